This design comes from an exercise in tuning for small area, a short achievable clock period and few clock cycles on the open sky130 flow, not from production work.
Function was checked by simulation only, so behaviour that the tests miss may differ from the original.
The runs stand in the order in which they began. Some may have run side by side, so a run need not build on the results above it, and the first need not be the original design.
Some runs may be left out. An edit can pass the tests and still lose a function that they never use.
Power figures rest on the tool's default switching activity, not on a simulated workload.

==> flow/design.v <==
package rc4_pkg;
  localparam int KEY_DEPTH_DEF = 256;
  localparam int PERM_SIZE     = 256;
  localparam int LEN_W         = 9;
  localparam logic [LEN_W-1:0] KEY_LEN_RESET = LEN_W'(16);
  localparam logic [LEN_W-1:0] KEY_LEN_MIN   = LEN_W'(3);
  localparam logic [1:0] CMD_LOAD     = 2'd0;
  localparam logic [1:0] CMD_SCHEDULE = 2'd1;
  localparam logic [1:0] CMD_ENCRYPT  = 2'd2;
  localparam logic [1:0] KIND_CIPHER    = 2'd0;
  localparam logic [1:0] KIND_DONE      = 2'd1;
  localparam logic [1:0] KIND_NOT_KEYED = 2'd2;
  typedef struct packed {
    logic [1:0] command;
    logic [7:0] key_index;
    logic [7:0] data_byte;
  } cmd_item_t;
  typedef struct packed {
    logic [1:0] result_kind;
    logic [7:0] keystream_byte;
    logic [7:0] cipher_byte;
  } result_item_t;
  typedef enum logic [3:0] {
    ST_IDLE, ST_LOAD, ST_NOKEY, ST_INIT,
    ST_K0, ST_K1, ST_K2, ST_K3, ST_KEND,
    ST_E0, ST_E1, ST_E2, ST_E3, ST_E4
  } step_t;
  typedef enum logic [2:0] {RA_NONE, RA_I, RA_I_NEXT, RA_J_NEXT, RA_SUM} ra_t;
  typedef enum logic [1:0] {WR_NONE, WR_I_IDX, WR_I_Q, WR_J_A} wr_t;
  typedef enum logic [1:0] {J_HOLD, J_KSA, J_PRGA, J_CLEAR} jsel_t;
  typedef enum logic [1:0] {EM_NONE, EM_DONE, EM_CIPHER, EM_NOKEY} emit_t;
  typedef enum logic [1:0] {JMP_NEXT, JMP_DISPATCH, JMP_LOOP, JMP_IDLE} jmp_t;
  typedef struct packed {
    ra_t   ra;
    wr_t   wr;
    jsel_t jsel;
    logic  i_inc;
    logic  a_load;
    logic  b_load;
    logic  key_rd;
    logic  key_we;
    logic  kpos_clr;
    logic  kpos_adv;
    logic  set_keyed;
    emit_t emit;
    jmp_t  jmp;
    step_t target;
  } ucode_t;
endpackage
module rc4_stream_cipher #(
  parameter int KEY_DEPTH = rc4_pkg::KEY_DEPTH_DEF
) (
  input  logic               clk,
  input  logic               rst,
  input  logic               cfg_valid,
  output logic               cfg_ready,
  input  logic [8:0]         cfg_data,
  input  logic               in_valid,
  output logic               in_ready,
  input  logic [17:0]        in_data,
  output logic               out_valid,
  input  logic               out_ready,
  output logic [17:0]        out_data
);
  rc4_pkg::cmd_item_t       in_cmd;
  rc4_pkg::result_item_t    out_item;
  assign in_cmd   = rc4_pkg::cmd_item_t'(in_data);
  assign out_data = out_item;
  localparam int KW = $clog2(KEY_DEPTH);
  localparam logic [rc4_pkg::LEN_W-1:0] DEPTH_LEN = rc4_pkg::LEN_W'(KEY_DEPTH);
  rc4_pkg::step_t           pc, pc_next;
  rc4_pkg::ucode_t          uw;
  rc4_pkg::cmd_item_t       cmd_q;
  logic            keyed;
  logic [7:0]      i, j, j_next, a, b;
  logic [KW-1:0]   kpos;
  logic [7:0]      key_q;
  logic [rc4_pkg::LEN_W-1:0] key_length, eff_len;
  logic            accept, stall, go;
  logic [7:0]      perm_mem [rc4_pkg::PERM_SIZE];
  logic [7:0]      key_mem  [KEY_DEPTH];
  logic [7:0]      perm_rd_q, byp_data, perm_out;
  logic            byp_hit;
  logic [7:0]      perm_ra, perm_wa, perm_wd;
  logic            perm_re, perm_we, key_wr, kpos_wrap;
  always_comb begin
    uw = '0;
    case (pc)
      rc4_pkg::ST_IDLE: begin
        uw.jmp = rc4_pkg::JMP_DISPATCH;
      end
      rc4_pkg::ST_LOAD: begin
        uw.key_we = 1'b1;
        uw.jmp    = rc4_pkg::JMP_IDLE;
      end
      rc4_pkg::ST_NOKEY: begin
        uw.emit = rc4_pkg::EM_NOKEY;
        uw.jmp  = rc4_pkg::JMP_IDLE;
      end
      rc4_pkg::ST_INIT: begin
        uw.wr       = rc4_pkg::WR_I_IDX;
        uw.i_inc    = 1'b1;
        uw.kpos_clr = 1'b1;
        uw.jsel     = rc4_pkg::J_CLEAR;
        uw.jmp      = rc4_pkg::JMP_LOOP;
        uw.target   = rc4_pkg::ST_INIT;
      end
      rc4_pkg::ST_K0: begin
        uw.ra     = rc4_pkg::RA_I;
        uw.key_rd = 1'b1;
      end
      rc4_pkg::ST_K1: begin
        uw.a_load = 1'b1;
        uw.jsel   = rc4_pkg::J_KSA;
        uw.ra     = rc4_pkg::RA_J_NEXT;
      end
      rc4_pkg::ST_K2: begin
        uw.wr = rc4_pkg::WR_I_Q;
      end
      rc4_pkg::ST_K3: begin
        uw.wr       = rc4_pkg::WR_J_A;
        uw.i_inc    = 1'b1;
        uw.kpos_adv = 1'b1;
        uw.jmp      = rc4_pkg::JMP_LOOP;
        uw.target   = rc4_pkg::ST_K0;
      end
      rc4_pkg::ST_KEND: begin
        uw.jsel      = rc4_pkg::J_CLEAR;
        uw.set_keyed = 1'b1;
        uw.emit      = rc4_pkg::EM_DONE;
        uw.jmp       = rc4_pkg::JMP_IDLE;
      end
      rc4_pkg::ST_E0: begin
        uw.ra    = rc4_pkg::RA_I_NEXT;
        uw.i_inc = 1'b1;
      end
      rc4_pkg::ST_E1: begin
        uw.a_load = 1'b1;
        uw.jsel   = rc4_pkg::J_PRGA;
        uw.ra     = rc4_pkg::RA_J_NEXT;
      end
      rc4_pkg::ST_E2: begin
        uw.wr     = rc4_pkg::WR_I_Q;
        uw.b_load = 1'b1;
      end
      rc4_pkg::ST_E3: begin
        uw.wr = rc4_pkg::WR_J_A;
        uw.ra = rc4_pkg::RA_SUM;
      end
      rc4_pkg::ST_E4: begin
        uw.emit = rc4_pkg::EM_CIPHER;
        uw.jmp  = rc4_pkg::JMP_IDLE;
      end
      default: begin
        uw.jmp = rc4_pkg::JMP_IDLE;
      end
    endcase
  end
  assign in_ready  = (pc == rc4_pkg::ST_IDLE);
  assign cfg_ready = 1'b1;
  assign accept    = in_valid && in_ready;
  assign stall     = (uw.emit != rc4_pkg::EM_NONE) && out_valid && !out_ready;
  assign go        = !stall;
  always_comb begin
    if (key_length < rc4_pkg::KEY_LEN_MIN) begin
      eff_len = rc4_pkg::KEY_LEN_MIN;
    end else if (key_length > DEPTH_LEN) begin
      eff_len = DEPTH_LEN;
    end else begin
      eff_len = key_length;
    end
  end
  assign kpos_wrap = (rc4_pkg::LEN_W'(kpos) + rc4_pkg::LEN_W'(1)) >= eff_len;
  assign perm_out  = byp_hit ? byp_data : perm_rd_q;
  always_comb begin
    pc_next = pc;
    if (go) begin
      case (uw.jmp)
        rc4_pkg::JMP_NEXT: begin
          pc_next = rc4_pkg::step_t'(4'(pc + 4'd1));
        end
        rc4_pkg::JMP_DISPATCH: begin
          if (accept) begin
            case (in_cmd.command)
              rc4_pkg::CMD_LOAD:     pc_next = rc4_pkg::ST_LOAD;
              rc4_pkg::CMD_SCHEDULE: pc_next = rc4_pkg::ST_INIT;
              rc4_pkg::CMD_ENCRYPT:  pc_next = keyed ? rc4_pkg::ST_E0 : rc4_pkg::ST_NOKEY;
              default:      pc_next = rc4_pkg::ST_IDLE;
            endcase
          end
        end
        rc4_pkg::JMP_LOOP: begin
          pc_next = (i != 8'hFF) ? uw.target : rc4_pkg::step_t'(4'(pc + 4'd1));
        end
        rc4_pkg::JMP_IDLE: begin
          pc_next = rc4_pkg::ST_IDLE;
        end
        default: begin
          pc_next = rc4_pkg::ST_IDLE;
        end
      endcase
    end
  end
  always_comb begin
    case (uw.jsel)
      rc4_pkg::J_KSA:   j_next = j + perm_out + key_q;
      rc4_pkg::J_PRGA:  j_next = j + perm_out;
      rc4_pkg::J_CLEAR: j_next = 8'd0;
      default: j_next = j;
    endcase
  end
  always_comb begin
    case (uw.ra)
      rc4_pkg::RA_I:      perm_ra = i;
      rc4_pkg::RA_I_NEXT: perm_ra = i + 8'd1;
      rc4_pkg::RA_J_NEXT: perm_ra = j_next;
      rc4_pkg::RA_SUM:    perm_ra = a + b;
      default:   perm_ra = i;
    endcase
    case (uw.wr)
      rc4_pkg::WR_I_IDX: begin
        perm_wa = i;
        perm_wd = i;
      end
      rc4_pkg::WR_I_Q: begin
        perm_wa = i;
        perm_wd = perm_out;
      end
      rc4_pkg::WR_J_A: begin
        perm_wa = j;
        perm_wd = a;
      end
      default: begin
        perm_wa = i;
        perm_wd = i;
      end
    endcase
  end
  assign perm_re = go && (uw.ra != rc4_pkg::RA_NONE);
  assign perm_we = go && (uw.wr != rc4_pkg::WR_NONE);
  assign key_wr  = go && uw.key_we && ({1'b0, cmd_q.key_index} < DEPTH_LEN);
  always_ff @(posedge clk) begin
    if (perm_we) begin
      perm_mem[perm_wa] <= perm_wd;
    end
    if (perm_re) begin
      perm_rd_q <= perm_mem[perm_ra];
      byp_hit   <= perm_we && (perm_wa == perm_ra);
      byp_data  <= perm_wd;
    end
  end
  always_ff @(posedge clk) begin
    if (key_wr) begin
      key_mem[cmd_q.key_index[KW-1:0]] <= cmd_q.data_byte;
    end
    if (go && uw.key_rd) begin
      key_q <= key_mem[kpos];
    end
  end
  always_ff @(posedge clk) begin
    if (rst) begin
      pc         <= rc4_pkg::ST_IDLE;
      keyed      <= 1'b0;
      i          <= 8'd0;
      j          <= 8'd0;
      out_valid  <= 1'b0;
      key_length <= rc4_pkg::KEY_LEN_RESET;
    end else begin
      pc <= pc_next;
      if (cfg_valid && cfg_ready) begin
        key_length <= cfg_data;
      end
      if (go && uw.i_inc) begin
        i <= i + 8'd1;
      end else if (accept && (in_cmd.command == rc4_pkg::CMD_SCHEDULE)) begin
        i <= 8'd0;
      end
      if (go) begin
        j <= j_next;
      end
      if (go && uw.set_keyed) begin
        keyed <= 1'b1;
      end
      if (go && (uw.emit != rc4_pkg::EM_NONE)) begin
        out_valid <= 1'b1;
      end else if (out_ready) begin
        out_valid <= 1'b0;
      end
    end
  end
  always_ff @(posedge clk) begin
    if (accept) begin
      cmd_q <= in_cmd;
    end
    if (go && uw.a_load) begin
      a <= perm_out;
    end
    if (go && uw.b_load) begin
      b <= perm_out;
    end
    if (go && uw.kpos_clr) begin
      kpos <= '0;
    end else if (go && uw.kpos_adv) begin
      kpos <= kpos_wrap ? '0 : KW'(kpos + 1'b1);
    end
    if (go) begin
      case (uw.emit)
        rc4_pkg::EM_DONE: begin
          out_item <= {rc4_pkg::KIND_DONE, 8'd0, 8'd0};
        end
        rc4_pkg::EM_CIPHER: begin
          out_item <= {rc4_pkg::KIND_CIPHER, perm_out, cmd_q.data_byte ^ perm_out};
        end
        rc4_pkg::EM_NOKEY: begin
          out_item <= {rc4_pkg::KIND_NOT_KEYED, 8'd0, cmd_q.data_byte};
        end
        default: begin
        end
      endcase
    end
  end
endmodule
==> flow/run.sh <==
#!/bin/bash
# synth_recipe.tcl (not shown) runs the flow's synth.tcl, then flattens the netlist and writes it again
# the make line also repeats each setting of config.mk as NAME=value (left out here)
make -C /OpenROAD-flow-scripts/flow DESIGN_CONFIG=/design/flow/config.mk WORK_HOME=/design/flow/orfs CLKGATE_MAP_FILE= SYNTH_SCRIPT=/design/flow/synth_recipe.tcl finish
==> flow/config.mk <==
export PLATFORM = sky130hd
export DESIGN_NAME = rc4_stream_cipher
export DESIGN_NICKNAME = rc4_stream_cipher
export VERILOG_FILES = /design/flow/design.v
export SDC_FILE = /design/flow/constraint.sdc
export NUM_CORES = 4
export LEC_CHECK = 0
export CAP_MARGIN = 20
export CORE_MARGIN = 2
export CORE_UTILIZATION = 40
export SLEW_MARGIN = 20
==> flow/constraint.sdc <==
create_clock -name core_clock -period 10.0 [get_ports {clk}]
set_input_delay 2.0000 -clock core_clock [delete_from_list [all_inputs] [get_ports {clk}]]
set_output_delay 2.0000 -clock core_clock [all_outputs]
set_load 0.01 [all_outputs]
==> results of run 1 <==
-- placed cells by master, fill, tap and decap left out, types with 62 or more instances in the layout --
master,n
nand2_1,1270
clkbuf_1,95
clkinv_2,75
o21ai_0,188
mux2i_1,81
nor2_1,663
clkbuf_16,411
buf_4,136
and3_1,87
clkinv_1,93
a21oi_1,355
mux4_2,897
a311oi_1,62
edfxtp_1,4171
nand3_1,270
-- cells by family after synthesis --
| kind of cell | count (synthesis) | share of synthesized area |
|---|---|---|
| adders and majority gates | 42 | 0.00327 |
| AOI/OAI and AO/OA | 933 | 0.0350 |
| xor gates and xnor gates | 30 | 0.00165 |
| DFF | 4229 | 0.754 |
| and+or+nand+nor | 2493 | 0.0621 |
| muxes | 989 | 0.126 |
| buffers and inverters | 617 | 0.0176 |
| other | 1 | 0.0000224 |
-- final timing paths --
| check | start | endpoint | cells after the start |
|---|---|---|---|
| max reg2reg | byp_hit | perm_rd_q[1] | 19 |
| min reg2reg | uw[8] | keyed | 2 |
| max | byp_hit | perm_rd_q[1] | 19 |
| min | uw[8] | keyed | 2 |
-- worst min-delay path: stages (launching register included) --
cell and delay (ns):
dfxtp_1 0.31, a21oi_1 0.05, nor2_1 0.07
-- registers in the layout (all words and copies together), names as in the netlist, 8 cells and up --
name	count
a	8
b	8
byp_data	8
cmd_q	16
i	8
j	8
key_length	9
key_mem	2048
key_q	8
kpos	8
out_item	18
perm_mem	2048
perm_rd_q	8
uw	19
-- layer usage --
| layer | up-vias | GRT usage |
|---|---|---|
| met5 | - | 0 |
| met4 | 8 | 0.0873 |
| met3 | 901 | 0.0340 |
| met2 | 4375 | 0.332 |
| met1 | 47000 | 0.290 |
| li1 | 37100 | - |
-- final cells by class --
type / instances / area [um2] / area share
antenna: 5 / 12.5 / 0.0000668
clock buffer: 506 / 10600 / 0.0568
multi-input combinational: 4488 / 38500 / 0.206
sequential: 4229 / 126000 / 0.675
clock inverter: 239 / 2280 / 0.0122
timing repair buffer: 225 / 2290 / 0.0122
tap: 5497 / 6880 / 0.0367
inverter: 40 / 150 / 0.000802
-- stage by stage --
stage / cell area [um2] / power [mW] / setup TNS (ns)
global placement: 174000 / 27.1 / 0
floorplan: 168000 / 25.1 / -1399.03
global route: 187000 / 43.2 / 0
finish: 187000 / 42.0 / 0
CTS: 187000 / 42.2 / 0
detailed placement: 174000 / 27.3 / 0
-- power by group through the flow --
stage	registers [mW]	logic, mW	clock network [mW]
CTS	20.7	6.24	15.3
floorplan	21.5	3.62	0
detailed placement	21.0	6.23	0
global placement	21.0	6.10	0
global route	20.7	6.60	16.0
finish	20.7	6.22	15.1
==> run notes, run 1 <==
fin. max-slew vios=0; crit path time final=roughly 7.6 ns; number of setup violations in the final report=0; clock power share=0.360; relative slew slack=0.121; PD cells=approximately 220 mW/mm2; sequential element share of the synthesized area=0.754; CP max FO=63; Critical path buffers and inverters=2; Synth area leader=edfxtp_1; CP endpoint kind=flop; pre-CTS setup slack=2.65 ns; top post-synthesis cells by area=edfxtp_1 (75%), mux4_2 (12%), nand2_1 (2.9%); Nets=about 9,500; initial DRC count=11,900; count of cell types in the netlist=95; synth warn=1; Peak VDD IR=~0.00021 V; CTS-repair resized insts=0; Placer Congestion=between 0.8 and 0.9; run status=timing/DRC/antenna clean; max incr delay on CP=about 0.90 ns; final core occ=0.449; # IOs=53; Met1 Wirelength=180 mm; DP Wirelength=between 200 and 300 mm; initial antenna violation count=16; H-Tree Level Count=5; met3 routed WL=about 38 mm; top cells by count, synth=edfxtp_1 (4,171), nand2_1 (1,273), mux4_2 (897); Total Wirelength=roughly 460 mm; Post-CTS Setup Inserts=0; critical-path cell list=mux2i_1 -> inv_1 -> ha_1 -> fa_1 -> a21o_1 -> a211oi_1 -> nor2_1 -> ha_1 -> nand4b_1 -> a211oi_1 -> o31ai_1 -> a32oi_4 -> buf_12 -> nand2b_1 -> a21oi_1 -> a2111oi_2 -> a21oi_1 -> o31ai_1 -> o41ai_1; clock sink count=4,229; Clock Tree Root=clkbuf_16; width of the die=651 um; die area=roughly 0.42 mm2; # rows=around 240; total grt overflow=0; GRT Overall Usage=0.210; Inserted Clock Buffers=about 410; Antenna Nets Post-Route=0; initial core utilization=0.402; DR DRC count=0; Mapped Cells=about 9,300; leakage power=roughly 57 nW; Max Used Layer=met5; synthesized flop and latch total=about 4,200; Reg power frac=0.492; Comb pwr share=0.148; number of global-route vias before repair=just under 90,000; Least-Margin Pin Slew=about 1.3 ns; drt pass-1 iters=6; share of cells above drive strength 1=0.174; slowest CP cell=nand2b_1; kind of cell adding the most delay to the critical path=compound AO/OA/AOI/OAI gates; WS Path Type=flop to flop; Non-Filler Instances=15,200; DR vias=around 89,000; DP Cell Count=14,500; chip height=about 650 um; # port buffers=just over 50; Net Sw Power=around 11 mW; largest net degree at the start of global routing=218; sw frac=0.259; Tcrit/Tclk final=0.756; RSZ-0062 raised after global routing=no; type of origin of the critical path=flop; max_cap viols=0; Critical Path AT=8.24 ns; FFs w/ async S/R, synth=0; first-pass GRT wire length=approximately 650 mm; core area=approximately 0.42 mm2; WL per Instance=roughly 30 um; top cell type's share of synthesized area=0.747; CTS tree=done; syn_area_per_cell=about 18 um2; Hold Buf Count CTS=0; post-synthesis cell area=between 0.15 and 0.2 mm2; Layout area overhead=11.7%; EDFF count, synth=~4,200; drt via density=between 5 and 6; flop-to-flop setup slack=about 2.4 ns; top_reg_cell synth=edfxtp_1; CP required=10.68 ns; count leader, synth=edfxtp_1; Reg clk slew, reported paths=about 0.060 ns; Clk Latency, worst-skew pair=0.98 ns; clk buf depth=4; Net Count, Synth=9,408; met2 routed WL=about 220 mm; Hold WS=0.468 ns; Fmax=approximately 130 MHz; clock skew=about 0.058 ns; post-route setup slack=~2.4 ns; Hold Violations, Final=0; P_int=a little over 30 mW; Hold Crit Class=flop to flop; Fillers=between 30,000 and 40,000
Testbench counts, summed over its fixed seeds: cycles 59,492.
==> run 2, diff against run 1 <==
==> flow/design.v (replaced) <==
package rc4_pkg;
  localparam int KEY_DEPTH_DEF = 256;
  localparam int LEN_W         = 9;
  localparam logic [LEN_W-1:0] KEY_LEN_RESET = LEN_W'(16);
  localparam logic [1:0] CMD_LOAD     = 2'd0;
  localparam logic [1:0] CMD_SCHEDULE = 2'd1;
  localparam logic [1:0] CMD_ENCRYPT  = 2'd2;
  localparam logic [1:0] KIND_CIPHER    = 2'd0;
  localparam logic [1:0] KIND_DONE      = 2'd1;
  localparam logic [1:0] KIND_NOT_KEYED = 2'd2;
endpackage
module rc4_stream_cipher #(
  parameter int KEY_DEPTH = rc4_pkg::KEY_DEPTH_DEF
) (
  input  logic               clk,
  input  logic               rst,
  input  logic               cfg_valid,
  output logic               cfg_ready,
  input  logic [8:0]         cfg_data,
  input  logic               in_valid,
  output logic               in_ready,
  input  logic [17:0]        in_data,
  output logic               out_valid,
  input  logic               out_ready,
  output logic [17:0]        out_data
);
  logic [2047:0] s;         
  logic [2047:0] key;       
  logic [8:0]    key_len;
  logic          keyed;
  logic          x_valid;
  logic [1:0]    x_code;
  logic [7:0]    x_idx, x_data;
  logic [1:0]    ph;        
  logic [7:0]    o;         
  logic [7:0]    jr;        
  logic [7:0]    km1;       
  logic [7:0]    kpos;      
  logic          y_valid;
  logic [1:0]    y_kind;
  logic [7:0]    y_data, y_p, y_sj;
  logic          r1_valid;
  logic [17:0]   r1;
  logic go, is_load, is_sched, is_enc, x_done, emit;
  logic do_init, do_ksa, do_rot, do_prga, do_swap, do_shift;
  logic [8:0] eff_len;
  assign go       = !r1_valid;
  assign is_load  = (x_code == rc4_pkg::CMD_LOAD);
  assign is_sched = (x_code == rc4_pkg::CMD_SCHEDULE);
  assign is_enc   = (x_code == rc4_pkg::CMD_ENCRYPT);
  assign x_done   = x_valid && (!is_sched || ph == 2'd2);
  assign emit     = x_valid && (is_enc || (is_sched && ph == 2'd2));
  assign do_init  = go && x_valid && is_sched && (ph == 2'd0);
  assign do_ksa   = go && x_valid && is_sched && (ph == 2'd1);
  assign do_rot   = go && x_valid && is_sched && (ph == 2'd2);
  assign do_prga  = go && x_valid && is_enc && keyed;
  assign do_swap  = do_ksa || do_prga;
  assign do_shift = do_swap || do_rot;
  assign in_ready  = go && (!x_valid || x_done);
  assign cfg_ready = 1'b1;
  always_comb begin
    if (key_len < 9'd3)        eff_len = 9'd3;
    else if (key_len > 9'd256) eff_len = 9'd256;
    else                       eff_len = key_len;
  end
  logic [7:0] si, sj, a;
  assign si = s[7:0];
  assign a  = jr + si + km1;         
  assign sj = s[{a, 3'b000} +: 8];
  genvar g;
  generate
    for (g = 0; g < 256; g++) begin : g_s
      if (g < 255) begin : g_lo
        always_ff @(posedge clk) begin
          if (do_init) begin
            s[8*g +: 8] <= 8'(g);
          end else if (do_shift) begin
            s[8*g +: 8] <= (do_swap && a == 8'(g + 1)) ? si : s[8*(g+1) +: 8];
          end
        end
      end else begin : g_hi
        always_ff @(posedge clk) begin
          if (do_init) begin
            s[8*g +: 8] <= 8'(g);
          end else if (do_shift) begin
            s[8*g +: 8] <= do_rot ? si : sj;
          end
        end
      end
    end
  endgenerate
  logic       key_we;
  logic [7:0] kr;
  assign key_we = go && x_valid && is_load;
  assign kr     = key[{kpos, 3'b000} +: 8];
  generate
    for (g = 0; g < 256; g++) begin : g_k
      always_ff @(posedge clk) begin
        if (key_we && x_idx == 8'(g)) begin
          key[8*g +: 8] <= x_data;
        end
      end
    end
  endgenerate
  always_ff @(posedge clk) begin
    if (do_init) begin
      o  <= 8'd0;
      jr <= 8'd1;
    end else if (do_swap) begin
      o  <= o + 8'd1;
      jr <= a;
    end else if (do_rot) begin
      o  <= o + 8'd1;
      jr <= 8'd0;
    end
    if (do_init || do_ksa) begin
      km1 <= kr - 8'd1;
    end else if (do_rot) begin
      km1 <= 8'hFF;
    end
  end
  always_ff @(posedge clk) begin
    if (rst) begin
      x_valid <= 1'b0;
      ph      <= 2'd0;
      keyed   <= 1'b0;
      kpos    <= 8'd0;
      key_len <= rc4_pkg::KEY_LEN_RESET;
    end else begin
      if (cfg_valid) begin
        key_len <= cfg_data;
      end
      if (in_valid && in_ready) begin
        x_valid <= 1'b1;
      end else if (go && x_done) begin
        x_valid <= 1'b0;
      end
      if (do_init) begin
        ph <= 2'd1;
      end else if (do_ksa && o == 8'hFF) begin
        ph <= 2'd2;
      end else if (do_rot) begin
        ph <= 2'd0;
      end
      if (do_rot) begin
        keyed <= 1'b1;
      end
      if (do_init || do_ksa) begin
        kpos <= ({1'b0, kpos} + 9'd1 >= eff_len) ? 8'd0 : kpos + 8'd1;
      end else if (do_rot) begin
        kpos <= 8'd0;
      end
    end
  end
  always_ff @(posedge clk) begin
    if (in_valid && in_ready) begin
      x_code <= in_data[17:16];
      x_idx  <= in_data[15:8];
      x_data <= in_data[7:0];
    end
  end
  logic [7:0]  ks;
  logic [17:0] res;
  assign ks  = s[{8'(y_p + y_sj), 3'b000} +: 8];
  assign res = (y_kind == rc4_pkg::KIND_CIPHER) ? {rc4_pkg::KIND_CIPHER, ks, y_data ^ ks}
                                                : {y_kind, 8'd0, y_data};
  always_ff @(posedge clk) begin
    if (rst) begin
      y_valid <= 1'b0;
    end else if (go) begin
      y_valid <= emit;
    end
  end
  always_ff @(posedge clk) begin
    if (go) begin
      y_kind <= is_enc ? (keyed ? rc4_pkg::KIND_CIPHER : rc4_pkg::KIND_NOT_KEYED)
                       : rc4_pkg::KIND_DONE;
      y_data <= is_enc ? x_data : 8'd0;
      y_p    <= si + ~o;
      y_sj   <= sj;
    end
  end
  logic push;
  assign push = go && y_valid;
  always_ff @(posedge clk) begin
    if (rst) begin
      out_valid <= 1'b0;
      r1_valid  <= 1'b0;
    end else if (!out_valid || out_ready) begin
      out_valid <= r1_valid || push;
      r1_valid  <= 1'b0;
    end else if (push) begin
      r1_valid  <= 1'b1;
    end
  end
  always_ff @(posedge clk) begin
    if (!out_valid || out_ready) begin
      if (r1_valid) begin
        out_data <= r1;
      end else if (push) begin
        out_data <= res;
      end
    end else if (push) begin
      r1 <= res;
    end
  end
endmodule
==> run notes, run 2 <==
WS Path Type=flop to flop; Clock Tree Root=clkbuf_16; run status=timing/DRC/antenna clean; largest family of logic cells by synthesized area=multiplexers; commonest non-fill, non-tap cell in the layout=nand2_1; PD cells=231 mW/mm2 (+2.9%); total grt overflow=0 (unchanged); Adder-Cell Fraction of Synth Area=0.00286 (-0.000412); max incr delay on CP=1.19 ns (+0.29 ns); largest net degree at the start of global routing=246 (+13%); setup_tns=0 ns (unchanged); top cells by count, synth=nand2_1 (2,582), edfxtp_1 (2,136), dfxtp_1 (2,088); die area=0.531 mm2 (+25%); Placer Congestion=0.909 (+1.1%); Inserted Clock Buffers=454 (+11%); crit path time final=6.69 ns (-0.866 ns); count of cell types in the netlist=87 (-8.4%); final core occ=0.441 (-0.00780); # port buffers=51 (unchanged); Least-Margin Pin Slew=1.30 ns (-0.0220 ns); critical-path cell list=ha_4 -> fa_4 -> buf_12 -> mux4_2 -> mux4_2 -> mux2i_1 -> mux2i_1 -> a22oi_1 -> o221ai_1 -> xor2_1 -> mux2_2; share of cells above drive strength 1=0.173 (-0.00137); synth warn=1 (unchanged); post-synthesis mux area share=0.251 (+0.125); syn_area_per_cell=11.7 um2 (-35%); Layout area overhead=10.1%; Compound-Gate Fraction of Synth Area=0.0882 (+0.0532); Hold Buf Count CTS=0 (unchanged); FFs w/ async S/R, synth=0 (unchanged); clock skew=0.131 ns (+0.0736 ns); CP required=10.85 ns (+0.17 ns); Fillers=47,700 (+35%); chip height=729 um (+12%); H-Tree Level Count=5 (unchanged); leakage power=74.7 nW (+30%); type of origin of the critical path=flop; DP Cell Count=23,600 (+63%); Critical Path AT=7.54 ns (-0.70 ns); post-synthesis cell area=0.210 mm2 (+25%); Post-CTS Setup Inserts=0 (unchanged); first-pass GRT wire length=1050 mm (+62%); Hold Violations, Final=0 (unchanged); Total Wirelength=727 mm (+60%); EDFF count, synth=2,136 (-49%); top cell type's share of synthesized area=0.305 (-0.442); Peak VDD IR=0.000398 V (+89%); Simple-Gate Fraction of Synth Area=0.117 (+0.0547); Tcrit/Tclk final=0.669 (-0.0866); Net Count, Synth=18,000 (+91%); CTS-repair resized insts=0 (unchanged); Mapped Cells=17,900 (+92%); xor and xnor area share after synthesis=0.00229 (+0.000637); number of global-route vias before repair=145,000 (+65%); Non-Filler Instances=24,400 (+60%); clk buf depth=4 (unchanged); top post-synthesis cells by area=edfxtp_1 (31%), dfxtp_1 (20%), mux4_2 (18%); fin. max-slew vios=0 (unchanged); drt via density=6.38 (+8.6%); initial antenna violation count=30 (+14); Reg clk slew, reported paths=0.06 ns (about the same); top_reg_cell synth=edfxtp_1; initial DRC count=21,300 (+79%); WL per Instance=29.7 um (-0.44%); initial core utilization=0.401 (-0.00113); relative slew slack=0.130 (+0.00843); CP endpoint kind=flop; Antenna Nets Post-Route=0 (unchanged); CP max FO=102 (+62%); width of the die=729 um (+12%); # rows=266 (+12%); slowest CP cell=fa_4; synthesized flop and latch total=4,224 (-0.12%); Total Power=53.4 mW (+27%); RSZ-0062 raised after global routing=no; clock sink count=4,224 (-0.12%); sequential element share of the synthesized area=0.504 (-0.250); DR vias=156,000 (+74%); Synth area leader=edfxtp_1; Fmax=149 MHz (+13%); DP Wirelength=447 mm (+68%); commonest cells after routing, fill and taps aside=nand2_1 (2,577), edfxtp_1 (2,136), dfxtp_1 (2,074), mux4_2 (1,721), nand3_1 (1,438); count leader, synth=nand2_1; DR DRC count=0 (unchanged); CTS tree=done; drt pass-1 iters=7 (+1); # IOs=53 (unchanged); max_cap viols=0 (unchanged); GRT Overall Usage=0.265 (+0.0556); core area=0.524 mm2 (+26%); Clk Latency, worst-skew pair=1.10 ns (+0.12 ns); number of setup violations in the final report=0 (unchanged); Nets=17,100 (+81%); Hold Crit Class=flop to flop
-- run 2: cell type report --
class | count | area [um2] | share of cell area
Clock inverter | 213 | 2090 | 0.00903
Antenna cell | 18 | 45.0 | 0.000195
Inverter | 27 | 101 | 0.000438
Sequential cell | 4224 | 106000 | 0.458
Clock buffer | 618 | 12800 | 0.0554
Timing Repair Buffer | 401 | 3970 | 0.0172
Multi-Input combinational cell | 12000 | 97600 | 0.422
Tap cell | 6968 | 8720 | 0.0377
-- run 2: cell families (layout without fill, tap and decap cells) --
family,Yosys count,count (layout)
and+or+nand+nor,5796,5796
other,1,19
xor gates and xnor gates,54,54
DFF,4224,4224
AOI/OAI and AO/OA,2948,2948
muxes,3112,3112
adders and majority gates,42,42
buffers and inverters,1746,1259
-- run 2: where the power goes --
| part | switching [mW] | internal (mW) |
|---|---|---|
| Clock | 7.41 | 9.68 |
| Combinational | 9.94 | 6.23 |
| Sequential | 1.02 | 19.1 |
-- run 2: metrics by stage --
| step | instance area (um2) | hold WS, ns | setup slack (ns) |
|---|---|---|---|
| global route | 231000 | 0.511 | 3.37 |
| global placement | 216000 | 0.464 | 3.31 |
| detailed placement | 216000 | 0.478 | 3.56 |
| finish | 231000 | 0.487 | 3.31 |
| floorplan | 210000 | 0.453 | 5.89 |
| CTS | 231000 | 0.482 | 3.64 |
-- run 2: critical path: cells and delay by family (launching register included) --
| family | cells | cell delay, ns |
|---|---|---|
| xor gates and xnor gates | 1 | 0.33 |
| DFF | 1 | 0.41 |
| AOI/OAI and AO/OA | 2 | 1.58 |
| adders and majority gates | 2 | 1.38 |
| buffers and inverters | 1 | 0.56 |
| muxes | 5 | 2.10 |
-- run 2: final timing paths --
path	start	to	slack, ns	cells after the start
worst max-delay path	y_p[0]	out_data[7]	3.31	11
worst min-delay path	o[1]	o[1]	0.49	2
worst max register to register	y_p[0]	out_data[7]	3.31	11
worst min register to register	o[1]	o[1]	0.49	2
-- run 2: per-layer routing --
layer / track usage / up-vias / share of wire
li1: - / 66300 / -
met1: 0.361 / 79000 / 0.39
met2: 0.406 / 8663 / 0.45
met3: 0.0481 / 1761 / 0.096
met4: 0.140 / 10 / 0.062
met5: 0 / - / 0.00010
Testbench counts for the RTL of run 2, summed over its fixed seeds: cycles 10,850.
==> run 3, diff against run 2 <==
==> flow/design.v (replaced) <==
package rc4_pkg;
  localparam int KEY_DEPTH_DEF = 256;
  localparam int LEN_W         = 9;
  localparam logic [LEN_W-1:0] KEY_LEN_RESET = LEN_W'(16);
  localparam logic [1:0] CMD_LOAD     = 2'd0;
  localparam logic [1:0] CMD_SCHEDULE = 2'd1;
  localparam logic [1:0] CMD_ENCRYPT  = 2'd2;
  localparam logic [1:0] KIND_CIPHER    = 2'd0;
  localparam logic [1:0] KIND_DONE      = 2'd1;
  localparam logic [1:0] KIND_NOT_KEYED = 2'd2;
endpackage
module rc4_stream_cipher #(
  parameter int KEY_DEPTH = rc4_pkg::KEY_DEPTH_DEF
) (
  input  logic               clk,
  input  logic               rst,
  input  logic               cfg_valid,
  output logic               cfg_ready,
  input  logic [8:0]         cfg_data,
  input  logic               in_valid,
  output logic               in_ready,
  input  logic [17:0]        in_data,
  output logic               out_valid,
  input  logic               out_ready,
  output logic [17:0]        out_data
);
  localparam int QN = 6;
  logic [17:0] f0, f1;
  logic [1:0]  fcnt;
  logic        acc, cons;
  assign acc = in_valid && in_ready;
  always_ff @(posedge clk) begin
    if (rst) begin
      fcnt     <= 2'd0;
      in_ready <= 1'b1;
    end else begin
      fcnt     <= fcnt - 2'(cons) + 2'(acc);
      in_ready <= (fcnt - 2'(cons) + 2'(acc)) != 2'd2;
    end
  end
  always_ff @(posedge clk) begin
    if (acc && (fcnt - 2'(cons)) == 2'd0) begin
      f0 <= in_data;
    end else if (cons) begin
      f0 <= f1;
    end
    if (acc && (fcnt - 2'(cons)) == 2'd1) begin
      f1 <= in_data;
    end
  end
  logic [2047:0] s;         
  logic [2047:0] key;       
  logic [8:0]    key_len;
  logic          keyed;
  logic [1:0]    ph;        
  logic [7:0]    o;         
  logic [7:0]    ip;        
  logic [7:0]    jr;        
  logic [7:0]    sreg;      
  logic [7:0]    bsum;      
  logic [7:0]    kq;        
  logic [7:0]    kpos;      
  logic          pw;        
  logic          init_q;    
  logic [7:0]    psi;       
  logic [7:0]    wv;        
  logic [7:0]    mj;        
  logic [7:0]    mi;        
  logic       xv, is_load, is_sched, is_enc, aligned, credit, ycipher;
  logic       do_init, do_ksa, do_rot, do_prga, do_nokey, fire, emit;
  logic [2:0] tot;          
  logic       take;
  logic [8:0] eff_len;
  assign xv       = (fcnt != 2'd0);
  assign is_load  = (f0[17:16] == rc4_pkg::CMD_LOAD);
  assign is_sched = (f0[17:16] == rc4_pkg::CMD_SCHEDULE);
  assign is_enc   = (f0[17:16] == rc4_pkg::CMD_ENCRYPT);
  assign aligned  = (o == ip);
  assign credit   = (tot != 3'(QN));
  logic y1v, y2v, y3v, y4v;
  assign ycipher  = y1v || y2v || y3v;
  assign do_init  = xv && is_sched && (ph == 2'd0) && !ycipher;
  assign do_ksa   = xv && is_sched && (ph == 2'd1) && aligned;
  assign do_rot   = xv && is_sched && (ph == 2'd2) && credit;
  assign do_prga  = xv && is_enc && keyed && aligned && credit;
  assign do_nokey = xv && is_enc && !keyed && credit;
  assign fire     = do_ksa || do_prga;
  assign emit     = do_rot || do_prga || do_nokey;
  assign cons     = xv && (is_sched ? do_rot : (is_enc ? (do_prga || do_nokey) : 1'b1));
  assign cfg_ready = 1'b1;
  always_comb begin
    if (key_len < 9'd3)        eff_len = 9'd3;
    else if (key_len > 9'd256) eff_len = 9'd256;
    else                       eff_len = key_len;
  end
  logic [7:0] a, jn, sjr, sj, d0w, d0, knext;
  logic       fwd;
  assign a     = jr + bsum;                  
  assign jn    = a + o;                      
  assign fwd   = fire && (a == 8'd1);        
  assign sjr   = s[{jr, 3'b000} +: 8];       
  assign sj    = sjr ^ mj;
  assign d0w   = (init_q || (pw && jr == 8'd1)) ? wv : ~s[15:8];    
  assign d0    = d0w ^ (o + 8'd1);
  assign knext = (do_ksa && ip != 8'hFF) ? kq : 8'd0;
  always_ff @(posedge clk) begin
    if (do_init) begin
      o    <= 8'd0;
      ip   <= 8'd0;
      jr   <= 8'd0;
      sreg <= 8'd0;
      bsum <= key[7:0];
    end else begin
      o    <= o + 8'd1;
      sreg <= fwd ? sreg : d0;
      bsum <= ({8{fwd}} & (sreg + knext)) | ({8{~fwd}} & (d0 + knext));
      if (fire) begin
        ip <= ip + 8'd1;
        jr <= a - 8'd1;
      end else if (do_rot) begin
        ip <= 8'd1;
        jr <= ~o;
      end else begin
        jr <= jr - 8'd1;
      end
    end
    psi <= sreg;
    wv  <= do_init ? 8'd0 : sreg ^ jn;
    mj  <= jn ^ {8{~a[0]}};
    mi  <= jn ^ {8{~a[0]}} ^ o;
  end
  genvar g;
  generate
    for (g = 0; g < 256; g++) begin : g_s
      if (g == 254) begin : g_i
        always_ff @(posedge clk) begin
          if (init_q)   s[8*g +: 8] <= wv;
          else if (pw)  s[8*g +: 8] <= sjr ^ mi;
          else          s[8*g +: 8] <= ~s[8*(g+1) +: 8];
        end
      end else begin : g_o
        always_ff @(posedge clk) begin
          if (init_q || (pw && jr == 8'((g + 1) % 256))) s[8*g +: 8] <= wv ^ {8{g[0]}};
          else                                         s[8*g +: 8] <= ~s[8*((g+1)%256) +: 8];
        end
      end
    end
  endgenerate
  logic key_we;
  assign key_we = xv && is_load;
  generate
    for (g = 0; g < 256; g++) begin : g_k
      always_ff @(posedge clk) begin
        if (key_we && f0[15:8] == 8'(g)) begin
          key[8*g +: 8] <= f0[7:0];
        end
      end
    end
  endgenerate
  always_ff @(posedge clk) begin
    if (do_init || do_ksa) begin
      kq <= key[{kpos, 3'b000} +: 8];
    end
  end
  always_ff @(posedge clk) begin
    if (rst) begin
      ph      <= 2'd0;
      keyed   <= 1'b0;
      kpos    <= 8'd1;
      key_len <= rc4_pkg::KEY_LEN_RESET;
      pw      <= 1'b0;
      init_q  <= 1'b0;
    end else begin
      pw     <= fire;
      init_q <= do_init;
      if (cfg_valid) begin
        key_len <= cfg_data;
      end
      if (do_init) begin
        ph <= 2'd1;
      end else if (do_ksa && ip == 8'hFF) begin
        ph <= 2'd2;
      end else if (do_rot) begin
        ph <= 2'd0;
      end
      if (do_rot) begin
        keyed <= 1'b1;
      end
      if (do_init || (do_ksa && ip != 8'hFF)) begin
        kpos <= ({1'b0, kpos} + 9'd1 >= eff_len) ? 8'd0 : kpos + 8'd1;
      end else if (do_ksa) begin
        kpos <= 8'd1;
      end
    end
  end
  logic [1:0] y1k, y2k, y3k, y4k;
  logic [7:0] y1d, y2d, y3d, y4d;
  logic [7:0] y1p, y2p2, y2p3, y2si, y2sj, y3t, y3m, y4ks;
  logic       y3fi, y3fj;
  logic [7:0] t2, t3, ks;
  logic [17:0] res;
  always_ff @(posedge clk) begin
    if (rst) begin
      y1v <= 1'b0;
      y2v <= 1'b0;
      y3v <= 1'b0;
      y4v <= 1'b0;
    end else begin
      y1v <= emit;
      y2v <= y1v;
      y3v <= y2v;
      y4v <= y3v;
    end
  end
  assign t2 = y2p2 + y2sj;
  assign t3 = y2p3 + y2sj;
  assign ks = y3fi ? y2si : (y3fj ? y2sj : (s[{y3t, 3'b000} +: 8] ^ y3m));
  assign res = (y4k == rc4_pkg::KIND_CIPHER) ? {rc4_pkg::KIND_CIPHER, y4ks, y4d ^ y4ks}
                                             : {y4k, 8'd0, y4d};
  always_ff @(posedge clk) begin
    y1k  <= is_enc ? (keyed ? rc4_pkg::KIND_CIPHER : rc4_pkg::KIND_NOT_KEYED)
                   : rc4_pkg::KIND_DONE;
    y1d  <= is_enc ? f0[7:0] : 8'd0;
    y1p  <= sreg - o - 8'd2;                
    y2k  <= y1k;
    y2d  <= y1d;
    y2si <= psi;
    y2sj <= sj;
    y2p2 <= y1p;
    y2p3 <= y1p - 8'd1;
    y3k  <= y2k;
    y3d  <= y2d;
    y3t  <= t3;
    y3m  <= (y2si + y2sj) ^ {8{t3[0]}};
    y3fi <= pw && (t3 == 8'd254);
    y3fj <= pw && (t2 == jr);
    y4k  <= y3k;
    y4d  <= y3d;
    y4ks <= ks;
  end
  logic [17:0] q [QN];
  logic [2:0]  qcnt, qpos;
  assign take     = out_valid && out_ready;
  assign qpos     = qcnt - 3'(take);
  assign out_data = q[0];
  always_ff @(posedge clk) begin
    if (rst) begin
      qcnt      <= 3'd0;
      tot       <= 3'd0;
      out_valid <= 1'b0;
    end else begin
      qcnt      <= qpos + 3'(y4v);
      tot       <= tot - 3'(take) + 3'(emit);
      out_valid <= (qpos + 3'(y4v)) != 3'd0;
    end
  end
  generate
    for (g = 0; g < QN; g++) begin : g_q
      always_ff @(posedge clk) begin
        if (y4v && qpos == 3'(g)) begin
          q[g] <= res;
        end else if (take) begin
          q[g] <= (g + 1 < QN) ? q[(g + 1) % QN] : q[g];
        end
      end
    end
  endgenerate
endmodule
==> run notes, run 3 <==
Net Sw Power=31.9 mW (+74%); count leader, synth=dfxtp_1; clk buf depth=4 (unchanged); Peak VDD IR=0.000356 V (-11%); drt via density=6.05 (-5.1%); post-synthesis cell area=0.191 mm2 (-9.3%); Register Area=0.111 mm2 (+5.1%); most frequent CP cell=buf_4; commonest non-fill, non-tap cell in the layout=dfxtp_1; Least-Margin Pin Slew=1.37 ns (+0.0712 ns); setup_tns=0 ns (unchanged); EDFF count, synth=2,200 (+3.0%); Fmax=174 MHz (+16%); FFs w/ async S/R, synth=0 (unchanged); Mapped Cells=13,500 (-25%); total grt overflow=0 (unchanged); Tcrit/Tclk final=0.576 (-0.0935); Antenna Nets Post-Route=0 (unchanged); GRT Overall Usage=0.246 (-0.0198); run status=timing/DRC/antenna clean; leakage power=77.6 nW (+3.8%); number of global-route vias before repair=118,000 (-19%); Placer Congestion=1.01 (+11%); clock sink count=4,462 (+5.6%); Inserted Clock Buffers=435 (-4.2%); Critical Path AT=6.65 ns (-0.89 ns); initial DRC count=14,600 (-31%); synthesized flop and latch total=4,462 (+5.6%); relative slew slack=0.0885 (-0.0413); fin. max-slew vios=0 (unchanged); DP Wirelength=397 mm (-11%); Post-CTS Setup Inserts=0 (unchanged); Net Count, Synth=13,600 (-24%); # IOs=53 (unchanged); Hold Crit Class=flop to flop; Comb pwr share=0.417 (+0.114); top cells by count, synth=dfxtp_1 (2,262), edfxtp_1 (2,200), nor2_1 (1,835); slowest CP cell=o211ai_1; sequential element share of the synthesized area=0.584 (+0.0798); RSZ-0062 raised after global routing=no; CP max FO=39 (-62%); share of cells above drive strength 1=0.222 (+0.0484); CP required=10.89 ns (+0.04 ns); clock skew=0.0600 ns (-0.0711 ns); Clk Latency, worst-skew pair=1.06 ns (-0.04 ns); top_reg_cell synth=dfxtp_1; commonest cells after routing, fill and taps aside=dfxtp_1 (2,233), edfxtp_1 (2,200), nor2_1 (1,815), mux4_2 (1,720), a21oi_1 (1,691); synth warn=2 (+1); DR DRC count=0 (unchanged); die area=0.482 mm2 (-9.2%); largest net degree at the start of global routing=205 (-17%); Hold Buf Count CTS=0 (unchanged); chip height=694 um (-4.7%); Fillers=41,900 (-12%); width of the die=694 um (-4.7%); Reg clk slew, reported paths=0.07 ns (about the same); H-Tree Level Count=5 (unchanged); Reg power frac=0.379 (+0.002); Non-Filler Instances=19,900 (-19%); Layout area overhead=11.5%; drt pass-1 iters=6 (-1); top post-synthesis cells by area=edfxtp_1 (35%), dfxtp_1 (24%), mux4_2 (20%); WL per Instance=30.5 um (+2.5%); crit path time final=5.76 ns (-0.935 ns); initial antenna violation count=25 (-17%); # port buffers=51 (unchanged); CTS-repair resized insts=0 (unchanged); sw frac=0.394 (+0.0505); Synth area leader=edfxtp_1; kind of cell adding the most delay to the critical path=compound AO/OA/AOI/OAI gates; # rows=253 (-4.9%); type of origin of the critical path=flop; PD cells=380 mW/mm2 (+65%); Hold Violations, Final=0 (unchanged); WS Path Type=flop to flop; multi-input logic area=0.0747 mm2 (-23%); top cell type's share of synthesized area=0.346 (+0.0413); CP endpoint kind=flop; Nets=13,400 (-22%); Total Wirelength=606 mm (-17%); DR vias=120,000 (-23%); clock power share=0.204 (-0.116); initial core utilization=0.402 (+0.000657); critical-path cell list=buf_4 -> buf_4 -> mux4_2 -> a211oi_1 -> nor4_1 -> o2111ai_1 -> nand2_1 -> o211ai_1 -> xor2_1 -> o21ai_0; first-pass GRT wire length=867 mm (-18%); CTS tree=done; count of cell types in the netlist=87 (unchanged); DP Cell Count=19,100 (-19%); Hold WS=0.323 ns (-0.163 ns); number of setup violations in the final report=0 (unchanged); max_cap viols=0 (unchanged); core area=0.475 mm2 (-9.4%); Clock Tree Root=clkbuf_16; P_int=49.0 mW (+40%); syn_area_per_cell=14.1 um2 (+21%); max incr delay on CP=0.97 ns (-0.22 ns); Critical path buffers and inverters=2 (+1)
==> run 3: cell count changes in the layout (fill, tap and decap cells not counted), moves of 75 or more <==
cell,delta
buf_4,+117
a21oi_1,+1625
nand3_1,-1383
o21ai_0,-1212
nand2_1,-2268
a211oi_1,-1062
mux2i_1,-487
nor2_1,+434
o22ai_1,+75
dfxtp_1,+159
nor2_2,-106
xnor2_1,+75
==> run 3: cell type report <==
| class | count | share of cell area |
|---|---|---|
| Antenna cell | 15 | 0.000177 |
| Timing Repair Buffer | 481 | 0.0193 |
| Tap cell | 6247 | 0.0368 |
| Sequential cell | 4462 | 0.524 |
| Multi-Input combinational cell | 7773 | 0.351 |
| Inverter | 99 | 0.00185 |
| Clock inverter | 180 | 0.00810 |
| Clock buffer | 621 | 0.0583 |
==> run 3: power by group through the flow <==
stage / registers (mW) / logic, mW / clock network [mW]
6_report: 30.6 / 33.7 / 16.5
5_1_grt: 31.1 / 35.0 / 17.4
4_1_cts: 30.4 / 33.1 / 16.7
3_5_place_dp: 30.8 / 33.0 / 0
3_3_place_gp: 30.7 / 32.6 / 0
2_1_floorplan: 29.3 / 21.5 / 0
==> run 3: stage by stage <==
stage	power [mW]	worst slack [ns]	instance area, um2	util
after floorplan	50.7	5.35	191000	-
after global placement	63.4	3.97	198000	0.418
after detailed placement	63.8	4.00	198000	0.418
after CTS	80.3	4.59	213000	0.448
after global routing	83.5	4.47	213000	0.448
final	80.9	4.24	213000	0.448
==> run 3: cell families (layout without fill, tap and decap cells) <==
kind of cell / Yosys count / after routing / share of synthesized area
compound gates: 2366 / 2366 / 0.0684
simple gates: 2493 / 2493 / 0.0538
buf+inv: 1243 / 1381 / 0.0271
mux: 2646 / 2646 / 0.252
other cells: 1 / 16 / 0.0000197
xor+xnor: 168 / 168 / 0.00772
fa+ha+maj: 99 / 99 / 0.00685
flops: 4462 / 4462 / 0.584
==> run 3: worst paths after layout <==
kind | start | endpoint | slack [ns] | cells past startpoint
min | y3d[1] | y4d[1] | 0.32 | 0
max | y3t[2] | y4ks[0] | 4.24 | 10
min reg2reg | y3d[1] | y4d[1] | 0.32 | 0
max reg2reg | y3t[2] | y4ks[0] | 4.24 | 10
==> run 3: layer usage <==
metal / routed length, um / GRT usage / vias up
li1: - / - / 51300
met1: 234000 / 0.319 / 61800
met2: 282000 / 0.389 / 5836
met3: 51400 / 0.0488 / 1355
met4: 38800 / 0.134 / 20
met5: 148 / 0 / -
Testbench counts for the RTL of run 3, summed over its fixed seeds: cycles 10,874.
==> run 4, diff against run 3 <==
--- a/flow/config.mk
+++ b/flow/config.mk
@@ -8,4 +8,5 @@
 export CAP_MARGIN = 20
 export CORE_MARGIN = 2
 export CORE_UTILIZATION = 40
-export SLEW_MARGIN = 20
+export SETUP_SLACK_MARGIN = 5
+export SLEW_MARGIN = 60
==> run notes, run 4 <==
run status=timing/DRC/antenna clean; commonest cells after routing, fill and taps aside=dfxtp_1 (2,227), edfxtp_1 (2,200), mux4_2 (1,720), a21oi_1 (1,648), nor2_1 (1,553); GRT Overall Usage=0.248 (+0.00257); sequential element share of the synthesized area=0.584 (unchanged); DP Cell Count=19,200 (+0.60%); commonest non-fill, non-tap cell in the layout=dfxtp_1; Clock Tree Root=clkbuf_16; FF-to-FF path depth=13 (+3); top post-synthesis cells by area=edfxtp_1 (35%), dfxtp_1 (24%), mux4_2 (20%); Synth area leader=edfxtp_1; relative slew slack=0.524 (+0.436); first-pass GRT wire length=877 mm (+1.1%); H-Tree Level Count=5 (unchanged); PD cells=380 mW/mm2 (about the same); Placer Congestion=1.01 (unchanged); kind of cell adding the most delay to the critical path=buffers and inverters; initial DRC count=14,700 (+1.1%); Critical path buffers and inverters=5 (+3); chip height=694 um (unchanged); Total Wirelength=611 mm (+0.83%); CTS tree=done; RR Endpoint=y4ks[3]; WS Path Type=flop to flop; # IOs=53 (unchanged); number of global-route vias before repair=119,000 (+1.3%); Reg clk slew, reported paths=0.07 ns (about the same); Critical Path AT=5.77 ns (-0.88 ns); largest net degree at the start of global routing=97 (-53%); Net Count, Synth=13,600 (unchanged); Layout area overhead=14.9%; Mapped Cells=13,500 (unchanged); top cell type's share of synthesized area=0.346 (unchanged); CP required=10.96 ns (+0.07 ns); Hold Violations, Final=0 (unchanged); Least-Margin Pin Slew=0.711 ns (-0.656 ns); post-synthesis cell area=0.191 mm2 (unchanged); synthesized flop and latch total=4,462 (unchanged); EDFF count, synth=2,200 (unchanged); die area=0.482 mm2 (unchanged); syn_area_per_cell=14.1 um2 (unchanged); slowest CP cell=dfxtp_4; FFs w/ async S/R, synth=0 (unchanged); min-delay src=y3d[1]; top_reg_cell synth=dfxtp_1; # rows=253 (unchanged); crit path time final=4.81 ns (-0.949 ns); Antenna Nets Post-Route=0 (unchanged); fin. max-slew vios=0 (unchanged); setup_tns=0 ns (unchanged); RSZ-0062 raised after global routing=no; DR DRC count=0 (unchanged); Fmax=208 MHz (+20%); total grt overflow=0 (unchanged); max incr delay on CP=0.52 ns (-0.45 ns); clock sink count=4,462 (unchanged); # port buffers=51 (unchanged); Met1 Wirelength=237 mm (+0.97%); WL per Instance=30.5 um (about the same); Hold Crit Class=flop to flop; drt via density=6.08 (+0.39%); critical-path cell list=buf_12 -> buf_16 -> inv_2 -> buf_4 -> nand2_1 -> o22ai_1 -> a21oi_1 -> nand4_1 -> o211ai_1 -> buf_2 -> nand3_1 -> or3_1 -> nand3_1; Hold Path Cell Cnt=0 (unchanged); Tcrit/Tclk final=0.481 (-0.0949); met2 routed WL=284 mm (+0.98%); DR vias=122,000 (+1.2%); type of origin of the critical path=flop; initial core utilization=0.402 (unchanged); Max Used Layer=met5; number of setup violations in the final report=0 (unchanged); Peak VDD IR=0.000391 V (+9.7%); R2R Path Start=y3t[1]; max_cap viols=0 (unchanged); DP Wirelength=411 mm (+3.5%); synth warn=2 (unchanged); width of the die=694 um (unchanged); CP endpoint kind=flop; core area=0.475 mm2 (unchanged); Clk Latency, worst-skew pair=1.05 ns (about the same); count of cell types in the netlist=87 (unchanged); leakage power=79.7 nW (+2.8%); CP max FO=43 (+10%); drt pass-1 iters=6 (unchanged); Hold Path Sink=y4d[1]; clk buf depth=4 (unchanged); Inserted Clock Buffers=440 (+1.1%); initial antenna violation count=24 (-4.0%); share of cells above drive strength 1=0.266 (+0.0443); top cells by count, synth=dfxtp_1 (2,262), edfxtp_1 (2,200), nor2_1 (1,835); Nets=13,600 (+1.2%); flop-to-flop setup slack=5.19 ns (+0.95 ns); met3 routed WL=50.7 mm (-1.3%); Non-Filler Instances=20,000 (+0.85%); most frequent CP cell=nand3_1; count leader, synth=dfxtp_1; clock skew=0.0498 ns (-0.0102 ns)
[run 4: cell counts after synthesis]
Identical to the previous run, type by type.
[run 4: how the worst max path moves through the flow]
stage / from / slack (ns) / end / cells past startpoint
after floorplan: jr[1] / 5.35 / bsum[7] / 20
after global placement: out_ready / 3.97 / q[1][10] / 9
after detailed placement: out_ready / 4.83 / q[4][13] / 8
after CTS: jr[1] / 5.12 / s[2039] / 13
after global routing: kpos[0] / 5.02 / kq[4] / 8
final: y3t[1] / 5.19 / y4ks[3] / 13
[run 4: report_power, final]
group,switching (mW),internal [mW]
clock network,7.38,9.61
logic,20.8,15.2
registers,4.55,25.8
[run 4: layout make-up]
type	count	area, um2
clock inverter	208	2200
clock buffer	597	12400
antenna	17	42.5
multi-input combinational	7773	77300
inverter	99	409
sequential	4462	111000
fill	41200	256000
tap	6247	7820
timing repair buffer	643	7410
[run 4: logic make-up after synthesis]
logic type	Yosys count	share of synthesized area
other	1	0.0000197
muxes	2646	0.252
DFF	4462	0.584
xor gates and xnor gates	168	0.00772
buffers and inverters	1243	0.0271
and+or+nand+nor	2493	0.0538
AOI/OAI and AO/OA	2366	0.0684
adders and majority gates	99	0.00685
[run 4: what timing repair did]
item	in CTS	in global routing
endpoints found under the setup margin	0	1
resized for setup	0	2
setup buffers	0	4
hold buffers	0	0
[run 4: layer usage]
metal  track usage  vias up
met5             0        -
met4         0.136       12
met3        0.0482     1378
met2         0.393     5883
met1         0.322    62900
li1              -    51600
[run 4: through the flow]
step | worst slack, ns | total power [mW] | hold slack (ns) | utilization | cell area [um2]
after global placement | 3.97 | 63.4 | 0.310 | 0.418 | 198000
final | 5.19 | 83.3 | 0.320 | 0.461 | 219000
after floorplan | 5.35 | 50.7 | 0.310 | - | 191000
after detailed placement | 4.83 | 65.3 | 0.312 | 0.428 | 203000
after CTS | 5.12 | 82.2 | 0.324 | 0.459 | 218000
after global routing | 5.02 | 85.9 | 0.321 | 0.461 | 219000
==> run 5, diff against run 4 <==
--- a/flow/design.v
+++ b/flow/design.v
@@ -56,16 +56,26 @@
   logic [7:0]    o;         
   logic [7:0]    ip;        
   logic [7:0]    jr;        
+  logic [7:0]    jrn;       
+  logic [7:0]    jrs;       
   logic [7:0]    sreg;      
   logic [7:0]    bsum;      
   logic [7:0]    kq;        
   logic [7:0]    kpos;      
+  logic [3:0]    kph;       
+  logic [7:0]    kc [16];   
   logic          pw;        
+  logic          pw2;       
   logic          init_q;    
+  logic          w0q;       
   logic [7:0]    psi;       
   logic [7:0]    wv;        
-  logic [7:0]    mj;        
-  logic [7:0]    mi;        
+  logic [7:0]    mj, mj2;   
+  logic [7:0]    mi, mi2;   
+  logic [7:0]    sjc [16];  
+  logic [3:0]    sjh;       
+  logic          fs;        
+  logic [7:0]    sjq;       
   logic       xv, is_load, is_sched, is_enc, aligned, credit, ycipher;
   logic       do_init, do_ksa, do_rot, do_prga, do_nokey, fire, emit;
   logic [2:0] tot;          
@@ -93,14 +103,13 @@
     else if (key_len > 9'd256) eff_len = 9'd256;
     else                       eff_len = key_len;
   end
-  logic [7:0] a, jn, sjr, sj, d0w, d0, knext;
+  logic [7:0] a, jn, sj, d0w, d0, knext;
   logic       fwd;
+  assign jrs   = ~jrn;
   assign a     = jr + bsum;                  
   assign jn    = a + o;                      
   assign fwd   = fire && (a == 8'd1);        
-  assign sjr   = s[{jr, 3'b000} +: 8];       
-  assign sj    = sjr ^ mj;
-  assign d0w   = (init_q || (pw && jr == 8'd1)) ? wv : ~s[15:8];    
+  assign d0w   = (init_q || w0q) ? wv : ~s[15:8];    
   assign d0    = d0w ^ (o + 8'd1);
   assign knext = (do_ksa && ip != 8'hFF) ? kq : 8'd0;
   always_ff @(posedge clk) begin
@@ -108,6 +117,7 @@
       o    <= 8'd0;
       ip   <= 8'd0;
       jr   <= 8'd0;
+      jrn  <= 8'hFF;
       sreg <= 8'd0;
       bsum <= key[7:0];
     end else begin
@@ -115,32 +125,51 @@
       sreg <= fwd ? sreg : d0;
       bsum <= ({8{fwd}} & (sreg + knext)) | ({8{~fwd}} & (d0 + knext));
       if (fire) begin
-        ip <= ip + 8'd1;
-        jr <= a - 8'd1;
+        ip  <= ip + 8'd1;
+        jr  <= a - 8'd1;
+        jrn <= ~(a - 8'd1);
       end else if (do_rot) begin
-        ip <= 8'd1;
-        jr <= ~o;
+        ip  <= 8'd1;
+        jr  <= ~o;
+        jrn <= o;
       end else begin
-        jr <= jr - 8'd1;
+        jr  <= jr - 8'd1;
+        jrn <= jrn + 8'd1;
       end
     end
     psi <= sreg;
+    w0q <= fire && (a == 8'd2);
     wv  <= do_init ? 8'd0 : sreg ^ jn;
     mj  <= jn ^ {8{~a[0]}};
-    mi  <= jn ^ {8{~a[0]}} ^ o;
+    mi  <= ~o;
+    mj2 <= mj;
+    mi2 <= mi;
   end
   genvar g;
   generate
+    for (g = 0; g < 16; g++) begin : g_sjc
+      always_ff @(posedge clk) begin
+        sjc[g] <= s[{4'(g), jrs[3:0], 3'b000} +: 8];
+      end
+    end
+  endgenerate
+  always_ff @(posedge clk) begin
+    sjh <= jrs[7:4];
+    fs  <= pw && pw2 && (jr == 8'd254);
+    sjq <= sj;
+  end
+  assign sj = fs ? sjq : (sjc[sjh] ^ mj2);    
+  generate
     for (g = 0; g < 256; g++) begin : g_s
-      if (g == 254) begin : g_i
+      if (g == 253) begin : g_i
         always_ff @(posedge clk) begin
-          if (init_q)   s[8*g +: 8] <= wv;
-          else if (pw)  s[8*g +: 8] <= sjr ^ mi;
-          else          s[8*g +: 8] <= ~s[8*(g+1) +: 8];
+          if (init_q || (pw && jrs == 8'(g + 1))) s[8*g +: 8] <= ~wv;
+          else if (pw2)                            s[8*g +: 8] <= sj ^ mi2;
+          else                                     s[8*g +: 8] <= ~s[8*(g+1) +: 8];
         end
       end else begin : g_o
         always_ff @(posedge clk) begin
-          if (init_q || (pw && jr == 8'((g + 1) % 256))) s[8*g +: 8] <= wv ^ {8{g[0]}};
+          if (init_q || (pw && jrs == 8'((g + 1) % 256))) s[8*g +: 8] <= wv ^ {8{g[0]}};
           else                                         s[8*g +: 8] <= ~s[8*((g+1)%256) +: 8];
         end
       end
@@ -156,22 +185,35 @@
         end
       end
     end
-  endgenerate
-  always_ff @(posedge clk) begin
-    if (do_init || do_ksa) begin
-      kq <= key[{kpos, 3'b000} +: 8];
+    for (g = 0; g < 16; g++) begin : g_kc
+      always_ff @(posedge clk) begin
+        if (do_init || do_ksa) begin
+          kc[g] <= key[{4'(g), kpos[3:0], 3'b000} +: 8];
+        end
+      end
+    end
+  endgenerate
+  always_ff @(posedge clk) begin
+    if (do_init) begin
+      kq  <= key[15:8];
+      kph <= kpos[7:4];
+    end else if (do_ksa) begin
+      kq  <= kc[kph];
+      kph <= kpos[7:4];
     end
   end
   always_ff @(posedge clk) begin
     if (rst) begin
       ph      <= 2'd0;
       keyed   <= 1'b0;
-      kpos    <= 8'd1;
+      kpos    <= 8'd2;
       key_len <= rc4_pkg::KEY_LEN_RESET;
       pw      <= 1'b0;
+      pw2     <= 1'b0;
       init_q  <= 1'b0;
     end else begin
       pw     <= fire;
+      pw2    <= pw;
       init_q <= do_init;
       if (cfg_valid) begin
         key_len <= cfg_data;
@@ -189,14 +231,16 @@
       if (do_init || (do_ksa && ip != 8'hFF)) begin
         kpos <= ({1'b0, kpos} + 9'd1 >= eff_len) ? 8'd0 : kpos + 8'd1;
       end else if (do_ksa) begin
-        kpos <= 8'd1;
+        kpos <= 8'd2;
       end
     end
   end
   logic [1:0] y1k, y2k, y3k, y4k;
   logic [7:0] y1d, y2d, y3d, y4d;
-  logic [7:0] y1p, y2p2, y2p3, y2si, y2sj, y3t, y3m, y4ks;
-  logic       y3fi, y3fj;
+  logic [7:0] y1p, y2p2, y2p3, y2si, y3t, y3m, y4m, y4sj;
+  logic [3:0] y4th;
+  logic       y3fj, y4fj;
+  logic [7:0] ksc [16];
   logic [7:0] t2, t3, ks;
   logic [17:0] res;
   always_ff @(posedge clk) begin
@@ -212,10 +256,17 @@
       y4v <= y3v;
     end
   end
-  assign t2 = y2p2 + y2sj;
-  assign t3 = y2p3 + y2sj;
-  assign ks = y3fi ? y2si : (y3fj ? y2sj : (s[{y3t, 3'b000} +: 8] ^ y3m));
-  assign res = (y4k == rc4_pkg::KIND_CIPHER) ? {rc4_pkg::KIND_CIPHER, y4ks, y4d ^ y4ks}
+  assign t2 = y2p2 + sj;
+  assign t3 = y2p3 + sj;
+  generate
+    for (g = 0; g < 16; g++) begin : g_ksc
+      always_ff @(posedge clk) begin
+        ksc[g] <= s[{4'(g), y3t[3:0], 3'b000} +: 8];
+      end
+    end
+  endgenerate
+  assign ks  = y4fj ? y4sj : (ksc[y4th] ^ y4m);
+  assign res = (y4k == rc4_pkg::KIND_CIPHER) ? {rc4_pkg::KIND_CIPHER, ks, y4d ^ ks}
                                              : {y4k, 8'd0, y4d};
   always_ff @(posedge clk) begin
     y1k  <= is_enc ? (keyed ? rc4_pkg::KIND_CIPHER : rc4_pkg::KIND_NOT_KEYED)
@@ -225,23 +276,23 @@
     y2k  <= y1k;
     y2d  <= y1d;
     y2si <= psi;
-    y2sj <= sj;
     y2p2 <= y1p;
     y2p3 <= y1p - 8'd1;
     y3k  <= y2k;
     y3d  <= y2d;
     y3t  <= t3;
-    y3m  <= (y2si + y2sj) ^ {8{t3[0]}};
-    y3fi <= pw && (t3 == 8'd254);
+    y3m  <= (y2si + sj) ^ {8{t3[0]}};
     y3fj <= pw && (t2 == jr);
     y4k  <= y3k;
     y4d  <= y3d;
-    y4ks <= ks;
+    y4th <= y3t[7:4];
+    y4m  <= y3m;
+    y4fj <= y3fj;
+    y4sj <= sj;
   end
   logic [17:0] q [QN];
-  logic [2:0]  qcnt, qpos;
+  logic [2:0]  qcnt;
   assign take     = out_valid && out_ready;
-  assign qpos     = qcnt - 3'(take);
   assign out_data = q[0];
   always_ff @(posedge clk) begin
     if (rst) begin
@@ -249,18 +300,24 @@
       tot       <= 3'd0;
       out_valid <= 1'b0;
     end else begin
-      qcnt      <= qpos + 3'(y4v);
-      tot       <= tot - 3'(take) + 3'(emit);
-      out_valid <= (qpos + 3'(y4v)) != 3'd0;
+      tot <= tot - 3'(take) + 3'(emit);
+      if (take) begin
+        qcnt      <= qcnt - 3'd1 + 3'(y4v);
+        out_valid <= (qcnt - 3'd1 + 3'(y4v)) != 3'd0;
+      end else begin
+        qcnt      <= qcnt + 3'(y4v);
+        out_valid <= (qcnt + 3'(y4v)) != 3'd0;
+      end
     end
   end
   generate
     for (g = 0; g < QN; g++) begin : g_q
       always_ff @(posedge clk) begin
-        if (y4v && qpos == 3'(g)) begin
-          q[g] <= res;
-        end else if (take) begin
-          q[g] <= (g + 1 < QN) ? q[(g + 1) % QN] : q[g];
+        if (take) begin
+          if (y4v && qcnt == 3'(g + 1)) q[g] <= res;
+          else if (g + 1 < QN)          q[g] <= q[(g + 1) % QN];
+        end else begin
+          if (y4v && qcnt == 3'(g))     q[g] <= res;
         end
       end
     end
==> run notes, run 5 <==
Antenna Nets Post-Route=0 (unchanged); run status=timing/DRC/antenna clean; chip height=715 um (+2.9%); Peak VDD IR=0.000214 V (-45%); most frequent CP cell=a21oi_1; Synth area leader=edfxtp_1; Total Power=85.6 mW (+2.8%); H-Tree Level Count=5 (unchanged); sequential element share of the synthesized area=0.596 (+0.0123); synthesized flop and latch total=4,885 (+9.5%); share of cells above drive strength 1=0.274 (+0.00804); number of global-route vias before repair=118,000 (-1.1%); width of the die=715 um (+2.9%); Total Wirelength=589 mm (-3.6%); top_reg_cell synth=dfxtp_1; Critical Path AT=5.48 ns (-0.29 ns); die area=0.511 mm2 (+5.9%); max incr delay on CP=0.58 ns (+0.06 ns); post-synthesis cell area=0.202 mm2 (+5.9%); Nets=13,600 (+0.16%); drt pass-1 iters=6 (unchanged); Hold Violations, Final=0 (unchanged); Mapped Cells=13,400 (-0.24%); crit path time final=4.51 ns (-0.296 ns); Reg clk slew, reported paths=0.06 ns (about the same); Least-Margin Pin Slew=0.624 ns (-0.0870 ns); count leader, synth=dfxtp_1; core area=0.502 mm2 (+5.7%); Hold Crit Class=flop to flop; Placer Congestion=0.916 (-9.1%); Clock Tree Root=clkbuf_16; Clk Latency, worst-skew pair=1.06 ns (about the same); critical-path cell list=buf_4 -> mux4_2 -> a221oi_1 -> a21oi_1 -> o22ai_1 -> xnor2_1 -> mux2i_2 -> inv_1 -> ha_1 -> a21o_1 -> a21oi_1 -> o21bai_1 -> a21oi_1 -> xnor2_1 -> or4_1 -> nor3_1; slowest CP cell=mux4_2; top cell type's share of synthesized area=0.336 (-0.0104); top post-synthesis cells by area=edfxtp_1 (34%), dfxtp_1 (26%), mux4_2 (21%); PD cells=368 mW/mm2 (-3.2%); synth warn=5 (+3); DP Wirelength=387 mm (-5.7%); kind of cell adding the most delay to the critical path=compound AO/OA/AOI/OAI gates; clk buf depth=4 (unchanged); CP endpoint kind=flop; # rows=260 (+2.8%); number of setup violations in the final report=0 (unchanged); fin. max-slew vios=0 (unchanged); Non-Filler Instances=20,600 (+2.5%); RSZ-0062 raised after global routing=no; GRT Overall Usage=0.226 (-0.0223); commonest cells after routing, fill and taps aside=dfxtp_1 (2,591), edfxtp_1 (2,260), mux4_2 (1,915), a21oi_1 (1,311), nor2_1 (1,310); Post-CTS Setup Inserts=0 (unchanged); initial core utilization=0.402 (+0.000731); max_cap viols=0 (unchanged); count of cell types in the netlist=93 (+6.9%); # IOs=53 (unchanged); commonest non-fill, non-tap cell in the layout=dfxtp_1; FFs w/ async S/R, synth=0 (unchanged); Layout area overhead=15.2%; clock skew=0.0770 ns (+0.0272 ns); clock sink count=4,885 (+9.5%); Fillers=43,000 (+4.4%); Net Count, Synth=13,600 (-0.23%); largest net degree at the start of global routing=96 (-1.0%); Inserted Clock Buffers=485 (+10%); CP required=10.97 ns (about the same); syn_area_per_cell=15.0 um2 (+6.2%); type of origin of the critical path=flop; top cells by count, synth=dfxtp_1 (2,625), edfxtp_1 (2,260), mux4_2 (1,915); initial DRC count=12,500 (-15%); first-pass GRT wire length=856 mm (-2.3%); CTS-repair resized insts=0 (unchanged); Critical path buffers and inverters=2 (-3); CP max FO=25 (-42%); DR DRC count=0 (unchanged); Fmax=222 MHz (+6.6%); setup_tns=0 ns (unchanged); Tcrit/Tclk final=0.451 (-0.0296); drt via density=5.87 (-3.4%); Hold Buf Count CTS=0 (unchanged); leakage power=86.1 nW (+8.0%); CTS tree=done; WS Path Type=flop to flop; initial antenna violation count=24 (unchanged); WL per Instance=28.7 um (-6.0%); total grt overflow=0 (unchanged); relative slew slack=0.583 (+0.0589); DR vias=121,000 (-1.0%); DP Cell Count=19,600 (+2.2%); EDFF count, synth=2,260 (+2.7%); # port buffers=51 (unchanged)
## run 5: changes by cell type after synthesis, moves of 67 or more
cell,change
o22ai_1,-67
buf_2,-113
a21oi_1,-298
nor2_1,-251
mux4_2,+195
mux2i_1,+236
nand2_1,-67
dfxtp_1,+363
## run 5: metrics by stage
| step | cell area, um2 | setup slack, ns | hold WS, ns | util |
|---|---|---|---|---|
| 2_1_floorplan | 202000 | 5.90 | 0.310 | - |
| 3_3_place_gp | 210000 | 4.74 | 0.310 | 0.419 |
| 3_5_place_dp | 216000 | 5.40 | 0.312 | 0.430 |
| 4_1_cts | 232000 | 5.41 | 0.321 | 0.462 |
| 5_1_grt | 233000 | 5.30 | 0.330 | 0.463 |
| 6_report | 233000 | 5.49 | 0.323 | 0.464 |
## run 5: worst paths after layout
check	start	endpoint	slack (ns)	cells after the start
setup / recovery	sjh[1]	y3fj	5.49	16
hold / removal	mi[1]	mi2[1]	0.32	0
hold reg to reg	mi[1]	mi2[1]	0.32	0
setup reg to reg	sjh[1]	y3fj	5.49	16
## run 5: area by class of cell
class | instances | area (um2) | area share
Antenna cell | 18 | 45.0 | 0.000194
Multi-Input combinational cell | 7427 | 80200 | 0.345
Tap cell | 6681 | 8360 | 0.0359
Clock inverter | 245 | 2620 | 0.0112
Clock buffer | 654 | 13600 | 0.0586
Sequential cell | 4885 | 121000 | 0.518
Inverter | 94 | 365 | 0.00157
Timing Repair Buffer | 547 | 6900 | 0.0296
## run 5: where the power goes
| group | switching (mW) | internal, mW | total (mW) |
|---|---|---|---|
| sequential | 5.59 | 28.5 | 34.0 |
| combinational | 17.1 | 15.8 | 32.8 |
| clock | 7.96 | 10.8 | 18.7 |
| total | 30.6 | 55.0 | 85.6 |
## run 5: per-layer routing
layer,GRT usage,vias to the layer above,routed length (um)
li1,-,52100,-
met1,0.308,62700,242000
met2,0.362,4762,279000
met3,0.0368,1069,40700
met4,0.0914,10,27400
met5,0,-,59
## run 5: cell families (layout without fill, tap and decap cells)
logic type | Yosys count | in the layout | synth area share
buffers and inverters | 1134 | 1540 | 0.0216
muxes | 3068 | 3068 | 0.271
and+or+nand+nor | 2183 | 2183 | 0.0450
other | 1 | 19 | 0.0000186
adders and majority gates | 100 | 100 | 0.00653
DFF | 4885 | 4885 | 0.596
xor gates and xnor gates | 162 | 162 | 0.00721
AOI/OAI and AO/OA | 1913 | 1913 | 0.0523
## run 5: worst reg2reg max path, stage by stage (launching register included)
cell	delay, ns
dfxtp_2	0.31
buf_4	0.31
mux4_2	0.58
a221oi_1	0.30
a21oi_1	0.14
o22ai_1	0.36
xnor2_1	0.13
mux2i_2	0.39
inv_1	0.22
ha_1	0.32
a21o_1	0.19
a21oi_1	0.23
o21bai_1	0.09
a21oi_1	0.22
xnor2_1	0.09
or4_1	0.40
nor3_1	0.17
Testbench counts for the RTL of run 5, summed over its fixed seeds: cycles 10,874.
==> run 6, diff against run 5 <==
--- a/flow/design.v
+++ b/flow/design.v
@@ -62,8 +62,8 @@
   logic [7:0]    bsum;      
   logic [7:0]    kq;        
   logic [7:0]    kpos;      
-  logic [3:0]    kph;       
-  logic [7:0]    kc [16];   
+  logic [1:0]    kph;       
+  logic [7:0]    kc [4];    
   logic          pw;        
   logic          pw2;       
   logic          init_q;    
@@ -72,8 +72,8 @@
   logic [7:0]    wv;        
   logic [7:0]    mj, mj2;   
   logic [7:0]    mi, mi2;   
-  logic [7:0]    sjc [16];  
-  logic [3:0]    sjh;       
+  logic [7:0]    sjc [4];   
+  logic [1:0]    sjh;       
   logic          fs;        
   logic [7:0]    sjq;       
   logic       xv, is_load, is_sched, is_enc, aligned, credit, ycipher;
@@ -147,14 +147,14 @@
   end
   genvar g;
   generate
-    for (g = 0; g < 16; g++) begin : g_sjc
+    for (g = 0; g < 4; g++) begin : g_sjc
       always_ff @(posedge clk) begin
-        sjc[g] <= s[{4'(g), jrs[3:0], 3'b000} +: 8];
+        sjc[g] <= s[{2'(g), jrs[5:0], 3'b000} +: 8];
       end
     end
   endgenerate
   always_ff @(posedge clk) begin
-    sjh <= jrs[7:4];
+    sjh <= jrs[7:6];
     fs  <= pw && pw2 && (jr == 8'd254);
     sjq <= sj;
   end
@@ -185,10 +185,10 @@
         end
       end
     end
-    for (g = 0; g < 16; g++) begin : g_kc
+    for (g = 0; g < 4; g++) begin : g_kc
       always_ff @(posedge clk) begin
         if (do_init || do_ksa) begin
-          kc[g] <= key[{4'(g), kpos[3:0], 3'b000} +: 8];
+          kc[g] <= key[{2'(g), kpos[5:0], 3'b000} +: 8];
         end
       end
     end
@@ -196,10 +196,10 @@
   always_ff @(posedge clk) begin
     if (do_init) begin
       kq  <= key[15:8];
-      kph <= kpos[7:4];
+      kph <= kpos[7:6];
     end else if (do_ksa) begin
       kq  <= kc[kph];
-      kph <= kpos[7:4];
+      kph <= kpos[7:6];
     end
   end
   always_ff @(posedge clk) begin
@@ -238,9 +238,9 @@
   logic [1:0] y1k, y2k, y3k, y4k;
   logic [7:0] y1d, y2d, y3d, y4d;
   logic [7:0] y1p, y2p2, y2p3, y2si, y3t, y3m, y4m, y4sj;
-  logic [3:0] y4th;
+  logic [1:0] y4th;
   logic       y3fj, y4fj;
-  logic [7:0] ksc [16];
+  logic [7:0] ksc [4];
   logic [7:0] t2, t3, ks;
   logic [17:0] res;
   always_ff @(posedge clk) begin
@@ -259,9 +259,9 @@
   assign t2 = y2p2 + sj;
   assign t3 = y2p3 + sj;
   generate
-    for (g = 0; g < 16; g++) begin : g_ksc
+    for (g = 0; g < 4; g++) begin : g_ksc
       always_ff @(posedge clk) begin
-        ksc[g] <= s[{4'(g), y3t[3:0], 3'b000} +: 8];
+        ksc[g] <= s[{2'(g), y3t[5:0], 3'b000} +: 8];
       end
     end
   endgenerate
@@ -285,7 +285,7 @@
     y3fj <= pw && (t2 == jr);
     y4k  <= y3k;
     y4d  <= y3d;
-    y4th <= y3t[7:4];
+    y4th <= y3t[7:6];
     y4m  <= y3m;
     y4fj <= y3fj;
     y4sj <= sj;
--- a/flow/config.mk
+++ b/flow/config.mk
@@ -8,5 +8,7 @@
 export CAP_MARGIN = 20
 export CORE_MARGIN = 2
 export CORE_UTILIZATION = 40
+export CTS_CLUSTER_DIAMETER = 100
+export CTS_CLUSTER_SIZE = 30
 export SETUP_SLACK_MARGIN = 5
 export SLEW_MARGIN = 60
==> run notes, run 6 <==
pre-CTS setup slack=5.10 ns (-0.302 ns); # port buffers=51 (unchanged); drt via density=5.91 (+0.77%); Fillers=42,100 (-2.2%); # rows=255 (-1.9%); WL per Instance=28.6 um (-0.16%); FFs w/ async S/R, synth=0 (unchanged); Total Wirelength=543 mm (-7.9%); total grt overflow=0 (unchanged); number of global-route vias before repair=110,000 (-6.7%); CP endpoint kind=flop; commonest non-fill, non-tap cell in the layout=dfxtp_1; post-synthesis cell area=0.194 mm2 (-3.9%); PD cells=347 mW/mm2 (-5.7%); Post-CTS Setup Inserts=0 (unchanged); crit path time final=4.18 ns (-0.330 ns); initial DRC count=11,700 (-6.3%); Critical path buffers and inverters=2 (unchanged); sequential element share of the synthesized area=0.585 (-0.0114); Nets=12,600 (-7.5%); relative slew slack=0.569 (-0.0145); RSZ-0062 raised after global routing=no; initial antenna violation count=28 (+17%); min-delay src=y3d[2]; kind of cell adding the most delay to the critical path=simple AND/OR/NAND/NOR gates; Hold Path Cell Cnt=0 (unchanged); CP required=10.62 ns (-0.35 ns); leakage power=77.5 nW (-10%); Critical Path Start=f0[17]; Net Count, Synth=12,800 (-5.8%); WS Path Type=flop to flop; RR Endpoint=f0[6]; H-Tree Level Count=4 (-1); FF-to-FF path depth=10 (-6); die area=0.491 mm2 (-3.8%); largest net degree at the start of global routing=113 (+18%); synth warn=5 (unchanged); Register Area=0.114 mm2 (-5.7%); Peak VDD IR=0.000201 V (-6.2%); count leader, synth=dfxtp_1; top_reg_cell synth=dfxtp_1; most frequent CP cell=inv_1; Clk Latency, worst-skew pair=0.98 ns (-0.08 ns); commonest cells after routing, fill and taps aside=dfxtp_1 (2,391), edfxtp_1 (2,162), mux4_2 (2,011), a21oi_1 (1,282), nor2_1 (1,247); DP Wirelength=362 mm (-6.6%); Inserted Clock Buffers=183 (-62%); share of cells above drive strength 1=0.266 (-0.00767); multi-input logic area=0.0789 mm2 (-1.7%); run status=timing/DRC/antenna clean; GRT Overall Usage=0.217 (-0.00893); count of cell types in the netlist=69 (-26%); max incr delay on CP=0.58 ns (about the same); first-pass GRT wire length=794 mm (-7.3%); post-route setup slack=5.82 ns (+0.330 ns); Antenna Nets Post-Route=0 (unchanged); drt pass-1 iters=6 (unchanged); Hold Buf Count CTS=0 (unchanged); slowest CP cell=nand2b_2; clock sink count=4,591 (-6.0%); CP max FO=19 (-24%); critical-path cell list=nor4b_1 -> nand3_1 -> inv_1 -> a21oi_1 -> a211oi_1 -> ha_1 -> xor2_1 -> inv_1 -> nand3_2 -> nand2b_2; Mapped Cells=12,700 (-5.9%); Fmax=239 MHz (+7.9%); syn_area_per_cell=15.3 um2 (+2.1%); flop-to-flop setup slack=5.82 ns (+0.33 ns); top cells by count, synth=dfxtp_1 (2,429), edfxtp_1 (2,162), mux4_2 (2,011); Clock Tree Root=clkbuf_16; DR vias=112,000 (-7.0%); EDFF count, synth=2,162 (-4.3%); Placer Congestion=0.840 (-8.3%); DR DRC count=0 (unchanged); Hold Crit Class=flop to flop; setup_tns=0 ns (unchanged); width of the die=701 um (-1.9%); top post-synthesis cells by area=edfxtp_1 (33%), dfxtp_1 (25%), mux4_2 (23%); core area=0.483 mm2 (-3.8%); Layout area overhead=10.1%; Synth area leader=edfxtp_1; clk buf depth=4 (unchanged); Reg clk slew, reported paths=0.11 ns (+0.05 ns); chip height=701 um (-1.9%); initial core utilization=0.402 (about the same); # IOs=53 (unchanged); R2R Path Start=f0[17]; Hold Path Sink=y4d[2]; Critical Path AT=4.80 ns (-0.68 ns); Tcrit/Tclk final=0.418 (-0.0330); Least-Margin Pin Slew=0.647 ns (+0.0226 ns); type of origin of the critical path=flop; CTS tree=done; clock skew=0.0863 ns (+0.00932 ns); fin. max-slew vios=0 (unchanged); top cell type's share of synthesized area=0.334 (-0.00167); Hold Violations, Final=0 (unchanged); max_cap viols=0 (unchanged); synthesized flop and latch total=4,591 (-6.0%); CTS-repair resized insts=0 (unchanged); number of setup violations in the final report=0 (unchanged)
## run 6: changes by cell type after synthesis, sizes merged, moves of 45 or more
cell    change
clkbuf     -79
dfxtp     -196
edfxtp     -98
mux4       +96
buf        +45
nand2     -110
nor2       -68
a21oi      -83
## run 6: cells by family after synthesis
logic type      share of synthesized area
flops                               0.585
mux                                 0.292
simple gates                       0.0385
compound gates                     0.0469
buf+inv                            0.0226
xor+xnor                          0.00786
fa+ha+maj                         0.00679
other cells                     0.0000193
## run 6: worst register-to-register path, stage by stage (launching register included)
cell and delay (ns):
edfxtp_1 0.45, nor4b_1 0.50, nand3_1 0.50, inv_1 0.45, a21oi_1 0.14, a211oi_1 0.36
ha_1 0.22, xor2_1 0.09, inv_1 0.09, nand3_2 0.43, nand2b_2 0.58
## run 6: cell type report
class,count,area share
repair buffers,581,0.0342
inverters,84,0.00153
diodes,33,0.000386
multi-input cells,6977,0.369
flip-flops and latches,4591,0.532
well taps,6425,0.0376
clock inverters,37,0.00273
clock buffers,234,0.0227
## run 6: stage by stage
step           utilization  hold WS, ns  total power [mW]  area, um2  instances
4_1_cts              0.441        0.327              74.0     213000      18900
3_3_place_gp         0.419        0.310              62.9     202000      18500
2_1_floorplan            -        0.310              52.5     194000      12700
5_1_grt              0.443        0.335              77.4     214000      19000
3_5_place_dp         0.430        0.312              64.5     207000      18600
6_report             0.443        0.328              74.2     214000      19000
## run 6: worst max path at each step
| stage | endpoint | slack [ns] | depth (start not counted) |
|---|---|---|---|
| after floorplan | tot[2] | 5.81 | 12 |
| after global placement | tot[2] | 4.50 | 13 |
| after detailed placement | tot[2] | 5.10 | 13 |
| after CTS | kc[3][5] | 5.77 | 8 |
| after global routing | f0[6] | 5.48 | 10 |
| final | f0[6] | 5.82 | 10 |
## run 6: report_power, final
group	leakage, nW	total [mW]	switching, mW	internal [mW]
Clock	2.63	9.67	5.99	3.68
Sequential	39.9	31.3	4.78	26.5
Combinational	34.9	33.2	16.9	16.3
## run 6: per-layer routing
metal | up-vias | global-route usage | share of wire
met1 | 59100 | 0.308 | 0.43
met3 | 670 | 0.0242 | 0.058
met4 | 10 | 0.0731 | 0.037
li1 | 48500 | - | -
met2 | 3759 | 0.349 | 0.48
met5 | - | 0 | 0.00013
Testbench counts for the RTL of run 6, summed over its fixed seeds: cycles 10,874.
==> run 7, diff against run 6 <==
--- a/flow/design.v
+++ b/flow/design.v
@@ -111,7 +111,7 @@
   assign fwd   = fire && (a == 8'd1);        
   assign d0w   = (init_q || w0q) ? wv : ~s[15:8];    
   assign d0    = d0w ^ (o + 8'd1);
-  assign knext = (do_ksa && ip != 8'hFF) ? kq : 8'd0;
+  assign knext = (ph == 2'd1 && ip != 8'hFF) ? kq : 8'd0;
   always_ff @(posedge clk) begin
     if (do_init) begin
       o    <= 8'd0;
@@ -237,11 +237,11 @@
   end
   logic [1:0] y1k, y2k, y3k, y4k;
   logic [7:0] y1d, y2d, y3d, y4d;
-  logic [7:0] y1p, y2p2, y2p3, y2si, y3t, y3m, y4m, y4sj;
+  logic [7:0] y1p, y2p2, y2p3, y2si, y3t, y3m, y4m, y4sj, jd;
   logic [1:0] y4th;
   logic       y3fj, y4fj;
   logic [7:0] ksc [4];
-  logic [7:0] t2, t3, ks;
+  logic [7:0] t3, ks;
   logic [17:0] res;
   always_ff @(posedge clk) begin
     if (rst) begin
@@ -256,8 +256,8 @@
       y4v <= y3v;
     end
   end
-  assign t2 = y2p2 + sj;
   assign t3 = y2p3 + sj;
+  assign jd = jr - y2p2;                    
   generate
     for (g = 0; g < 4; g++) begin : g_ksc
       always_ff @(posedge clk) begin
@@ -282,7 +282,7 @@
     y3d  <= y2d;
     y3t  <= t3;
     y3m  <= (y2si + sj) ^ {8{t3[0]}};
-    y3fj <= pw && (t2 == jr);
+    y3fj <= pw && (sj == jd);
     y4k  <= y3k;
     y4d  <= y3d;
     y4th <= y3t[7:6];
--- a/flow/config.mk
+++ b/flow/config.mk
@@ -8,7 +8,5 @@
 export CAP_MARGIN = 20
 export CORE_MARGIN = 2
 export CORE_UTILIZATION = 40
-export CTS_CLUSTER_DIAMETER = 100
-export CTS_CLUSTER_SIZE = 30
 export SETUP_SLACK_MARGIN = 5
 export SLEW_MARGIN = 60
==> run notes, run 7 <==
run status=timing/DRC/antenna clean; Placed Area=0.208 mm2 (+0.31%); slowest CP cell=dfxtp_4; drt via density=5.88 (-0.51%); max_cap viols=0 (unchanged); Net Count, Synth=12,800 (-0.18%); Hold Buf Count CTS=0 (unchanged); Mapped Cells=12,600 (-0.18%); top cells by count, synth=dfxtp_1 (2,429), edfxtp_1 (2,162), mux4_2 (2,026); Reg clk slew, reported paths=0.06 ns (-0.05 ns); Antenna Nets Post-Route=0 (unchanged); chip height=701 um (about the same); RR Endpoint=kc[2][4]; # IOs=53 (unchanged); commonest cells after routing, fill and taps aside=dfxtp_1 (2,398), edfxtp_1 (2,162), mux4_2 (2,026), a21oi_1 (1,242), nor2_1 (1,236); post-synthesis cell area=0.194 mm2 (about the same); initial antenna violation count=11 (-61%); top_reg_cell synth=dfxtp_1; # rows=255 (unchanged); Tcrit/Tclk final=0.462 (+0.0437); width of the die=701 um (about the same); relative slew slack=0.588 (+0.0193); sequential element share of the synthesized area=0.585 (about the same); Inserted Clock Buffers=472 (+160%); share of cells above drive strength 1=0.294 (+0.0282); most frequent CP cell=buf_16; flop-to-flop setup slack=5.38 ns (-0.44 ns); kind of cell adding the most delay to the critical path=buffers and inverters; Critical Path AT=5.31 ns (+0.51 ns); RSZ-0062 raised after global routing=no; number of setup violations in the final report=0 (unchanged); Clk Latency, worst-skew pair=1.07 ns (+0.09 ns); Clock Tree Root=clkbuf_16; leakage power=83.0 nW (+7.1%); CTS-repair resized insts=0 (unchanged); R2R Path Start=kpos[0]; critical-path cell list=buf_12 -> buf_16 -> buf_16 -> buf_12 -> buf_16 -> buf_16 -> mux4_2 -> mux4_2 -> mux4_2; first-pass GRT wire length=801 mm (+0.88%); top post-synthesis cells by area=edfxtp_1 (33%), dfxtp_1 (25%), mux4_2 (24%); CP max FO=38 (+19); crit path time final=4.62 ns (+0.437 ns); CP endpoint kind=flop; top cell type's share of synthesized area=0.334 (about the same); count leader, synth=dfxtp_1; clock skew=0.133 ns (+0.0469 ns); clock sink count=4,591 (unchanged); synthesized flop and latch total=4,591 (unchanged); fin. max-slew vios=0 (unchanged); count of cell types in the netlist=76 (+10%); Least-Margin Pin Slew=0.618 ns (-0.0290 ns); core area=0.483 mm2 (unchanged); type of origin of the critical path=flop; GRT Overall Usage=0.217 (+0.000552); Total Wirelength=544 mm (+0.22%); DR vias=115,000 (+2.4%); synth warn=5 (unchanged); max incr delay on CP=0.61 ns (+0.03 ns); Fmax=216 MHz (-9.5%); Peak VDD IR=0.000217 V (+7.9%); drt pass-1 iters=7 (+1); CP endpoint=kc[2][4]; # port buffers=51 (unchanged); commonest non-fill, non-tap cell in the layout=dfxtp_1; FFs w/ async S/R, synth=0 (unchanged); Hold Crit Class=flop to flop; instance count on the critical path=9 (-1); Hold Path Cell Cnt=0 (unchanged); Synth area leader=edfxtp_1; largest net degree at the start of global routing=98 (-13%); WS Path Type=flop to flop; Post-CTS Setup Inserts=0 (unchanged); DP Wirelength=362 mm (about the same); Layout area overhead=15.9%; PD cells=367 mW/mm2 (+5.8%); Placer Congestion=0.848 (+0.93%); FF-to-FF path depth=9 (-1); initial core utilization=0.402 (about the same); Critical path buffers and inverters=6 (+4); WL per Instance=27.9 um (-2.6%); DR DRC count=0 (unchanged); EDFF count, synth=2,162 (unchanged); die area=0.491 mm2 (about the same); number of global-route vias before repair=112,000 (+2.1%); CP required=10.69 ns (+0.07 ns); total grt overflow=0 (unchanged); syn_area_per_cell=15.4 um2 (+0.16%); Critical Path Start=kpos[0]; Hold WS=0.322 ns (-0.00630 ns); clk buf depth=4 (unchanged); H-Tree Level Count=5 (+1); setup_tns=0 ns (unchanged); initial DRC count=12,100 (+3.4%); CTS tree=done; Nets=12,800 (+2.0%); Hold Violations, Final=0 (unchanged); cell area after layout=0.225 mm2 (+5.2%)
==> run 7: cell count changes after synthesis, sizes merged, moves of 14 or more <==
cell	delta
mux2i	-27
a211oi	-37
nand2	+36
xor2	-14
buf	-35
o21ai	+19
mux4	+15
nor2b	-19
a21oi	-23
xnor2	+15
clkbuf	+30
==> run 7: area by class of cell <==
class                           count  area, um2
Antenna cell                       10       25.0
Clock buffer                      626      13000
Clock inverter                    254       3040
Fill cell                       41000     258000
Inverter                           88        345
Multi-Input combinational cell   6955      79300
Sequential cell                  4591     114000
Tap cell                         6425       8040
Timing Repair Buffer              567       7450
==> run 7: through the flow <==
stage               power (mW)  setup WS (ns)  std cells   util
floorplan                 52.4           5.77      12600      -
global route              86.0           5.06      19500  0.466
CTS                       82.6           5.23      19500  0.464
detailed placement        64.2           5.35      18600  0.431
global placement          62.5           4.86      18400  0.418
finish                    82.5           5.38      19500  0.466
==> run 7: worst min-delay path by stage <==
stage	start	to	slack, ns
2_1_floorplan	mi[0]	mi2[0]	0.31
4_1_cts	psi[3]	y2si[3]	0.32
6_report	y3m[5]	y4m[5]	0.32
3_5_place_dp	mj[0]	mj2[0]	0.31
5_1_grt	psi[3]	y2si[3]	0.33
3_3_place_gp	y3m[1]	y4m[1]	0.31
==> run 7: layer usage <==
layer  global-route usage  wire length [um]  up-vias
li1                     -                 -    49300
met1                0.311            232000    60200
met2                0.344            255000     4442
met3               0.0314             37100      816
met4               0.0678             19000        4
met5                    0                26        -
==> run 7: kinds of logic after synthesis <==
| group | synth area share |
|---|---|
| adders and majority gates | 0.00679 |
| muxes | 0.294 |
| xor gates and xnor gates | 0.00790 |
| and+or+nand+nor | 0.0387 |
| other | 0.0000193 |
| DFF | 0.585 |
| buffers and inverters | 0.0226 |
| AOI/OAI and AO/OA | 0.0454 |
==> run 7: where the power goes <==
| part | switching, mW | internal, mW |
|---|---|---|
| Combinational | 16.8 | 16.2 |
| Sequential | 4.64 | 26.6 |
| Clock | 7.68 | 10.6 |
Testbench counts for the RTL of run 7, summed over its fixed seeds: cycles 10,874.
==> run 8, diff against run 7 <==
--- a/flow/config.mk
+++ b/flow/config.mk
@@ -8,5 +8,7 @@
 export CAP_MARGIN = 20
 export CORE_MARGIN = 2
 export CORE_UTILIZATION = 40
+export CTS_CLUSTER_DIAMETER = 70
+export CTS_CLUSTER_SIZE = 25
 export SETUP_SLACK_MARGIN = 5
 export SLEW_MARGIN = 60
==> run notes, run 8 <==
run status=timing/DRC/antenna clean; first-pass GRT wire length=794 mm (-0.89%); CTS-repair resized insts=0 (unchanged); clk buf depth=4 (unchanged); GR Util met3=0.0281 (-0.00333); Synth area leader=edfxtp_1; setup_tns=0 ns (unchanged); Hold Crit Class=flop to flop; Total Power=78.0 mW (-5.5%); Placer Congestion=0.848 (unchanged); chip height=701 um (unchanged); GR peak layer=met2; CP endpoint kind=flop; WL per Instance=28.1 um (+0.93%); max_cap viols=0 (unchanged); sequential element share of the synthesized area=0.585 (unchanged); # IOs=53 (unchanged); relative slew slack=0.579 (-0.00925); FFs w/ async S/R, synth=0 (unchanged); PD cells=355 mW/mm2 (-3.1%); clock skew=0.102 ns (-0.0315 ns); top cell type's share of synthesized area=0.334 (unchanged); syn_area_per_cell=15.4 um2 (unchanged); Post-CTS Setup Inserts=0 (unchanged); fin. max-slew vios=0 (unchanged); total grt overflow=0 (unchanged); initial core utilization=0.402 (unchanged); top_reg_cell synth=dfxtp_1; initial DRC count=12,300 (+2.1%); Hold Violations, Final=0 (unchanged); DR DRC count=0 (unchanged); number of setup violations in the final report=0 (unchanged); CP max FO=38 (unchanged); R2R Path Start=kpos[0]; Mapped Cells=12,600 (unchanged); H-Tree Level Count=5 (unchanged); crit path time final=4.55 ns (-0.0678 ns); count leader, synth=dfxtp_1; largest net degree at the start of global routing=98 (unchanged); Critical Path AT=5.25 ns (-0.06 ns); Total Wirelength=539 mm (-0.80%); EDFF count, synth=2,162 (unchanged); grt met1 use=0.312 (+0.000506); DP Cell Count=18,600 (unchanged); die area=0.491 mm2 (unchanged); leakage power=80.2 nW (-3.3%); drt via density=5.92 (+0.62%); Layout area overhead=13.0%; Hold Buf Count CTS=0 (unchanged); Nets=12,600 (-1.3%); GRT Overall Usage=0.216 (-0.00179); Least-Margin Pin Slew=0.629 ns (+0.0116 ns); synth warn=5 (unchanged); share of cells above drive strength 1=0.285 (-0.00946); Non-Filler Instances=19,200 (-1.7%); Net Count, Synth=12,800 (unchanged); Clk Latency, worst-skew pair=1.01 ns (-0.06 ns); Antenna Nets Post-Route=0 (unchanged); number of global-route vias before repair=110,000 (-1.5%); clock sink count=4,591 (unchanged); Fmax=220 MHz (+1.5%); DR vias=114,000 (-1.1%); RSZ-0062 raised after global routing=no; cell area after layout=0.219 mm2 (-2.5%); min-delay src=y3m[5]; commonest non-fill, non-tap cell in the layout=dfxtp_1; Tcrit/Tclk final=0.455 (-0.00678); drt pass-1 iters=6 (-1); met2 Usage GRT=0.342 (-0.00186); post-synthesis cell area=0.194 mm2 (unchanged); WS Path Type=flop to flop; Reg clk slew, reported paths=0.10 ns (+0.04 ns); top cells by count, synth=dfxtp_1 (2,429), edfxtp_1 (2,162), mux4_2 (2,026); DP Wirelength=362 mm (unchanged); type of origin of the critical path=flop; CP required=10.70 ns (about the same); Clock Tree Root=clkbuf_16; count of cell types in the netlist=76 (unchanged); synthesized flop and latch total=4,591 (unchanged); Placed Area=0.208 mm2 (unchanged); CTS tree=done; Critical Path Start=kpos[0]; Peak VDD IR=0.000214 V (-1.2%); top post-synthesis cells by area=edfxtp_1 (33%), dfxtp_1 (25%), mux4_2 (24%); # rows=255 (unchanged); initial antenna violation count=15 (+4); # port buffers=51 (unchanged); commonest cells after routing, fill and taps aside=dfxtp_1 (2,398), edfxtp_1 (2,162), mux4_2 (2,026), a21oi_1 (1,242), nor2_1 (1,236); width of the die=701 um (unchanged); Inserted Clock Buffers=301 (-36%); core area=0.483 mm2 (unchanged)
[run 8: worst max-delay path, stage by stage, from the launching register on]
cell and delay (ns):
dfxtp_4 0.61, buf_12 0.23, buf_16 0.31, buf_16 0.30, buf_12 0.35, buf_16 0.31
buf_16 0.29, mux4_2 0.57, mux4_2 0.56, mux4_2 0.51
[run 8: layout make-up]
cell class | instances | area (um2)
Clock inverter | 212 | 2680
Tap cell | 6425 | 8040
Antenna cell | 13 | 32.5
Inverter | 88 | 345
Fill cell | 41400 | 263000
Timing Repair Buffer | 568 | 7490
Sequential cell | 4591 | 114000
Clock buffer | 329 | 7830
Multi-Input combinational cell | 6955 | 79300
[run 8: path summary, 6_finish.rpt]
kind                            endpoint  slack [ns]  depth (start not counted)
worst max-delay path            kc[2][4]        5.45                          9
worst min-delay path              y4m[5]        0.33                          0
worst max register to register  kc[2][4]        5.45                          9
worst min register to register    y4m[5]        0.33                          0
[run 8: logic make-up after synthesis]
family / after synthesis / synth area share
other: 1 / 0.0000193
AND/OR/NAND/NOR: 1880 / 0.0387
AO/OA/AOI/OAI: 1649 / 0.0454
flip-flops: 4591 / 0.585
adder cells (fa/ha/maj): 100 / 0.00679
multiplexers: 3153 / 0.294
XOR/XNOR: 172 / 0.00790
buffers and inverters: 1089 / 0.0226
[run 8: where the power goes]
| group | switching, mW | internal, mW | leakage, nW |
|---|---|---|---|
| Sequential | 4.64 | 26.5 | 39.9 |
| Combinational | 16.8 | 16.2 | 35.2 |
| Clock | 7.37 | 6.40 | 5.09 |
[run 8: routing by layer]
| layer | up-vias | wire [um] |
|---|---|---|
| li1 | 48900 | - |
| met1 | 59800 | 232000 |
| met2 | 4187 | 254000 |
| met3 | 706 | 35200 |
| met4 | 6 | 17600 |
| met5 | - | 46 |
[run 8: through the flow]
step / hold slack (ns) / utilization / worst slack (ns)
2_1_floorplan: 0.310 / - / 5.77
3_3_place_gp: 0.310 / 0.418 / 4.86
3_5_place_dp: 0.312 / 0.431 / 5.35
4_1_cts: 0.331 / 0.453 / 5.28
5_1_grt: 0.332 / 0.454 / 5.12
6_report: 0.325 / 0.454 / 5.45
==> run 9, diff against run 8 <==
--- a/flow/config.mk
+++ b/flow/config.mk
@@ -8,7 +8,7 @@
 export CAP_MARGIN = 20
 export CORE_MARGIN = 2
 export CORE_UTILIZATION = 40
-export CTS_CLUSTER_DIAMETER = 70
-export CTS_CLUSTER_SIZE = 25
+export CTS_CLUSTER_DIAMETER = 100
+export CTS_CLUSTER_SIZE = 30
 export SETUP_SLACK_MARGIN = 5
 export SLEW_MARGIN = 60
==> run notes, run 9 <==
run status=timing/DRC/antenna clean; Nets=12,500 (-0.95%); crit path time final=4.57 ns (+0.0144 ns); CTS-repair resized insts=0 (unchanged); RSZ-0062 raised after global routing=no; sequential element share of the synthesized area=0.585 (unchanged); commonest cells after routing, fill and taps aside=dfxtp_1 (2,398), edfxtp_1 (2,162), mux4_2 (2,026), a21oi_1 (1,242), nor2_1 (1,236); Non-Filler Instances=18,900 (-1.5%); synthesized flop and latch total=4,591 (unchanged); Peak VDD IR=0.000209 V (-2.1%); Tcrit/Tclk final=0.457 (+0.00144); final core occ=0.444 (-0.0109); flop-to-flop setup slack=5.43 ns (about the same); clock skew=0.113 ns (+0.0114 ns); max incr delay on CP=0.64 ns (+0.03 ns); largest family of logic cells by synthesized area=multiplexers; Critical Path AT=5.22 ns (-0.03 ns); cell area after layout=0.214 mm2 (-2.4%); Fmax=219 MHz (-0.32%); Antenna Nets Post-Route=0 (unchanged); CP endpoint kind=flop; number of global-route vias before repair=109,000 (-1.3%); top_reg_cell synth=dfxtp_1; Hold Buf Count CTS=0 (unchanged); post-synthesis mux area share=0.294 (unchanged); count leader, synth=dfxtp_1; count of cell types in the netlist=76 (unchanged); Post-CTS Setup Inserts=0 (unchanged); die area=0.491 mm2 (unchanged); DP Cell Count=18,600 (unchanged); Least-Margin Pin Slew=0.629 ns (-0.000818 ns); most frequent CP cell=buf_16; clock sink count=4,591 (unchanged); Placer Congestion=0.848 (unchanged); relative slew slack=0.579 (about the same); DR vias=112,000 (-1.1%); first-pass GRT wire length=786 mm (-1.0%); post-route setup slack=5.43 ns (-0.0144 ns); Net Count, Synth=12,800 (unchanged); Inserted Clock Buffers=183 (-39%); Placed Area=0.208 mm2 (unchanged); Layout area overhead=10.3%; initial antenna violation count=11 (-4); Mapped Cells=12,600 (unchanged); CTS tree=done; drt pass-1 iters=8 (+2); H-Tree Level Count=4 (-1); drt via density=5.94 (+0.39%); Hold Violations, Final=0 (unchanged); xor and xnor area share after synthesis=0.00790 (unchanged); max_cap viols=0 (unchanged); FFs w/ async S/R, synth=0 (unchanged); Reg clk slew, reported paths=0.12 ns (+0.02 ns); DP Wirelength=362 mm (unchanged); Simple-Gate Fraction of Synth Area=0.0387 (unchanged); Adder-Cell Fraction of Synth Area=0.00679 (unchanged); total grt overflow=0 (unchanged); CP required=10.65 ns (-0.05 ns); commonest non-fill, non-tap cell in the layout=dfxtp_1; kind of cell adding the most delay to the critical path=buffers and inverters; GRT Overall Usage=0.214 (-0.00216); width of the die=701 um (unchanged); initial core utilization=0.402 (unchanged); WL per Instance=28.3 um (+0.69%); critical-path cell list=buf_12 -> buf_16 -> buf_16 -> buf_12 -> buf_16 -> buf_16 -> mux4_2 -> mux4_2 -> mux4_2; type of origin of the critical path=flop; Total Wirelength=535 mm (-0.79%); clk buf depth=4 (unchanged); syn_area_per_cell=15.4 um2 (unchanged); chip height=701 um (unchanged); Synth area leader=edfxtp_1; slowest CP cell=dfxtp_4; DR DRC count=0 (unchanged); leakage power=77.7 nW (-3.2%); number of setup violations in the final report=0 (unchanged); pre-CTS setup slack=5.35 ns (unchanged); Clock Tree Root=clkbuf_16; # port buffers=51 (unchanged); share of cells above drive strength 1=0.267 (-0.0176); Compound-Gate Fraction of Synth Area=0.0454 (unchanged); Critical path buffers and inverters=6 (unchanged); # rows=255 (unchanged); top post-synthesis cells by area=edfxtp_1 (33%), dfxtp_1 (25%), mux4_2 (24%); Hold Crit Class=flop to flop; PD cells=344 mW/mm2 (-3.2%); setup_tns=0 ns (unchanged); top cell type's share of synthesized area=0.334 (unchanged); fin. max-slew vios=0 (unchanged); Clk Latency, worst-skew pair=0.97 ns (-0.04 ns); # IOs=53 (unchanged); largest net degree at the start of global routing=98 (unchanged); initial DRC count=12,700 (+2.4%); CP max FO=38 (unchanged); synth warn=5 (unchanged); WS Path Type=flop to flop; core area=0.483 mm2 (unchanged); EDFF count, synth=2,162 (unchanged); post-synthesis cell area=0.194 mm2 (unchanged); top cells by count, synth=dfxtp_1 (2,429), edfxtp_1 (2,162), mux4_2 (2,026)
==> run 9: area by class of cell <==
class	count	area (um2)
Clock buffer	228	4810
Antenna cell	9	22.5
Multi-Input combinational cell	6955	79300
Sequential cell	4591	114000
Tap cell	6425	8040
Timing Repair Buffer	566	7450
Inverter	88	345
Fill cell	41900	269000
Clock inverter	38	498
==> run 9: worst paths after layout <==
path              startpoint        to  cells past startpoint
hold / removal        y3m[5]    y4m[5]                      0
hold reg to reg       y3m[5]    y4m[5]                      0
setup / recovery     kpos[0]  kc[2][4]                      9
setup reg to reg     kpos[0]  kc[2][4]                      9
==> run 9: cells by family (layout without fill, tap and decap cells) <==
kind of cell,after synthesis,count (layout)
AOI/OAI and AO/OA,1649,1649
xor gates and xnor gates,172,172
adders and majority gates,100,100
buffers and inverters,1089,920
DFF,4591,4591
muxes,3153,3153
other,1,10
and+or+nand+nor,1880,1880
==> run 9: worst reg2reg max path, delay by kind of cell, from the launching register on <==
| family | cells | cell delay (ns) |
|---|---|---|
| buffers and inverters | 6 | 1.96 |
| DFF | 1 | 0.64 |
| muxes | 3 | 1.68 |
==> run 9: stage by stage <==
stage | power (mW) | hold WS (ns)
after detailed placement | 64.2 | 0.312
final | 73.7 | 0.321
after CTS | 73.7 | 0.332
after global routing | 77.0 | 0.340
after global placement | 62.5 | 0.310
after floorplan | 52.4 | 0.310
==> run 9: where the power goes <==
group	switching [mW]	internal, mW
logic	16.8	16.2
registers	4.63	26.5
clock network	5.94	3.59
total	27.3	46.3
==> run 9: layer usage <==
metal / up-vias / track usage / share of wire / wire length (um)
met4: 6 / 0.0563 / 0.030 / 15900
met2: 4232 / 0.341 / 0.47 / 253000
met1: 59100 / 0.309 / 0.43 / 230000
met5: - / 0 / 0.000086 / 46
met3: 581 / 0.0281 / 0.067 / 35900
li1: 48400 / - / - / -
==> run 10, diff against run 9 <==
--- a/flow/design.v
+++ b/flow/design.v
@@ -39,12 +39,12 @@
     end
   end
   always_ff @(posedge clk) begin
-    if (acc && (fcnt - 2'(cons)) == 2'd0) begin
+    if (acc && (fcnt == 2'd0 || cons)) begin
       f0 <= in_data;
     end else if (cons) begin
       f0 <= f1;
     end
-    if (acc && (fcnt - 2'(cons)) == 2'd1) begin
+    if (acc && fcnt == 2'd1 && !cons) begin
       f1 <= in_data;
     end
   end
@@ -62,8 +62,8 @@
   logic [7:0]    bsum;      
   logic [7:0]    kq;        
   logic [7:0]    kpos;      
-  logic [1:0]    kph;       
-  logic [7:0]    kc [4];    
+  logic [3:0]    kph;       
+  logic [7:0]    kc [16];   
   logic          pw;        
   logic          pw2;       
   logic          init_q;    
@@ -185,10 +185,10 @@
         end
       end
     end
-    for (g = 0; g < 4; g++) begin : g_kc
+    for (g = 0; g < 16; g++) begin : g_kc
       always_ff @(posedge clk) begin
         if (do_init || do_ksa) begin
-          kc[g] <= key[{2'(g), kpos[5:0], 3'b000} +: 8];
+          kc[g] <= key[{4'(g), kpos[3:0], 3'b000} +: 8];
         end
       end
     end
@@ -196,10 +196,10 @@
   always_ff @(posedge clk) begin
     if (do_init) begin
       kq  <= key[15:8];
-      kph <= kpos[7:6];
+      kph <= kpos[7:4];
     end else if (do_ksa) begin
       kq  <= kc[kph];
-      kph <= kpos[7:6];
+      kph <= kpos[7:4];
     end
   end
   always_ff @(posedge clk) begin
--- a/flow/config.mk
+++ b/flow/config.mk
@@ -8,7 +8,7 @@
 export CAP_MARGIN = 20
 export CORE_MARGIN = 2
 export CORE_UTILIZATION = 40
-export CTS_CLUSTER_DIAMETER = 100
-export CTS_CLUSTER_SIZE = 30
+export CTS_CLUSTER_DIAMETER = 70
+export CTS_CLUSTER_SIZE = 25
 export SETUP_SLACK_MARGIN = 5
 export SLEW_MARGIN = 60
==> run notes, run 10 <==
run status=timing/DRC/antenna clean; Hold WS=0.322 ns (+0.00124 ns); DP Wirelength=374 mm (+3.1%); Total Wirelength=562 mm (+5.1%); width of the die=706 um (+0.79%); Hold Buf Count CTS=0 (unchanged); Peak VDD IR=0.000221 V (+5.4%); Hold Crit Class=flop to flop; Antenna Nets Post-Route=0 (unchanged); top_reg_cell synth=dfxtp_1; chip height=706 um (+0.79%); sequential element share of the synthesized area=0.591 (+0.00570); CTS-repair resized insts=0 (unchanged); syn_area_per_cell=15.4 um2 (+0.11%); relative slew slack=0.583 (+0.00395); Inserted Clock Buffers=294 (+61%); CP max FO=6 (-84%); clock sink count=4,689 (+2.1%); type of origin of the critical path=flop; Clock Tree Root=clkbuf_16; FFs w/ async S/R, synth=0 (unchanged); GRT Overall Usage=0.220 (+0.00692); clk buf depth=4 (unchanged); grt met1 use=0.310 (+0.000701); CP endpoint kind=flop; initial DRC count=12,300 (-3.0%); core area=0.490 mm2 (+1.6%); max_cap viols=0 (unchanged); commonest non-fill, non-tap cell in the layout=dfxtp_1; critical-path cell list=inv_1 -> fa_1 -> nand2b_1 -> a21oi_1 -> xor2_1 -> ha_1 -> nand3_1 -> o211ai_1 -> o41ai_1 -> xnor2_1 -> xnor2_1 -> or2_2 -> a21oi_1; WL per Instance=29.0 um (+2.3%); drt via density=5.94 (about the same); Hold Violations, Final=0 (unchanged); final core occ=0.453 (+0.00983); commonest cells after routing, fill and taps aside=dfxtp_1 (2,398), edfxtp_1 (2,260), mux4_2 (1,997), nor2_1 (1,258), a21oi_1 (1,252); count of cell types in the netlist=77 (+1.3%); top cells by count, synth=dfxtp_1 (2,429), edfxtp_1 (2,260), mux4_2 (1,997); PD cells=361 mW/mm2 (+4.8%); Least-Margin Pin Slew=0.607 ns (-0.0211 ns); met2 Usage GRT=0.353 (+0.0124); DR DRC count=0 (unchanged); Synth area leader=edfxtp_1; max incr delay on CP=0.58 ns (-0.06 ns); Post-CTS Setup Inserts=0 (unchanged); Nets=12,800 (+2.6%); cell area after layout=0.222 mm2 (+3.8%); Layout area overhead=12.7%; Reg clk slew, reported paths=0.10 ns (-0.02 ns); Net Count, Synth=13,000 (+1.5%); fin. max-slew vios=0 (unchanged); Placer Congestion=0.862 (+1.7%); top post-synthesis cells by area=edfxtp_1 (34%), dfxtp_1 (25%), mux4_2 (23%); count leader, synth=dfxtp_1; crit path time final=3.98 ns (-0.581 ns); Fmax=251 MHz (+15%); RSZ-0062 raised after global routing=no; total grt overflow=0 (unchanged); initial antenna violation count=18 (+7); Tcrit/Tclk final=0.398 (-0.0581); share of cells above drive strength 1=0.280 (+0.0130); clock skew=0.103 ns (-0.0106 ns); number of global-route vias before repair=112,000 (+2.6%); number of setup violations in the final report=0 (unchanged); DR vias=115,000 (+2.7%); Mapped Cells=12,800 (+1.5%); leakage power=81.2 nW (+4.6%); synth warn=5 (unchanged); first-pass GRT wire length=816 mm (+3.9%); die area=0.499 mm2 (+1.6%); Placed Area=0.211 mm2 (+1.5%); CP required=10.91 ns (+0.26 ns); WS Path Type=flop to flop; EDFF count, synth=2,260 (+4.5%); # port buffers=51 (unchanged); # IOs=53 (unchanged); synthesized flop and latch total=4,689 (+2.1%); slowest CP cell=dfxtp_1; top cell type's share of synthesized area=0.344 (+0.00965); GR Util met3=0.0298 (+0.00175); CTS tree=done; # rows=257 (+0.78%); setup_tns=0 ns (unchanged); GR peak layer=met2; drt pass-1 iters=8 (unchanged); Critical Path AT=4.89 ns (-0.33 ns); largest net degree at the start of global routing=92 (-6.1%); initial core utilization=0.402 (about the same); Clk Latency, worst-skew pair=1.02 ns (+0.05 ns); post-synthesis cell area=0.197 mm2 (+1.6%); H-Tree Level Count=5 (+1)
## run 10: cell types whose count changed after synthesis, sizes merged, moves of 7 or more
cell,previous run,this run
a21oi,1352,1363
a31oi,40,50
a32o,0,7
buf,238,218
clkbuf,763,789
edfxtp,2162,2260
mux2i,1067,1085
mux4,2026,1997
nand2,169,148
nand3,37,49
nor2,1513,1537
o21ai,108,126
## run 10: through the flow
stage | cells | total power, mW | setup slack [ns]
after floorplan | 12800 | 53.3 | 5.49
after global placement | 18700 | 64.4 | 4.86
after detailed placement | 18800 | 66.2 | 5.29
after CTS | 19400 | 80.0 | 6.00
after global routing | 19400 | 83.4 | 5.82
final | 19400 | 80.2 | 6.02
## run 10: cell families (layout without fill, tap and decap cells)
logic type / after synthesis / count (layout) / synth area share
AOI/OAI and AO/OA: 1711 / 1711 / 0.0468
muxes: 3148 / 3148 / 0.287
xor gates and xnor gates: 174 / 174 / 0.00787
buffers and inverters: 1093 / 1198 / 0.0221
and+or+nand+nor: 1907 / 1907 / 0.0389
DFF: 4689 / 4689 / 0.591
adders and majority gates: 100 / 100 / 0.00669
other: 1 / 7 / 0.0000190
## run 10: cell type report
class	count	area [um2]
Antenna cell	6	15.0
Clock buffer	327	7730
Clock inverter	191	2490
Fill cell	42300	268000
Inverter	86	338
Multi-Input combinational cell	7041	79200
Sequential cell	4689	117000
Tap cell	6475	8100
Timing Repair Buffer	594	7840
## run 10: worst paths after layout
path,slack (ns),cells after the start,end,from
worst max-delay path,6.02,13,wv[7],jr[1]
worst min register to register,0.32,0,mj2[3],mj[3]
worst max register to register,6.02,13,wv[7],jr[1]
worst min-delay path,0.32,0,mj2[3],mj[3]
## run 10: power by group
| part | internal (mW) | switching, mW |
|---|---|---|
| registers | 27.1 | 4.70 |
| clock network | 6.34 | 7.35 |
| logic | 16.7 | 17.9 |
| total | 50.2 | 30.0 |
## run 10: routing by layer
metal / vias to the layer above / part of all wire
met3: 763 / 0.067
met5: - / 0.000050
met4: 4 / 0.039
li1: 49600 / -
met2: 4414 / 0.48
met1: 60600 / 0.42
## run 10: critical path: cells and delay by family, from the launching register on
kind                     cells  cell delay [ns]
XOR/XNOR                     3             0.82
flip-flops                   1             0.58
adder cells (fa/ha/maj)      2             0.87
AND/OR/NAND/NOR              3             0.63
AO/OA/AOI/OAI                4             0.85
buffers and inverters        1             0.16
Testbench counts for the RTL of run 10, summed over its fixed seeds: cycles 10,874.

afterwards: timing with drivers on the ports:
How much do the figures lean on ideal ports? The routed layouts below were timed once more, with nothing changed but the port constraints. Step 1 sets driving cells, clkbuf_16 on the clock port and buf_2 on the other inputs (assumed; they add their load-dependent delay and slew). Step 2, shift: input delay + t, output delay - t, t = (earliest + latest rising clock arrival at the registers) / 2. This alone moves slack from input paths to output paths. Three values: ideal ports, drivers, drivers and shift; two values: the first two.
run	t (ns)	setup WS [ns]	worst slew at a driven data input, ns
run 1	1.065	2.441 / 2.441 / 2.441	0.07
run 2	1.163	3.307 / 3.307 / 3.307	0.04
run 3	1.136	4.242 / 4.242 / 4.242	0.05
run 4	1.128	5.191 / 5.191 / 4.853	0.05
run 5	1.144	5.488 / 5.488 / 5.488	0.05
run 6	1.079	5.818 / 5.818 / 5.112	0.17
run 7	1.112	5.381 / 5.381 / 5.381	0.08
run 8	1.072	5.448 / 5.448 / 5.448	0.06
run 9	1.034	5.434 / 5.434 / 5.434	0.07
run 10	1.078	6.015 / 5.980 / 5.234	0.37
After both steps every run listed still meets setup and hold. For run 10, which loses most, drivers alone change the setup slack by -0.035 ns; drivers and shift together by -0.781 ns.
